What follows belongs to an exercise in optimizing a design on an open flow for small area; a production flow would make more cautious choices.
At most, simulation tests tie the RTL to the original design; equivalence was not proved.
Order is by start time. A run may have started before the one above it ended, and the first run may already hold edits.
Not every run is shown, and edits may drop behaviour that the tests do not exercise.
The RTL of runs 2 to 4 was laid out without a check of its function.
Power is estimated from default activity; no workload was simulated.

$ cat flow/config.mk
export PLATFORM = sky130hd
export DESIGN_NAME = si_countrate
export DESIGN_NICKNAME = si_countrate
export VERILOG_FILES = /design/flow/design.v
export SDC_FILE = /design/flow/constraint.sdc
export NUM_CORES = 4
export LEC_CHECK = 0
export CAP_MARGIN = 20
export CORE_MARGIN = 2
export CORE_UTILIZATION = 40
export SLEW_MARGIN = 20
$ cat flow/design.v
module si_countrate #(
    parameter int WORD_WIDTH = 4,
    parameter int CNT_WIDTH  = 16
) (
    input  logic                     clk,
    input  logic                     rst,
    input  logic                     s_axis_tvalid,
    output logic                     s_axis_tready,
    input  logic [WORD_WIDTH-1:0]    s_axis_tkeep,
    input  logic [5*WORD_WIDTH-1:0]  s_axis_channel,
    input  logic [64*WORD_WIDTH-1:0] s_axis_tagtime,
    input  logic [WORD_WIDTH-1:0]    s_axis_rising_edge,
    input  logic [7:0]               wb_adr_i,
    input  logic [31:0]              wb_dat_i,
    output logic [31:0]              wb_dat_o,
    input  logic                     wb_we_i,
    input  logic                     wb_stb_i,
    input  logic                     wb_cyc_i,
    output logic                     wb_ack_o
);
    localparam int NCH   = 32;
    localparam int PC_W  = $clog2(WORD_WIDTH + 1);
    localparam int SUM_W = CNT_WIDTH + PC_W;
    localparam logic [CNT_WIDTH-1:0] CNT_MAX = '1;
    localparam logic [63:0] WLEN_RESET = 64'd1_000_000_000;
    logic        ctrl_en_q;
    logic [1:0]  ctrl_mode_q;
    logic [63:0] wlen_q;
    logic [31:0] wdone_q;
    logic        gap_q;
    logic        sat_q;
    logic        ack_q;
    logic [31:0] dat_q;
    logic [31:0] rd_data;
    logic        wb_req;
    logic        wb_wr;
    logic        clr_status;
    logic [CNT_WIDTH-1:0] live_q [NCH];
    logic [CNT_WIDTH-1:0] snap_q [NCH];
    assign s_axis_tready = ~rst;
    assign wb_ack_o      = ack_q;
    assign wb_dat_o      = dat_q;
    assign wb_req     = wb_cyc_i & wb_stb_i & ~ack_q;
    assign wb_wr      = wb_req & wb_we_i;
    assign clr_status = wb_wr && (wb_adr_i == 8'h10);
    always_comb begin
        rd_data = '0;
        if (wb_adr_i[1:0] == 2'b00) begin
            if (wb_adr_i[7]) begin
                rd_data = 32'(snap_q[wb_adr_i[6:2]]);
            end else begin
                case (wb_adr_i[6:2])
                    5'd0:    rd_data = {29'd0, ctrl_mode_q, ctrl_en_q};
                    5'd1:    rd_data = wlen_q[31:0];
                    5'd2:    rd_data = wlen_q[63:32];
                    5'd3:    rd_data = wdone_q;
                    5'd4:    rd_data = {30'd0, sat_q, gap_q};
                    default: rd_data = '0;
                endcase
            end
        end
    end
    always_ff @(posedge clk) begin
        if (rst) begin
            ctrl_en_q   <= 1'b0;
            ctrl_mode_q <= 2'b00;
            wlen_q      <= WLEN_RESET;
            ack_q       <= 1'b0;
            dat_q       <= '0;
        end else begin
            ack_q <= wb_req;
            if (wb_req) begin
                dat_q <= rd_data;
            end
            if (wb_wr) begin
                case (wb_adr_i)
                    8'h00: begin
                        ctrl_en_q   <= wb_dat_i[0];
                        ctrl_mode_q <= wb_dat_i[2:1];
                    end
                    8'h04:   wlen_q[31:0]  <= wb_dat_i;
                    8'h08:   wlen_q[63:32] <= wb_dat_i;
                    default: ;
                endcase
            end
        end
    end
    logic [WORD_WIDTH-1:0]    acc_in;
    logic [WORD_WIDTH-1:0]    s1_acc_q;
    logic [5*WORD_WIDTH-1:0]  s1_ch_q;
    logic [64*WORD_WIDTH-1:0] s1_tag_q;
    always_comb begin
        acc_in = '0;
        for (int i = 0; i < WORD_WIDTH; i++) begin
            acc_in[i] = s_axis_tvalid & s_axis_tkeep[i] & ctrl_en_q &
                        (ctrl_mode_q[1] | (s_axis_rising_edge[i] ^ ctrl_mode_q[0]));
        end
    end
    always_ff @(posedge clk) begin
        if (rst) begin
            s1_acc_q <= '0;
            s1_ch_q  <= '0;
            s1_tag_q <= '0;
        end else begin
            s1_acc_q <= acc_in;
            s1_ch_q  <= s_axis_channel;
            s1_tag_q <= s_axis_tagtime;
        end
    end
    logic                  started_q;
    logic [63:0]           wend_q;
    logic [WORD_WIDTH-1:0] acc2;
    logic [63:0]           len_eff;
    logic                  first_found;
    logic [63:0]           first_tag;
    logic [63:0]           end_eff;
    logic                  b_found;
    logic [63:0]           b_tag;
    logic [63:0]           wend_d;
    logic                  gap_d;
    logic [WORD_WIDTH-1:0] pre_d;
    logic [WORD_WIDTH-1:0] post_d;
    logic [WORD_WIDTH-1:0]   s2_pre_q;
    logic [WORD_WIDTH-1:0]   s2_post_q;
    logic [5*WORD_WIDTH-1:0] s2_ch_q;
    logic                    s2_close_q;
    logic                    s2_gap_q;
    always_comb begin
        len_eff     = (wlen_q == 64'd0) ? 64'd1 : wlen_q;
        acc2        = ctrl_en_q ? s1_acc_q : '0;
        first_found = 1'b0;
        first_tag   = '0;
        for (int i = 0; i < WORD_WIDTH; i++) begin
            if (acc2[i] && !first_found) begin
                first_found = 1'b1;
                first_tag   = s1_tag_q[i*64 +: 64];
            end
        end
        end_eff = started_q ? wend_q : (first_tag + len_eff);
        b_found = 1'b0;
        b_tag   = '0;
        pre_d   = acc2;
        post_d  = '0;
        for (int i = 0; i < WORD_WIDTH; i++) begin
            if (acc2[i] && !b_found && (s1_tag_q[i*64 +: 64] >= end_eff)) begin
                b_found = 1'b1;
                b_tag   = s1_tag_q[i*64 +: 64];
            end
            if (b_found) begin
                pre_d[i]  = 1'b0;
                post_d[i] = acc2[i];
            end
        end
        wend_d = end_eff;
        gap_d  = 1'b0;
        if (b_found) begin
            if (b_tag < (end_eff + len_eff)) begin
                wend_d = end_eff + len_eff;
            end else begin
                wend_d = b_tag + len_eff;
                gap_d  = 1'b1;
            end
        end
    end
    always_ff @(posedge clk) begin
        if (rst || !ctrl_en_q) begin
            started_q  <= 1'b0;
            wend_q     <= '0;
            s2_pre_q   <= '0;
            s2_post_q  <= '0;
            s2_ch_q    <= '0;
            s2_close_q <= 1'b0;
            s2_gap_q   <= 1'b0;
        end else begin
            if (first_found) begin
                started_q <= 1'b1;
                wend_q    <= wend_d;
            end
            s2_pre_q   <= pre_d;
            s2_post_q  <= post_d;
            s2_ch_q    <= s1_ch_q;
            s2_close_q <= b_found;
            s2_gap_q   <= gap_d;
        end
    end
    logic [PC_W-1:0]      pre_cnt  [NCH];
    logic [PC_W-1:0]      post_cnt [NCH];
    logic [SUM_W-1:0]     sum_pre  [NCH];
    logic [SUM_W-1:0]     sum_post [NCH];
    logic [CNT_WIDTH-1:0] live_d   [NCH];
    logic [CNT_WIDTH-1:0] snap_d   [NCH];
    logic                 sat_hit;
    function automatic logic [CNT_WIDTH-1:0] sat_cnt(input logic [SUM_W-1:0] s);
        sat_cnt = (s >= SUM_W'(CNT_MAX)) ? CNT_MAX : s[CNT_WIDTH-1:0];
    endfunction
    always_comb begin
        sat_hit = 1'b0;
        for (int c = 0; c < NCH; c++) begin
            pre_cnt[c]  = '0;
            post_cnt[c] = '0;
            for (int i = 0; i < WORD_WIDTH; i++) begin
                if (s2_ch_q[i*5 +: 5] == 5'(c)) begin
                    if (s2_pre_q[i]) begin
                        pre_cnt[c] = pre_cnt[c] + PC_W'(1);
                    end
                    if (s2_post_q[i]) begin
                        post_cnt[c] = post_cnt[c] + PC_W'(1);
                    end
                end
            end
            sum_pre[c]  = SUM_W'(live_q[c]) + SUM_W'(pre_cnt[c]);
            sum_post[c] = SUM_W'(post_cnt[c]);
            snap_d[c]   = snap_q[c];
            if (s2_close_q) begin
                snap_d[c] = sat_cnt(sum_pre[c]);
                live_d[c] = sat_cnt(sum_post[c]);
            end else begin
                live_d[c] = sat_cnt(sum_pre[c]);
            end
            if (((pre_cnt[c] != '0) && (sum_pre[c] >= SUM_W'(CNT_MAX))) ||
                (s2_close_q && (post_cnt[c] != '0) && (sum_post[c] >= SUM_W'(CNT_MAX)))) begin
                sat_hit = 1'b1;
            end
        end
    end
    always_ff @(posedge clk) begin
        if (rst) begin
            for (int c = 0; c < NCH; c++) begin
                live_q[c] <= '0;
                snap_q[c] <= '0;
            end
            wdone_q <= '0;
            gap_q   <= 1'b0;
            sat_q   <= 1'b0;
        end else begin
            gap_q <= (gap_q & ~(clr_status & wb_dat_i[0])) |
                     (ctrl_en_q & s2_close_q & s2_gap_q);
            sat_q <= (sat_q & ~(clr_status & wb_dat_i[1])) |
                     (ctrl_en_q & sat_hit);
            if (!ctrl_en_q) begin
                for (int c = 0; c < NCH; c++) begin
                    live_q[c] <= '0;
                end
            end else begin
                for (int c = 0; c < NCH; c++) begin
                    live_q[c] <= live_d[c];
                    snap_q[c] <= snap_d[c];
                end
                if (s2_close_q) begin
                    wdone_q <= wdone_q + 32'd1;
                end
            end
        end
    end
endmodule
$ cat flow/run.sh
#!/bin/bash
# synth_recipe.tcl (not shown) runs the flow's synth.tcl, then flattens the netlist and writes it again
# the make line also repeats each setting of config.mk as NAME=value (left out here)
make -C /OpenROAD-flow-scripts/flow DESIGN_CONFIG=/design/flow/config.mk WORK_HOME=/design/flow/orfs CLKGATE_MAP_FILE= SYNTH_SCRIPT=/design/flow/synth_recipe.tcl finish
$ cat flow/constraint.sdc
create_clock -name core_clock -period 12.0 [get_ports {clk}]
set_input_delay 2.4000 -clock core_clock [delete_from_list [all_inputs] [get_ports {clk}]]
set_output_delay 2.4000 -clock core_clock [all_outputs]
set_load 0.01 [all_outputs]
==> flow_summary.json, run 1 <==
{
  "synth-edff-count": 0,
  "io_buffers": 363,
  "setup_ws_ns": 0.221,
  "met2_usage": 0.497,
  "clock_latency_ns": 0.90,
  "antenna_found_initial": 54,
  "synth_most_common_cell": "nor2_1",
  "clk_path_buf_depth": 3,
  "drc": 0,
  "place_ws_ns": -0.894,
  "peakVddDrop_mv": 0.111,
  "grt_busiest_layer": "met1",
  "synth_cell_type_count": 100,
  "worstSetupStartpointType": "register",
  "worstPathRequired_ns": 12.77,
  "grt_pass1_wl_mm": 619,
  "cts_buffers": 174,
  "seq_area_frac_synth": 0.325,
  "nFillCells": 22785,
  "cts.reportedPaths.clkPinSlew_ns": 0.07,
  "whs_path_depth": 1,
  "fin_tns_setup_ns": 0,
  "avgRoutedWirePerCell_um": 28.7,
  "dp_hpwl_mm": 350,
  "ant_nets": 0,
  "outcome": "timing/DRC/antenna clean",
  "synth_common_cells": "nor2_1 (1,772), dfxtp_1 (1,533), nand2_1 (892), ha_1 (797), a21oi_1 (750)",
  "worstMarginPinSlew_ns": 1.33,
  "cts_root_buf": "clkbuf_16",
  "hp-class": "register to register",
  "grt_max_degree": 192,
  "path_buf_inv": 7,
  "fin_util": 0.472,
  "r2r-start": "s1_acc_q[0]",
  "netlist_instances": 11525,
  "worstSetupPathType": "register to register",
  "seqCellArea_um2": 30700,
  "hold_viol_final": 0,
  "start_util": 0.402,
  "die-area_um2": 240000,
  "cts_tree": "done",
  "r2r_cells": 43,
  "syn-cell-area_um2": 94400,
  "slowest_delay_ns": 0.67,
  "ys_seq_elements": 1533,
  "reg2reg_slack_ns": 0.22,
  "use_met1": 0.503,
  "slew_violations": 0,
  "syn2layout_area_growth_pct": 17.5,
  "grt.total_usage": 0.354,
  "r2r-end": "wend_q[62]",
  "die_w_um": 490,
  "fin_area_um2": 111000,
  "overflow": 0,
  "yosysWarnings": 9,
  "multi_input_area_um2": 60700,
  "fp-row-count": 178,
  "fmax_mhz": 84.9,
  "place_area_um2": 104000,
  "num_io_pins": 364,
  "cp_num_cells": 43,
  "synth_top_area_cell": "dfxtp_1",
  "critical-path-slowest-cell": "or4_4",
  "postSynthAreaPerCell_um2": 8.19,
  "crit_top_cell": "buf_4",
  "leakage_nw": 44.1,
  "min_from": "s1_ch_q[7]",
  "gp_congestion": 1.04,
  "p_per_area_nw_per_um2": 103,
  "period_share": 0.982,
  "cts.htree.levels": 4,
  "synth.top_cells.by_area": "dfxtp_1 (33%), ha_1 (11%), nor2_1 (7.0%), a21oi_1 (4.0%), xnor2_1 (3.7%)",
  "drive_gt1_frac": 0.101,
  "vias": 94396,
  "cts.sinks": 1533,
  "met3_usage": 0.0929,
  "synth_fp_nets": 12687,
  "cap_viol_max_count": 0,
  "crit_family": "compound AO/OA/AOI/OAI gates",
  "postRouteWirelength_mm": 440,
  "nets": 13177,
  "worstSetupEndpointType": "register",
  "cts-hold-fix-buffers": 0,
  "drt_iter0_markers": 12590,
  "slew_headroom": 0.112,
  "path_max_fanout": 49,
  "synth_top_area_share": 0.325,
  "core_um2": 235000,
  "grt_pass1_vias": 86282,
  "synth_flop_cell": "dfxtp_1",
  "power_mw": 11.5,
  "min_to": "s2_ch_q[7]",
  "arrival_ns": 12.55,
  "clock-skew-final_ns": 0.0744,
  "avgViaCountPerCell": 6.16,
  "drt_pass1_iterations": 10,
  "die_h_um": 490,
  "async_reset_ff_frac": 0,
  "min_period_ns": 11.78,
  "finalSetupViolCount": 0
}
routing by layer:
metal	wire length [µm]	part of all wire
met1	192000	0.44
met2	174000	0.40
met3	51100	0.12
met4	22600	0.051
met5	172	0.00039
layout make-up:
cell class | count | area share
antenna | 22 | 0.000497
clock buffer | 231 | 0.0442
clock inverter | 87 | 0.0117
inverter | 184 | 0.00623
multi-input combinational | 9129 | 0.548
sequential | 1533 | 0.277
tap | 3150 | 0.0356
timing repair buffer | 993 | 0.0771
cells by family after synthesis:
group | count (synthesis) | synth area share
AO/OA/AOI/OAI | 2812 | 0.204
XOR/XNOR | 782 | 0.0727
adder cells (fa/ha/maj) | 832 | 0.113
buffers and inverters | 863 | 0.0350
flip-flops | 1533 | 0.325
multiplexers | 281 | 0.0324
AND/OR/NAND/NOR | 4422 | 0.218
stage by stage:
step           hold slack (ns)  std cells
2_1_floorplan            0.406      11525
3_3_place_gp             0.421      14982
3_5_place_dp             0.424      14984
4_1_cts                  0.436      15302
5_1_grt                  0.455      15320
6_report                 0.439      15329
flip-flops by register name, summed over array words and instances (netlist names), 2 cells and up:
name,flops
s2_ch_q,20
s2_pre_q,4
wend_q,64
wlen_q,64
live_q,512
s1_acc_q,4
snap_q,512
s1_ch_q,20
wdone_q,32
dat_q,32
s2_post_q,4
s1_tag_q,256
ctrl_mode_q,2
report_power, final:
group          leakage (nW)  total [mW]  switching [mW]  internal [mW]
sequential             12.4        5.22          0.0760           5.14
clock                  3.02        5.81            2.43           3.38
combinational          28.7       0.426           0.228          0.198
total                  44.1        11.5            2.73           8.72
how the worst max path moves through the flow:
stage	start	end	slack [ns]
6_report	s1_acc_q[0]	wend_q[62]	0.22
5_1_grt	ctrl_en_q	wend_q[62]	-0.01
4_1_cts	s1_acc_q[0]	wend_q[62]	0.003
3_5_place_dp	ctrl_en_q	wend_q[62]	-0.89
3_3_place_gp	ctrl_en_q	wend_q[0]	-0.78
2_1_floorplan	ctrl_en_q	wend_q[61]	2.02
timing repair:
action,in CTS,in global routing
setup buffers,0,5
setup endpoints to repair,65,65
pin swaps,0,5
resized for setup,12,29
layout by cell type, fill, tap and decap left out, types with 33 or more instances in the layout:
cell	synthesis	final
a22o_1	59	59
nand2b_1	59	57
and3_1	74	73
a31oi_1	48	46
buf_4	4	614
fa_1	35	35
nor2_1	1772	1764
and2_1	140	136
nor4_1	84	75
o21a_1	45	45
o31ai_1	38	37
a21o_1	182	181
clkdlybuf4s50_1	0	361
nand3b_1	33	33
nor3_1	213	206
a221oi_1	82	81
a211oi_1	366	364
inv_1	183	182
a21oi_1	750	750
a222oi_1	63	63
nand3_1	365	364
nor2b_1	396	392
a221o_1	68	68
xnor2_1	402	402
o21ai_0	350	342
dfxtp_1	1533	1531
nor3b_1	39	39
clkbuf_16	0	175
o22ai_1	93	93
nand2_1	892	887
xor2_1	379	379
nand4_1	227	227
ha_1	797	796
mux2_2	184	184
mux2i_1	96	95
a22oi_1	244	244
o21bai_1	41	41
a311oi_1	171	171
worst reg2reg max path: cells and delay by family (launching register included):
| family | cells | cell delay, ns |
|---|---|---|
| compound gates | 19 | 5.06 |
| simple gates | 11 | 3.23 |
| flops | 1 | 0.37 |
| buf+inv | 7 | 1.25 |
| fa+ha+maj | 4 | 1.44 |
| xor+xnor | 2 | 0.34 |
==> run 2: changes to the inputs <==
==> flow/design.v (replaced) <==
module si_countrate #(
    parameter int WORD_WIDTH = 4,
    parameter int CNT_WIDTH  = 16
) (
    input  logic                     clk,
    input  logic                     rst,
    input  logic                     s_axis_tvalid,
    output logic                     s_axis_tready,
    input  logic [WORD_WIDTH-1:0]    s_axis_tkeep,
    input  logic [5*WORD_WIDTH-1:0]  s_axis_channel,
    input  logic [64*WORD_WIDTH-1:0] s_axis_tagtime,
    input  logic [WORD_WIDTH-1:0]    s_axis_rising_edge,
    input  logic [7:0]               wb_adr_i,
    input  logic [31:0]              wb_dat_i,
    output logic [31:0]              wb_dat_o,
    input  logic                     wb_we_i,
    input  logic                     wb_stb_i,
    input  logic                     wb_cyc_i,
    output logic                     wb_ack_o
);
    localparam int NCH   = 32;
    localparam int PC_W  = $clog2(WORD_WIDTH + 1);
    localparam int SUM_W = CNT_WIDTH + PC_W;
    localparam logic [CNT_WIDTH-1:0] CNT_MAX = '1;
    localparam logic [63:0] WLEN_RESET = 64'd1_000_000_000;
    logic        ctrl_en_q;
    logic [1:0]  ctrl_mode_q;
    logic [63:0] wlen_q;
    logic [31:0] wdone_q;
    logic        gap_q;
    logic        sat_q;
    logic        ack_q;
    logic [31:0] dat_q;
    logic [31:0] rd_data;
    logic        wb_req;
    logic        wb_wr;
    logic        clr_status;
    logic        snap_vld_q;
    logic        ctrl_en_n;
    logic [1:0]  ctrl_mode_n;
    logic [63:0] wlen_n;
    logic [CNT_WIDTH-1:0] live_q [NCH];
    logic [CNT_WIDTH-1:0] snap_q [NCH];
    assign s_axis_tready = ~rst;
    assign wb_ack_o      = ack_q;
    assign wb_dat_o      = dat_q;
    assign wb_req     = wb_cyc_i & wb_stb_i & ~ack_q;
    assign wb_wr      = wb_req & wb_we_i;
    assign clr_status = wb_wr && (wb_adr_i == 8'h10);
    always_comb begin
        rd_data = '0;
        if (wb_adr_i[1:0] == 2'b00) begin
            if (wb_adr_i[7]) begin
                rd_data = snap_vld_q ? 32'(snap_q[wb_adr_i[6:2]]) : 32'd0;
            end else begin
                case (wb_adr_i[6:2])
                    5'd0:    rd_data = {29'd0, ctrl_mode_q, ctrl_en_q};
                    5'd1:    rd_data = wlen_q[31:0];
                    5'd2:    rd_data = wlen_q[63:32];
                    5'd3:    rd_data = wdone_q;
                    5'd4:    rd_data = {30'd0, sat_q, gap_q};
                    default: rd_data = '0;
                endcase
            end
        end
    end
    always_comb begin
        ctrl_en_n   = ctrl_en_q;
        ctrl_mode_n = ctrl_mode_q;
        wlen_n      = wlen_q;
        if (wb_wr && wb_adr_i == 8'h00) begin
            ctrl_en_n   = wb_dat_i[0];
            ctrl_mode_n = wb_dat_i[2:1];
        end
        if (wb_wr && wb_adr_i == 8'h04) wlen_n[31:0]  = wb_dat_i;
        if (wb_wr && wb_adr_i == 8'h08) wlen_n[63:32] = wb_dat_i;
        if (rst) begin
            ctrl_en_n   = 1'b0;
            ctrl_mode_n = 2'b00;
            wlen_n      = WLEN_RESET;
        end
    end
    always_ff @(posedge clk) begin
        ctrl_en_q   <= ctrl_en_n;
        ctrl_mode_q <= ctrl_mode_n;
        wlen_q      <= wlen_n;
        if (rst) begin
            ack_q <= 1'b0;
        end else begin
            ack_q <= wb_req;
            if (wb_req) begin
                dat_q <= rd_data;
            end
        end
    end
    logic [WORD_WIDTH-1:0]    acc_in;
    logic [63:0]              len_n;
    logic [63:0]              ftag_in;
    logic [WORD_WIDTH-1:0]    s1_acc_q;
    logic [5*WORD_WIDTH-1:0]  s1_ch_q;
    logic [64*WORD_WIDTH-1:0] s1_tag_q;
    logic [63:0]              s1_open_q;
    always_comb begin
        for (int i = 0; i < WORD_WIDTH; i++) begin
            acc_in[i] = s_axis_tvalid & s_axis_tkeep[i] & ctrl_en_q &
                        (ctrl_mode_q[1] | (s_axis_rising_edge[i] ^ ctrl_mode_q[0]));
        end
        len_n   = {wlen_n[63:1], wlen_n[0] | (wlen_n[63:1] == 63'd0)};
        ftag_in = s_axis_tagtime[64*(WORD_WIDTH-1) +: 64];
        for (int i = WORD_WIDTH - 2; i >= 0; i--) begin
            if (acc_in[i]) ftag_in = s_axis_tagtime[i*64 +: 64];
        end
    end
    always_ff @(posedge clk) begin
        s1_acc_q  <= acc_in;
        s1_ch_q   <= s_axis_channel;
        s1_tag_q  <= s_axis_tagtime;
        s1_open_q <= ftag_in + len_n;
    end
    logic                  started_q;
    logic [63:0]           wend_q;
    logic [WORD_WIDTH-1:0] acc2;
    logic [63:0]           len_eff;
    logic [63:0]           end_eff;
    logic [63:0]           end2;
    logic                  b_found;
    logic [63:0]           b_tag;
    logic [63:0]           wend_d;
    logic                  gap_d;
    logic [WORD_WIDTH-1:0] pre_d;
    logic [WORD_WIDTH-1:0] post_d;
    always_comb begin
        len_eff = {wlen_q[63:1], wlen_q[0] | (wlen_q[63:1] == 63'd0)};
        acc2    = ctrl_en_q ? s1_acc_q : '0;
        end_eff = started_q ? wend_q : s1_open_q;
        end2    = end_eff + len_eff;
        b_found = 1'b0;
        b_tag   = '0;
        pre_d   = acc2;
        post_d  = '0;
        for (int i = 0; i < WORD_WIDTH; i++) begin
            if (acc2[i] && !b_found && (s1_tag_q[i*64 +: 64] >= end_eff)) begin
                b_found = 1'b1;
                b_tag   = s1_tag_q[i*64 +: 64];
            end
            if (b_found) begin
                pre_d[i]  = 1'b0;
                post_d[i] = acc2[i];
            end
        end
        wend_d = end_eff;
        gap_d  = 1'b0;
        if (b_found) begin
            if (b_tag < end2) begin
                wend_d = end2;
            end else begin
                wend_d = b_tag + len_eff;
                gap_d  = 1'b1;
            end
        end
    end
    always_ff @(posedge clk) begin
        if (rst || !ctrl_en_q) begin
            started_q <= 1'b0;
            wend_q    <= '0;
        end else if (acc2 != '0) begin
            started_q <= 1'b1;
            wend_q    <= wend_d;
        end
    end
    logic [WORD_WIDTH-1:0]   s2_pre_q;
    logic [WORD_WIDTH-1:0]   s2_post_q;
    logic [5*WORD_WIDTH-1:0] s2_ch_q;
    logic                    s2_close_q;
    logic                    s2_gap_q;
    always_ff @(posedge clk) begin
        s2_pre_q   <= pre_d;
        s2_post_q  <= post_d;
        s2_ch_q    <= s1_ch_q;
        s2_close_q <= b_found;
        s2_gap_q   <= gap_d;
    end
    logic [CNT_WIDTH-1:0] sat_pre [NCH];
    logic [CNT_WIDTH-1:0] live_d  [NCH];
    logic                 sat_hit;
    logic                 live_keep;
    logic                 snap_take;
    always_comb begin
        logic [WORD_WIDTH-1:0] a, p;
        logic [2:0] pc, qc;
        logic       s1, c1, cc;
        logic [3:0] lo;
        logic       allhi, sat;
        logic [CNT_WIDTH:3] cy;
        sat_hit = 1'b0;
        for (int c = 0; c < NCH; c++) begin
            for (int i = 0; i < WORD_WIDTH; i++) begin
                a[i] = (s2_ch_q[i*5 +: 5] == 5'(c)) & s2_pre_q[i];
                p[i] = (s2_ch_q[i*5 +: 5] == 5'(c)) & s2_post_q[i];
            end
            s1 = a[0] ^ a[1] ^ a[2];
            c1 = (a[0] & a[1]) | (a[2] & (a[0] ^ a[1]));
            pc = {c1 & s1 & a[3], c1 ^ (s1 & a[3]), s1 ^ a[3]};
            s1 = p[0] ^ p[1] ^ p[2];
            c1 = (p[0] & p[1]) | (p[2] & (p[0] ^ p[1]));
            qc = {c1 & s1 & p[3], c1 ^ (s1 & p[3]), s1 ^ p[3]};
            lo    = {1'b0, live_q[c][2:0]} + {1'b0, pc};
            allhi = &live_q[c][CNT_WIDTH-1:3];
            sat   = lo[3] & allhi;
            cy[3] = lo[3] & ~allhi;
            sat_pre[c][2:0] = lo[2:0] | {3{sat}};
            for (int b = 3; b < CNT_WIDTH; b++) begin
                sat_pre[c][b] = live_q[c][b] ^ cy[b];
                cy[b+1]       = live_q[c][b] & cy[b];
            end
            if ((pc != 3'd0) && allhi && (lo[3] || (lo[2:0] == 3'd7))) sat_hit = 1'b1;
            live_d[c] = s2_close_q ? CNT_WIDTH'(qc) : sat_pre[c];
        end
    end
    assign live_keep = ~rst & ctrl_en_q;
    assign snap_take = live_keep & s2_close_q;
    always_ff @(posedge clk) begin
        for (int c = 0; c < NCH; c++) begin
            live_q[c] <= live_keep ? live_d[c] : '0;
            if (snap_take) begin
                snap_q[c] <= sat_pre[c];
            end
        end
        if (rst) begin
            snap_vld_q <= 1'b0;
            wdone_q    <= '0;
            gap_q      <= 1'b0;
            sat_q      <= 1'b0;
        end else begin
            gap_q <= (gap_q & ~(clr_status & wb_dat_i[0])) |
                     (ctrl_en_q & s2_close_q & s2_gap_q);
            sat_q <= (sat_q & ~(clr_status & wb_dat_i[1])) |
                     (ctrl_en_q & sat_hit);
            if (snap_take) begin
                snap_vld_q <= 1'b1;
                wdone_q    <= wdone_q + 32'd1;
            end
        end
    end
endmodule
==> run 2 against run 1 <==
Still clean. Total power is 8.5% higher. Non-clock buffer count shrank 432. Sequential cell count is 65 higher. Hold slack lost 0.12 ns. Largest power group unchanged. Highest routed layer unchanged.
==> flow_summary.json, run 2 <==
{
  "outcome": "timing/DRC/antenna clean",
  "met2_usage": 0.513,
  "cts_resized": 0,
  "multi_input_area_um2": 45600,
  "clock_latency_ns": 0.90,
  "leakage_nw": 42.8,
  "whs_path_depth": 0,
  "synth_flop_cell": "dfxtp_1",
  "postSynthAreaPerCell_um2": 10.2,
  "synth_fp_nets": 9835,
  "r2r_cells": 24,
  "peakVddDrop_mv": 0.156,
  "die_w_um": 465,
  "grt_max_degree": 287,
  "grt_pass1_wl_mm": 495,
  "final_cell_mix": "ha_1 (1,053), dfxtp_1 (1,053), nand2_1 (711), nor2_1 (630), edfxtp_1 (544)",
  "place_area_um2": 92700,
  "worstSetupStartpointType": "register",
  "worstPathRequired_ns": 12.73,
  "num_io_pins": 364,
  "grt_busiest_layer": "met2",
  "synth-edff-count": 544,
  "period_share": 0.902,
  "gp_congestion": 1.00,
  "fin_area_um2": 99000,
  "seqCellArea_um2": 37400,
  "avgViaCountPerCell": 5.98,
  "die-area_um2": 216000,
  "syn2layout_area_growth_pct": 16.4,
  "seq_area_frac_synth": 0.440,
  "finalSetupViolCount": 0,
  "drive_gt1_frac": 0.0667,
  "reg2reg_slack_ns": 1.17,
  "nFillCells": 19589,
  "synth_top_area_share": 0.248,
  "fin_tns_setup_ns": 0,
  "drt_iter0_markers": 7603,
  "clock-skew-final_ns": 0.0861,
  "start_util": 0.402,
  "cts-hold-fix-buffers": 0,
  "rsz0062_at_grt": "false",
  "drt_pass1_iterations": 6,
  "min_period_ns": 10.83,
  "postRouteWirelength_mm": 353,
  "r2r-end": "wend_q[63]",
  "grt.total_usage": 0.316,
  "die_h_um": 465,
  "hp-class": "register to register",
  "min_to": "s2_ch_q[14]",
  "reg_top3": "live_q (512), snap_q (512), s1_tag_q (256)",
  "hold_viol_final": 0,
  "post_cts_buffers": 0,
  "nets": 10230,
  "placed_cells": 11388,
  "yosysWarnings": 5,
  "cts.htree.levels": 4,
  "ys_seq_elements": 1598,
  "worstMarginPinSlew_ns": 1.25,
  "io_buffers": 363,
  "worstSetupPathType": "register to register",
  "fp-row-count": 169,
  "syn-cell-area_um2": 85000,
  "worstSetupEndpointType": "register",
  "synth_top_area_cell": "dfxtp_1",
  "fmax_mhz": 92.4,
  "synth_most_common_cell": "dfxtp_1",
  "netlist_instances": 8353,
  "arrival_ns": 11.55,
  "synth.top_cells.by_area": "dfxtp_1 (25%), edfxtp_1 (19%), ha_1 (15%), and2_1 (3.2%), nand2_1 (3.1%)",
  "met3_usage": 0.0549,
  "antenna_found_initial": 14,
  "cts_tree": "done",
  "dp_hpwl_mm": 274,
  "min_from": "s1_ch_q[14]",
  "cts_root_buf": "clkbuf_16",
  "async_reset_ff_frac": 0,
  "core_um2": 212000,
  "use_met1": 0.395,
  "cap_viol_max_count": 0,
  "cts.reportedPaths.clkPinSlew_ns": 0.06,
  "avgRoutedWirePerCell_um": 30.1,
  "overflow": 0,
  "path_max_fanout": 38,
  "layout.cells.non_filler": 11731,
  "drc": 0,
  "vias": 70175,
  "cts_buffers": 177,
  "clk_path_buf_depth": 3,
  "r2r-start": "started_q",
  "grt_pass1_vias": 69147,
  "slew_headroom": 0.160,
  "slew_violations": 0,
  "synth_common_cells": "dfxtp_1 (1,054), ha_1 (1,053), nand2_1 (712), nor2_1 (642), edfxtp_1 (544)",
  "ant_nets": 0,
  "synth_cell_type_count": 89,
  "p_per_area_nw_per_um2": 126,
  "cts.sinks": 1598
}
[run 2: changes by cell type in the layout (fill, tap and decap cells not counted), moves of 257 or more]
cell      change
a211oi_1    -311
and2_1      +299
buf_4       -422
dfxtp_1     -478
edfxtp_1    +544
ha_1        +257
nor2_1     -1134
nor2b_1     -339
[run 2: worst max-delay path by stage]
stage / from / end / depth (start not counted)
after floorplan: rst / live_q[0][1] / 3
after global placement: wb_adr_i[6] / s1_open_q[58] / 24
after detailed placement: wb_adr_i[6] / s1_open_q[58] / 25
after CTS: started_q / wend_q[63] / 24
after global routing: started_q / wend_q[63] / 24
final: started_q / wend_q[63] / 24
[run 2: power by group]
part           internal, mW  total, mW  switching, mW
logic                 0.363      0.939          0.576
registers              5.63       5.70         0.0657
clock network          3.30       5.79           2.48
total                  9.30       12.4           3.13
[run 2: final cells by class]
type / instances / area share
diodes: 10 / 0.000253
clock buffers: 249 / 0.0513
clock inverters: 82 / 0.0118
inverters: 254 / 0.00966
multi-input cells: 6156 / 0.461
flip-flops and latches: 1598 / 0.378
well taps: 2821 / 0.0357
repair buffers: 561 / 0.0524
[run 2: cells by family (layout without fill, tap and decap cells)]
logic type	count (synthesis)	count (layout)	synth area share
xor gates and xnor gates	338	338	0.0348
other	0	10	0
adders and majority gates	1152	1152	0.178
and+or+nand+nor	2673	2673	0.155
DFF	1598	1598	0.440
muxes	94	94	0.0113
buffers and inverters	599	1146	0.0269
AOI/OAI and AO/OA	1899	1899	0.153
[run 2: metrics by stage]
stage          setup WS, ns  utilization  power (mW)  hold WS [ns]
3_5_place_dp           1.33        0.438        6.72         0.314
5_1_grt                1.11        0.468        12.8         0.331
6_report               1.17        0.468        12.4         0.323
3_3_place_gp           1.35        0.438        6.72         0.314
2_1_floorplan          2.08            -        6.25         0.310
4_1_cts                1.38        0.467        12.5         0.324
[run 2: worst max-delay path, stage by stage, from the launching register on]
cell,delay (ns)
dfxtp_4,0.91
buf_4,0.38
mux2i_1,0.74
ha_1,0.24
and3_1,0.18
nand3_1,0.07
or4_1,0.52
or4_1,0.68
nor3_1,0.71
a2111oi_1,0.34
nor2_2,0.26
and3_2,0.51
buf_4,0.45
a221o_1,0.31
ha_1,0.27
a2111oi_0,0.36
o21ai_0,0.17
a311oi_1,0.53
a21oi_1,0.36
o221a_2,0.37
and2_1,0.19
a221o_2,0.56
nor2_4,0.86
nor2_1,0.20
a221oi_1,0.30
[run 2: metal layers]
layer	routed length, µm	vias up
li1	-	31558
met1	141000	34600
met2	161000	3245
met3	26100	766
met4	24000	6
met5	46	-
==> run 3: changes to the inputs <==
--- a/flow/design.v
+++ b/flow/design.v
@@ -95,2 +95,34 @@
     end
+    function automatic logic [63:0] add64(input logic [63:0] x, input logic [63:0] y);
+        logic [63:0] g, p, gg, pp;
+        g  = x & y;
+        p  = x ^ y;
+        gg = g;
+        pp = p;
+        for (int l = 0; l < 6; l++) begin
+            for (int i = (2 << l) - 1; i < 64; i += (2 << l)) begin
+                gg[i] = gg[i] | (pp[i] & gg[i - (1 << l)]);
+                pp[i] = pp[i] & pp[i - (1 << l)];
+            end
+        end
+        for (int l = 4; l >= 0; l--) begin
+            for (int i = 3 * (1 << l) - 1; i < 64; i += (2 << l)) begin
+                gg[i] = gg[i] | (pp[i] & gg[i - (1 << l)]);
+                pp[i] = pp[i] & pp[i - (1 << l)];
+            end
+        end
+        add64 = p ^ {gg[62:0], 1'b0};
+    endfunction
+    function automatic logic ge64(input logic [63:0] x, input logic [63:0] y);
+        logic [63:0] g, p;
+        g = x & ~y;
+        p = x | ~y;
+        for (int l = 0; l < 6; l++) begin
+            for (int i = (2 << l) - 1; i < 64; i += (2 << l)) begin
+                g[i] = g[i] | (p[i] & g[i - (1 << l)]);
+                p[i] = p[i] & p[i - (1 << l)];
+            end
+        end
+        ge64 = g[63] | p[63];
+    endfunction
     logic [WORD_WIDTH-1:0]    acc_in;
@@ -101,3 +133,2 @@
     logic [64*WORD_WIDTH-1:0] s1_tag_q;
-    logic [63:0]              s1_open_q;
     always_comb begin
@@ -114,6 +145,5 @@
     always_ff @(posedge clk) begin
-        s1_acc_q  <= acc_in;
-        s1_ch_q   <= s_axis_channel;
-        s1_tag_q  <= s_axis_tagtime;
-        s1_open_q <= ftag_in + len_n;
+        s1_acc_q <= acc_in;
+        s1_ch_q  <= s_axis_channel;
+        s1_tag_q <= s_axis_tagtime;
     end
@@ -122,9 +152,13 @@
     logic [WORD_WIDTH-1:0] acc2;
-    logic [63:0]           len_eff;
-    logic [63:0]           end_eff;
-    logic [63:0]           end2;
+    logic                  any2;
+    logic                  open_mode;
+    logic [63:0]           len_q;
+    logic [63:0]           sum_a;
+    logic [63:0]           sum_b;
+    logic [63:0]           sum1;
     logic                  b_found;
     logic [63:0]           b_tag;
-    logic [63:0]           wend_d;
+    logic [63:0]           gap_end;
     logic                  gap_d;
+    logic                  started_n;
     logic [WORD_WIDTH-1:0] pre_d;
@@ -132,6 +166,9 @@
     always_comb begin
-        len_eff = {wlen_q[63:1], wlen_q[0] | (wlen_q[63:1] == 63'd0)};
-        acc2    = ctrl_en_q ? s1_acc_q : '0;
-        end_eff = started_q ? wend_q : s1_open_q;
-        end2    = end_eff + len_eff;
+        len_q     = {wlen_q[63:1], wlen_q[0] | (wlen_q[63:1] == 63'd0)};
+        acc2      = ctrl_en_q ? s1_acc_q : '0;
+        any2      = acc2 != '0;
+        open_mode = ~started_q & ~any2;
+        sum_a     = open_mode ? ftag_in : wend_q;
+        sum_b     = open_mode ? len_n : len_q;
+        sum1      = add64(sum_a, sum_b);
         b_found = 1'b0;
@@ -141,3 +178,3 @@
         for (int i = 0; i < WORD_WIDTH; i++) begin
-            if (acc2[i] && !b_found && (s1_tag_q[i*64 +: 64] >= end_eff)) begin
+            if (acc2[i] && !b_found && ge64(s1_tag_q[i*64 +: 64], wend_q)) begin
                 b_found = 1'b1;
@@ -150,20 +187,12 @@
         end
-        wend_d = end_eff;
-        gap_d  = 1'b0;
-        if (b_found) begin
-            if (b_tag < end2) begin
-                wend_d = end2;
-            end else begin
-                wend_d = b_tag + len_eff;
-                gap_d  = 1'b1;
-            end
-        end
-    end
-    always_ff @(posedge clk) begin
-        if (rst || !ctrl_en_q) begin
-            started_q <= 1'b0;
-            wend_q    <= '0;
-        end else if (acc2 != '0) begin
-            started_q <= 1'b1;
-            wend_q    <= wend_d;
+        gap_end = add64(b_tag, len_q);
+        gap_d   = b_found & ge64(b_tag, sum1);
+        started_n = ~rst & ctrl_en_q & (started_q | any2);
+    end
+    always_ff @(posedge clk) begin
+        started_q <= started_n;
+        if (!started_n || open_mode) begin
+            wend_q <= sum1;
+        end else if (b_found) begin
+            wend_q <= gap_d ? gap_end : sum1;
         end
==> run 3 against run 2 <==
Utilization is 0.54 points higher. Critical endpoint is now wend_q[8]. Wire length is 7.6% lower. Still clean. Largest cell class unchanged. Total power is 6.4% lower. Highest routed layer unchanged. Register-to-register slack better by 0.54 ns. Die area is 6.8% lower.
==> flow_summary.json, run 3 <==
{
  "outcome": "timing/DRC/antenna clean",
  "cts_tree": "done",
  "min_from": "s1_ch_q[5]",
  "synth-edff-count": 608,
  "yosysWarnings": 5,
  "wl_met2_mm": 149,
  "drt_iter0_markers": 7311,
  "p_switching_mw": 2.87,
  "p_sw_frac": 0.247,
  "syn2layout_area_growth_pct": 17.7,
  "min_period_ns": 11.50,
  "start_util": 0.402,
  "cts_buffers": 169,
  "synth_top_area_share": 0.234,
  "arrival_ns": 12.06,
  "nFillCells": 18295,
  "hp-class": "register to register",
  "drc": 0,
  "worstSetupEndpointType": "register",
  "postSynthAreaPerCell_um2": 10.3,
  "crit_family": "compound AO/OA/AOI/OAI gates",
  "synth_fp_nets": 8874,
  "async_reset_ff_frac": 0,
  "fin_util": 0.473,
  "p_per_area_nw_per_um2": 125,
  "syn-cell-area_um2": 79200,
  "r2r-start": "wend_q[59]",
  "clock_latency_ns": 0.87,
  "die-area_um2": 201000,
  "layout.cells.non_filler": 10979,
  "slowest_delay_ns": 0.57,
  "wl_met1_mm": 128,
  "seq_area_frac_synth": 0.465,
  "clock-skew-final_ns": 0.0730,
  "postRouteWirelength_mm": 326,
  "drive_gt1_frac": 0.0869,
  "slew_headroom": 0.132,
  "cts.htree.levels": 4,
  "synth_flop_cell": "dfxtp_1",
  "peakVddDrop_mv": 0.158,
  "leakage_nw": 39.1,
  "synth_most_common_cell": "dfxtp_1",
  "vias": 65456,
  "placed_cells": 10657,
  "die_w_um": 449,
  "fmax_mhz": 86.9,
  "synth_cell_type_count": 101,
  "cts_root_buf": "clkbuf_16",
  "num_io_pins": 364,
  "hold_viol_final": 0,
  "fin_tns_setup_ns": 0,
  "synth_top_area_cell": "dfxtp_1",
  "ant_nets": 0,
  "clk_path_buf_depth": 3,
  "avgRoutedWirePerCell_um": 29.7,
  "p_int_mw": 8.76,
  "cap_viol_max_count": 0,
  "grt.total_usage": 0.313,
  "period_share": 0.958,
  "slew_violations": 0,
  "cts.reportedPaths.clkPinSlew_ns": 0.06,
  "io_buffers": 363,
  "grt_pass1_vias": 64105,
  "finalSetupViolCount": 0,
  "combPwrFrac": 0.060,
  "overflow": 0,
  "cts.sinks": 1534,
  "fin_area_um2": 93200,
  "worstSetupStartpointType": "primary input",
  "cts-hold-fix-buffers": 0,
  "worstPathRequired_ns": 12.56,
  "grt_max_degree": 296,
  "fp-row-count": 163,
  "final_cell_mix": "dfxtp_1 (925), nand2_1 (741), ha_1 (667), edfxtp_1 (608), nor2_1 (561)",
  "worstMarginPinSlew_ns": 1.29,
  "gp_congestion": 0.981,
  "ys_seq_elements": 1534,
  "avgViaCountPerCell": 5.96,
  "netlist_instances": 7717,
  "reg_top3": "live_q (512), snap_q (512), s1_tag_q (256)",
  "nets": 9347,
  "critical-path-slowest-cell": "fa_1",
  "worstSetupStartpoint": "wb_adr_i[6]",
  "p_seq_frac": 0.478,
  "core_um2": 197000,
  "met3_length_mm": 24.4,
  "grt_pass1_wl_mm": 461,
  "synth.top_cells.by_area": "dfxtp_1 (23%), edfxtp_1 (23%), ha_1 (11%), fa_1 (4.0%), and3_1 (3.7%)",
  "routed.top_layer": "met5",
  "antenna_found_initial": 18,
  "path_max_fanout": 21,
  "synth_common_cells": "dfxtp_1 (926), nand2_1 (745), ha_1 (667), edfxtp_1 (608), nor2_1 (572)",
  "rsz0062_at_grt": "false",
  "layout_commonest_cell": "dfxtp_1",
  "path_buf_inv": 9,
  "die_h_um": 449,
  "dp_hpwl_mm": 248,
  "drt_pass1_iterations": 7,
  "worstSetupPathType": "primary input to register",
  "clkPwrFrac": 0.461,
  "place_area_um2": 87400
}
-- run 3: power by group through the flow --
stage | clock, mW | combinational [mW] | sequential, mW
2_1_floorplan | 0 | 0.335 | 5.61
3_3_place_gp | 0 | 0.684 | 5.67
3_5_place_dp | 0 | 0.682 | 5.66
4_1_cts | 5.43 | 0.688 | 5.55
5_1_grt | 5.64 | 0.738 | 5.56
6_report | 5.37 | 0.703 | 5.56
-- run 3: layout make-up --
cell class                 instances  area [µm²]  area share
sequential                      1534       36800       0.395
antenna                            6        15.0    0.000161
clock buffer                     243        4870      0.0523
inverter                         429        1620      0.0174
multi-input combinational       5394       39700       0.426
timing repair buffer             662        6030      0.0647
tap                             2640        3300      0.0354
clock inverter                    71         862     0.00925
-- run 3: worst reg2reg max path: cells and delay by family (launching register included) --
kind                       cells  cell delay, ns
DFF                            1            0.53
adders and majority gates      3            1.01
muxes                          1            0.08
and+or+nand+nor                8            2.35
AOI/OAI and AO/OA             19            5.27
xor gates and xnor gates       2            0.32
buffers and inverters          3            0.45
-- run 3: repair_timing --
action	4_1_cts	5_1_grt
setup endpoints to repair	0	64
setup buffers	0	1
resized for setup	0	9
-- run 3: cell families (layout without fill, tap and decap cells) --
logic type / Yosys count / count (layout) / synth area share
AOI/OAI and AO/OA: 1527 / 1527 / 0.136
xor gates and xnor gates: 230 / 230 / 0.0254
adders and majority gates: 898 / 898 / 0.155
buffers and inverters: 789 / 1405 / 0.0388
DFF: 1534 / 1534 / 0.465
muxes: 130 / 130 / 0.0171
other: 0 / 6 / 0
and+or+nand+nor: 2609 / 2609 / 0.162
-- run 3: stage by stage --
step	hold slack (ns)	total power, mW	worst slack (ns)
floorplan	0.310	5.95	-0.0864
global placement	0.313	6.35	-0.585
detailed placement	0.312	6.35	-0.573
CTS	0.287	11.7	0.235
global route	0.302	11.9	0.0586
finish	0.286	11.6	0.498
-- run 3: layer usage --
layer | vias up | GRT usage
met5 | - | 0
met4 | 6 | 0.196
met3 | 713 | 0.0497
met2 | 3164 | 0.504
met1 | 32362 | 0.394
li1 | 29211 | -
-- run 3: path summary, 6_finish.rpt --
kind,to,slack (ns),depth (start not counted)
max,wend_q[8],0.50,45
min reg2reg,s2_ch_q[5],0.29,0
max reg2reg,wend_q[63],1.71,36
min,s2_ch_q[5],0.29,0
==> run 4: changes to the inputs <==
--- a/flow/config.mk
+++ b/flow/config.mk
@@ -9,3 +9,5 @@
 export CORE_MARGIN = 2
-export CORE_UTILIZATION = 40
+export CORE_UTILIZATION = 65
+export CTS_BUF_LIST = sky130_fd_sc_hd__clkbuf_4 sky130_fd_sc_hd__clkbuf_8
+export PLACE_DENSITY = 0.72
 export SLEW_MARGIN = 20
==> run 4 against run 3 <==
Clock skew rose by 0.0051 ns. Synthesized area did not move. Utilization rose by 28 points. Critical path type unchanged. Critical endpoint is now wend_q[0]. Largest power group unchanged.
==> flow_summary.json, run 4 <==
{
  "outcome": "timing/DRC/antenna clean",
  "start_util": 0.653,
  "grt.total_usage": 0.482,
  "path_max_fanout": 23,
  "period_share": 0.926,
  "hold_viol_final": 0,
  "yosysWarnings": 5,
  "syn-cell-area_um2": 79200,
  "postSynthAreaPerCell_um2": 10.3,
  "slew_headroom": 0.0895,
  "die_w_um": 353,
  "slowest_delay_ns": 0.44,
  "grt_max_degree": 300,
  "clk_path_buf_depth": 3,
  "leakage_nw": 39.1,
  "die_h_um": 353,
  "netlist_instances": 7717,
  "cts.htree.levels": 4,
  "layout_commonest_cell": "dfxtp_1",
  "drc": 0,
  "reg_top3": "live_q (512), snap_q (512), s1_tag_q (256)",
  "vias": 69325,
  "whs_ns": 0.325,
  "fmax_mhz": 90.0,
  "combPwrFrac": 0.062,
  "rsz0062_at_grt": "false",
  "cts_root_buf": "clkbuf_8",
  "whs_path_depth": 0,
  "seq_area_frac_synth": 0.465,
  "worstSetupStartpointType": "primary input",
  "synth_fp_nets": 8874,
  "clkPwrFrac": 0.439,
  "worstSetupPathType": "primary input to register",
  "worstSetupEndpointType": "register",
  "postRouteWirelength_mm": 309,
  "core_um2": 121000,
  "ys_seq_elements": 1534,
  "cts_tree": "done",
  "p_per_area_nw_per_um2": 122,
  "synth.top_cells.by_area": "dfxtp_1 (23%), edfxtp_1 (23%), ha_1 (11%), fa_1 (4.0%), and3_1 (3.7%)",
  "num_io_pins": 364,
  "synth_top_area_share": 0.234,
  "cts.reportedPaths.clkPinSlew_ns": 0.07,
  "gp_congestion": 1.08,
  "avgViaCountPerCell": 6.89,
  "cap_viol_max_count": 0,
  "synth-edff-count": 608,
  "drt_iter0_markers": 11196,
  "hp-class": "register to register",
  "fp-row-count": 128,
  "ant_nets": 0,
  "grt_pass1_vias": 67776,
  "syn2layout_area_growth_pct": 15.4,
  "min_period_ns": 11.11,
  "async_reset_ff_frac": 0,
  "slew_violations": 0,
  "peakVddDrop_mv": 0.137,
  "arrival_ns": 11.84,
  "place_ws_ns": -0.202,
  "avgRoutedWirePerCell_um": 30.6,
  "synth_common_cells": "dfxtp_1 (926), nand2_1 (745), ha_1 (667), edfxtp_1 (608), nor2_1 (572)",
  "dp_hpwl_mm": 225,
  "nets": 9381,
  "critical-path-slowest-cell": "clkdlybuf4s50_1",
  "finalSetupViolCount": 0,
  "die-area_um2": 125000,
  "clock_latency_ns": 1.04,
  "p_seq_frac": 0.499,
  "overflow": 0,
  "setup_ws_ns": 0.892,
  "synth_flop_cell": "dfxtp_1",
  "cts.sinks": 1534,
  "clock-skew-final_ns": 0.0780,
  "io_buffers": 363,
  "crit_top_cell": "buf_4",
  "antenna_found_initial": 24,
  "synth_top_area_cell": "dfxtp_1",
  "p_int_mw": 8.38,
  "drt_pass1_iterations": 9,
  "grt_pass1_wl_mm": 442,
  "cts_buffers": 235,
  "p_switching_mw": 2.76,
  "p_sw_frac": 0.248,
  "post_cts_buffers": 0,
  "final_cell_mix": "dfxtp_1 (925), nand2_1 (741), ha_1 (667), edfxtp_1 (608), nor2_1 (563)",
  "worstMarginPinSlew_ns": 1.36,
  "r2r_cells": 35,
  "drive_gt1_frac": 0.100,
  "worstPathRequired_ns": 12.73,
  "synth_cell_type_count": 101,
  "synth_most_common_cell": "dfxtp_1"
}
[run 4: cell count changes in the layout (fill, tap and decap cells not counted), sizes merged]
| cell | previous run | this run |
|---|---|---|
| clkbuf | 243 | 366 |
| buf | 301 | 268 |
| diode | 6 | 16 |
| bufinv | 7 | 10 |
| clkinvlp | 4 | 1 |
| clkinv | 55 | 57 |
| inv | 434 | 435 |
[run 4: final cells by class]
class	instances	area, µm²
tap	1625	2030
fill	8071	29900
timing repair buffer	630	5840
clock buffer	365	4510
sequential	1534	36800
clock inverter	74	806
inverter	429	1620
multi-input combinational	5394	39700
antenna	16	40.0
[run 4: logic make-up (layout without fill, tap and decap cells)]
logic type               Yosys count  after routing  synth area share
XOR/XNOR                         230            230            0.0254
AND/OR/NAND/NOR                 2609           2609             0.162
multiplexers                     130            130            0.0171
adder cells (fa/ha/maj)          898            898             0.155
other                              0             16                 0
flip-flops                      1534           1534             0.465
AO/OA/AOI/OAI                   1527           1527             0.136
buffers and inverters            789           1498            0.0388
[run 4: power groups by stage]
| stage | sequential [mW] | clock (mW) | combinational (mW) |
|---|---|---|---|
| floorplan | 5.61 | 0 | 0.335 |
| global placement | 5.66 | 0 | 0.652 |
| CTS | 5.55 | 4.86 | 0.664 |
| detailed placement | 5.66 | 0 | 0.657 |
| global route | 5.56 | 5.09 | 0.719 |
| finish | 5.56 | 4.89 | 0.694 |
[run 4: per-stage QoR]
step | total power [mW] | utilization | setup TNS [ns] | area, µm² | instances
after floorplan | 5.95 | - | -0.0957 | 79200 | 7717
after global placement | 6.31 | 0.708 | -0.0309 | 85900 | 9611
after detailed placement | 6.31 | 0.708 | -5.72 | 85900 | 9611
after CTS | 11.1 | 0.752 | 0 | 91200 | 10050
after global routing | 11.4 | 0.753 | 0 | 91300 | 10055
final | 11.1 | 0.753 | 0 | 91300 | 10067
[run 4: worst max-delay path: cells and delay by family]
family	cells	cell delay [ns]
buf+inv	9	1.81
fa+ha+maj	3	0.82
compound gates	19	3.63
mux	2	0.63
xor+xnor	1	0.21
simple gates	13	2.26
[run 4: path summary, 6_finish.rpt]
| check | from | endpoint | slack [ns] |
|---|---|---|---|
| max | wb_adr_i[7] | wend_q[0] | 0.89 |
| max reg2reg | wend_q[19] | wend_q[63] | 1.36 |
| min | s1_ch_q[6] | s2_ch_q[6] | 0.33 |
| min reg2reg | s1_ch_q[6] | s2_ch_q[6] | 0.33 |
[run 4: layer usage]
metal,GRT usage,routed length [µm]
met2,0.703,128000
met3,0.150,43900
met5,0,55
met4,0.396,30500
met1,0.588,106000
[run 4: what timing repair did]
action | CTS | global route
hold buffers | 0 | 0
hold endpoints to repair | 0 | 0
gates resized for setup | 0 | 4
setup endpoints to repair | 0 | 56
==> run 5: changes to the inputs <==
--- a/flow/design.v
+++ b/flow/design.v
@@ -216,7 +216,20 @@
     logic                 snap_take;
+    logic [3:0] hpre  [WORD_WIDTH];
+    logic [3:0] hpost [WORD_WIDTH];
+    logic [7:0] lo8   [WORD_WIDTH];
+    always_comb begin
+        for (int i = 0; i < WORD_WIDTH; i++) begin
+            for (int k = 0; k < 4; k++) begin
+                hpre[i][k]  = s2_pre_q[i]  & (s2_ch_q[i*5+3 +: 2] == 2'(k));
+                hpost[i][k] = s2_post_q[i] & (s2_ch_q[i*5+3 +: 2] == 2'(k));
+            end
+            for (int j = 0; j < 8; j++) begin
+                lo8[i][j] = (s2_ch_q[i*5 +: 3] == 3'(j));
+            end
+        end
+    end
     always_comb begin
         logic [WORD_WIDTH-1:0] a, p;
-        logic [2:0] pc, qc;
-        logic       s1, c1, cc;
-        logic [3:0] lo;
+        logic       s1, k1, k2, k3, c3;
+        logic [2:0] lo, qc;
         logic       allhi, sat;
@@ -226,16 +239,17 @@
             for (int i = 0; i < WORD_WIDTH; i++) begin
-                a[i] = (s2_ch_q[i*5 +: 5] == 5'(c)) & s2_pre_q[i];
-                p[i] = (s2_ch_q[i*5 +: 5] == 5'(c)) & s2_post_q[i];
-            end
-            s1 = a[0] ^ a[1] ^ a[2];
-            c1 = (a[0] & a[1]) | (a[2] & (a[0] ^ a[1]));
-            pc = {c1 & s1 & a[3], c1 ^ (s1 & a[3]), s1 ^ a[3]};
-            s1 = p[0] ^ p[1] ^ p[2];
-            c1 = (p[0] & p[1]) | (p[2] & (p[0] ^ p[1]));
-            qc = {c1 & s1 & p[3], c1 ^ (s1 & p[3]), s1 ^ p[3]};
-            lo    = {1'b0, live_q[c][2:0]} + {1'b0, pc};
+                a[i] = hpre[i][c >> 3]  & lo8[i][c & 7];
+                p[i] = hpost[i][c >> 3] & lo8[i][c & 7];
+            end
+            s1 = live_q[c][0] ^ a[0] ^ a[1];
+            k1 = (live_q[c][0] & a[0]) | (a[1] & (live_q[c][0] ^ a[0]));
+            lo[0] = s1 ^ a[2] ^ a[3];
+            k2 = (s1 & a[2]) | (a[3] & (s1 ^ a[2]));
+            lo[1] = live_q[c][1] ^ k1 ^ k2;
+            k3 = (live_q[c][1] & k1) | (k2 & (live_q[c][1] ^ k1));
+            lo[2] = live_q[c][2] ^ k3;
+            c3    = live_q[c][2] & k3;
             allhi = &live_q[c][CNT_WIDTH-1:3];
-            sat   = lo[3] & allhi;
-            cy[3] = lo[3] & ~allhi;
-            sat_pre[c][2:0] = lo[2:0] | {3{sat}};
+            sat   = c3 & allhi;
+            cy[3] = c3 & ~allhi;
+            sat_pre[c][2:0] = lo | {3{sat}};
             for (int b = 3; b < CNT_WIDTH; b++) begin
@@ -244,3 +258,6 @@
             end
-            if ((pc != 3'd0) && allhi && (lo[3] || (lo[2:0] == 3'd7))) sat_hit = 1'b1;
+            if ((a != '0) && allhi && (c3 || (lo == 3'd7))) sat_hit = 1'b1;
+            s1 = p[0] ^ p[1] ^ p[2];
+            k1 = (p[0] & p[1]) | (p[2] & (p[0] ^ p[1]));
+            qc = {k1 & s1 & p[3], k1 ^ (s1 & p[3]), s1 ^ p[3]};
             live_d[c] = s2_close_q ? CNT_WIDTH'(qc) : sat_pre[c];
--- a/flow/config.mk
+++ b/flow/config.mk
@@ -9,5 +9,3 @@
 export CORE_MARGIN = 2
-export CORE_UTILIZATION = 65
-export CTS_BUF_LIST = sky130_fd_sc_hd__clkbuf_4 sky130_fd_sc_hd__clkbuf_8
-export PLACE_DENSITY = 0.72
+export CORE_UTILIZATION = 40
 export SLEW_MARGIN = 20
==> run 5 against run 4 <==
Critical path type unchanged. First-iteration DRC count decreased by 37%. Combinational power down 4.6%. Synthesized area is 2.6% lower. Largest cell class unchanged. Critical path depth unchanged. Register-to-register slack worse by 0.30 ns. Non-clock buffer count up 38. Total power is 4.7% higher. Still clean on timing, DRC and antenna. Clock skew down 0.024 ns. Fmax fell by 1.5%. Largest power group unchanged. Design area hardly changed.
==> flow_summary.json, run 5 <==
{
  "core_um2": 192000,
  "worstSetupEndpointType": "register",
  "peakVddDrop_mv": 0.152,
  "cap_viol_max_count": 0,
  "synth.top_cells.by_area": "dfxtp_1 (24%), edfxtp_1 (24%), ha_1 (9.3%), fa_1 (5.0%), and2_1 (3.5%)",
  "nFillCells": 17711,
  "cts.sinks": 1534,
  "arrival_ns": 11.82,
  "synthMuxAreaShare": 0.0201,
  "async_reset_ff_frac": 0,
  "hp-class": "register to register",
  "whs_path_depth": 0,
  "avgRoutedWirePerCell_um": 29.9,
  "overflow": 0,
  "cts.htree.levels": 4,
  "synth_most_common_cell": "dfxtp_1",
  "cts_resized": 0,
  "start_util": 0.402,
  "yosys.area_share.simple": 0.162,
  "rsz0062_at_grt": "false",
  "layout_commonest_cell": "dfxtp_1",
  "grt.total_usage": 0.313,
  "cts_buffers": 167,
  "path_max_fanout": 32,
  "synth_cell_type_count": 98,
  "grt_pass1_wl_mm": 443,
  "die-area_um2": 196000,
  "leakage_nw": 38.7,
  "slew_violations": 0,
  "yosysWarnings": 8,
  "gp_congestion": 1.00,
  "drc": 0,
  "synthAdderAreaFrac": 0.153,
  "vias": 61672,
  "postSynthAreaPerCell_um2": 10.6,
  "worstPathRequired_ns": 12.54,
  "outcome": "timing/DRC/antenna clean",
  "r2r_cells": 31,
  "min_period_ns": 11.28,
  "drt_pass1_iterations": 6,
  "reg_top3": "live_q (512), snap_q (512), s1_tag_q (256)",
  "grt_pass1_vias": 60927,
  "synth_fp_nets": 8390,
  "antenna_found_initial": 13,
  "num_io_pins": 364,
  "slew_headroom": 0.0984,
  "clock-skew-final_ns": 0.0539,
  "p_per_area_nw_per_um2": 128,
  "syn-cell-area_um2": 77100,
  "final_cell_mix": "dfxtp_1 (926), nand2_1 (704), edfxtp_1 (608), ha_1 (571), nor2_1 (464)",
  "cts_tree": "done",
  "dp_hpwl_mm": 243,
  "synth-edff-count": 608,
  "cts-hold-fix-buffers": 0,
  "hold_viol_final": 0,
  "worstMarginPinSlew_ns": 1.35,
  "post_cts_buffers": 0,
  "die_h_um": 443,
  "power_mw": 11.7,
  "drive_gt1_frac": 0.0922,
  "worstSetupPathType": "primary input to register",
  "netlist_instances": 7297,
  "fmax_mhz": 88.6,
  "synth_flop_cell": "dfxtp_1",
  "synth_comb_area_leader": "simple AND/OR/NAND/NOR gates",
  "ant_nets": 0,
  "fin_util": 0.475,
  "die_w_um": 443,
  "grt_max_degree": 269,
  "nets": 8917,
  "clock_latency_ns": 0.86,
  "postRouteWirelength_mm": 314,
  "worstSetupStartpointType": "primary input",
  "synth_compound_area_frac": 0.135,
  "whs_ns": 0.324,
  "cp_num_cells": 47,
  "synth_top_area_cell": "dfxtp_1",
  "placed_cells": 10181,
  "io_buffers": 363,
  "yosys.area_share.xor_xnor": 0.0186,
  "avgViaCountPerCell": 5.88,
  "drt_iter0_markers": 7048,
  "synth_top_area_share": 0.240,
  "period_share": 0.940,
  "layout.cells.non_filler": 10496,
  "clk_path_buf_depth": 3,
  "syn2layout_area_growth_pct": 18.4,
  "cts.reportedPaths.clkPinSlew_ns": 0.06,
  "slowest_delay_ns": 0.47,
  "seq_area_frac_synth": 0.477,
  "crit_family": "compound AO/OA/AOI/OAI gates",
  "finalSetupViolCount": 0,
  "synth_common_cells": "dfxtp_1 (926), nand2_1 (705), edfxtp_1 (608), ha_1 (571), nor2_1 (474)",
  "cts_root_buf": "clkbuf_16",
  "ys_seq_elements": 1534,
  "fp-row-count": 161,
  "critical-path-slowest-cell": "nor4_2",
  "path_buf_inv": 8
}
run 5: path summary, 6_finish.rpt:
kind	end	slack [ns]	from
setup / recovery	wend_q[33]	0.72	wb_adr_i[6]
setup reg to reg	wend_q[63]	1.06	s1_tag_q[171]
hold / removal	s2_ch_q[0]	0.32	s1_ch_q[0]
hold reg to reg	s2_ch_q[0]	0.32	s1_ch_q[0]
run 5: final cells by class:
type | count | area [µm²] | area share
Multi-Input combinational cell | 5075 | 38000 | 0.416
Clock inverter | 83 | 1060 | 0.0116
Tap cell | 2526 | 3160 | 0.0346
Clock buffer | 224 | 4740 | 0.0519
Sequential cell | 1534 | 36800 | 0.403
Antenna cell | 8 | 20.0 | 0.000219
Inverter | 378 | 1420 | 0.0156
Timing Repair Buffer | 668 | 6060 | 0.0664
run 5: through the flow:
step / TNS [ns] / worst slack (ns) / area, µm²
after floorplan: 0 / 1.54 / 77100
after global placement: -8.81 / -0.255 / 85400
after detailed placement: -14.80 / -0.356 / 85400
after CTS: 0 / 0.460 / 91200
after global routing: 0 / 0.0398 / 91300
final: 0 / 0.717 / 91300
run 5: cell families after synthesis:
group / Yosys count
XOR/XNOR: 164
adder cells (fa/ha/maj): 842
multiplexers: 146
flip-flops: 1534
buffers and inverters: 688
AO/OA/AOI/OAI: 1445
AND/OR/NAND/NOR: 2478
run 5: power breakdown:
part	total (mW)	switching, mW	internal, mW
clock network	5.44	2.33	3.11
logic	0.662	0.376	0.286
registers	5.57	0.110	5.46
run 5: metal layers:
metal	up-vias	wire length (µm)	GRT usage	share of wire
li1	27564	-	-	-
met1	30573	124000	0.392	0.40
met2	2860	143000	0.503	0.46
met3	669	25400	0.0628	0.081
met4	6	20800	0.177	0.066
met5	-	49	0	0.00016
==> run 6: changes to the inputs <==
--- a/flow/config.mk
+++ b/flow/config.mk
@@ -7,5 +7,7 @@
 export LEC_CHECK = 0
-export CAP_MARGIN = 20
+export CAP_MARGIN = 10
 export CORE_MARGIN = 2
-export CORE_UTILIZATION = 40
-export SLEW_MARGIN = 20
+export CORE_UTILIZATION = 50
+export CTS_CLUSTER_DIAMETER = 60
+export CTS_CLUSTER_SIZE = 20
+export SLEW_MARGIN = 10
==> run 6 against run 5 <==
Still clean. Clock-buffer cell count fell by 79. Wire length down 3.8%. Critical path depth is 2 lower. Hold slack improved by 0.0064 ns. Register-to-register slack gained 0.41 ns. Setup slack worse by 0.17 ns. Total power shrank 9.4%. Design area down 2.9%. Critical endpoint is now wend_q[3].
==> flow_summary.json, run 6 <==
{
  "fp-row-count": 144,
  "outcome": "timing/DRC/antenna clean",
  "fin_area_um2": 88700,
  "combPwrFrac": 0.060,
  "place_area_um2": 84300,
  "grt.total_usage": 0.376,
  "clkPwrFrac": 0.414,
  "slowest_delay_ns": 0.67,
  "cts.sinks": 1534,
  "die-area_um2": 157000,
  "synth_common_cells": "dfxtp_1 (926), nand2_1 (705), edfxtp_1 (608), ha_1 (571), nor2_1 (474)",
  "overflow": 0,
  "min_from": "s1_ch_q[13]",
  "async_reset_ff_frac": 0,
  "syn2layout_area_growth_pct": 15.0,
  "synth_cell_type_count": 98,
  "leakage_nw": 37.7,
  "finalSetupViolCount": 0,
  "yosysWarnings": 8,
  "r2r-start": "s1_tag_q[171]",
  "p_switching_mw": 2.72,
  "synth_most_common_cell": "dfxtp_1",
  "layout.cells.non_filler": 9879,
  "r2r_cells": 32,
  "die_h_um": 397,
  "clk_path_buf_depth": 3,
  "cts.reportedPaths.clkPinSlew_ns": 0.08,
  "syn-cell-area_um2": 77100,
  "cap_viol_max_count": 0,
  "start_util": 0.502,
  "avgViaCountPerCell": 6.21,
  "p_per_area_nw_per_um2": 119,
  "fin_tns_setup_ns": 0,
  "post_cts_buffers": 0,
  "reg_top3": "live_q (512), snap_q (512), s1_tag_q (256)",
  "cts.htree.levels": 3,
  "period_share": 0.955,
  "synth_flop_cell": "dfxtp_1",
  "fin_util": 0.578,
  "cts_root_buf": "clkbuf_16",
  "worstSetupPathType": "primary input to register",
  "arrival_ns": 11.95,
  "p_int_mw": 7.85,
  "postRouteWirelength_mm": 302,
  "worstSetupStartpointType": "primary input",
  "num_io_pins": 364,
  "ys_seq_elements": 1534,
  "antenna_found_initial": 24,
  "netlist_instances": 7297,
  "synth_top_area_share": 0.240,
  "hold_viol_final": 0,
  "crit_family": "compound AO/OA/AOI/OAI gates",
  "cts-hold-fix-buffers": 0,
  "cts_buffers": 120,
  "cts_tree": "done",
  "io_buffers": 363,
  "synth_fp_nets": 8390,
  "drive_gt1_frac": 0.0779,
  "critical-path-slowest-cell": "clkdlybuf4s50_1",
  "slew_violations": 0,
  "min_period_ns": 11.46,
  "r2r-end": "wend_q[63]",
  "whs_path_depth": 0,
  "synth-edff-count": 608,
  "dp_hpwl_mm": 234,
  "place_ws_ns": -0.155,
  "clock_latency_ns": 0.81,
  "worstPathRequired_ns": 12.50,
  "worstMarginPinSlew_ns": 1.36,
  "grt_pass1_wl_mm": 427,
  "worstSetupEndpointType": "register",
  "synth_top_area_cell": "dfxtp_1",
  "drc": 0,
  "power_mw": 10.6,
  "p_sw_frac": 0.258,
  "avgRoutedWirePerCell_um": 30.6,
  "core_um2": 154000,
  "reg2reg_slack_ns": 1.47,
  "synth.top_cells.by_area": "dfxtp_1 (24%), edfxtp_1 (24%), ha_1 (9.3%), fa_1 (5.0%), and2_1 (3.5%)",
  "placed_cells": 9634,
  "path_buf_inv": 7,
  "clock-skew-final_ns": 0.0740,
  "min_to": "s2_ch_q[13]",
  "setup_ws_ns": 0.544,
  "slew_headroom": 0.0808,
  "hp-class": "register to register",
  "path_max_fanout": 29,
  "die_w_um": 397,
  "postSynthAreaPerCell_um2": 10.6,
  "final_cell_mix": "dfxtp_1 (926), nand2_1 (704), edfxtp_1 (608), ha_1 (571), nor2_1 (464)",
  "peakVddDrop_mv": 0.120,
  "cts_resized": 0,
  "grt_max_degree": 235,
  "vias": 61385,
  "ant_nets": 0,
  "layout_commonest_cell": "dfxtp_1",
  "seq_area_frac_synth": 0.477,
  "drt_pass1_iterations": 10,
  "drt_iter0_markers": 6859,
  "grt_pass1_vias": 60135,
  "fmax_mhz": 87.3,
  "whs_ns": 0.331,
  "nets": 8805,
  "crit_top_cell": "a21oi_1",
  "gp_congestion": 1.05,
  "p_seq_frac": 0.526
}
-- run 6: power groups by stage --
| stage | logic (mW) | registers (mW) | clock network, mW |
|---|---|---|---|
| after floorplan | 0.317 | 5.61 | 0 |
| after global placement | 0.618 | 5.68 | 0 |
| after detailed placement | 0.619 | 5.67 | 0 |
| after CTS | 0.624 | 5.55 | 4.42 |
| after global routing | 0.672 | 5.57 | 4.62 |
| final | 0.639 | 5.56 | 4.37 |
-- run 6: cell type report --
| class | count | area [µm²] |
|---|---|---|
| Fill cell | 13206 | 64800 |
| Multi-Input combinational cell | 5075 | 38000 |
| Sequential cell | 1534 | 36800 |
| Timing Repair Buffer | 603 | 5580 |
| Clock buffer | 145 | 3170 |
| Tap cell | 2044 | 2560 |
| Inverter | 378 | 1420 |
| Clock inverter | 82 | 1100 |
| Antenna cell | 18 | 45.0 |
-- run 6: routing by layer --
layer	part of all wire	global-route usage	vias up	wire [µm]
met5	0.00021	0	-	63
met4	0.062	0.197	12	18800
met3	0.089	0.0753	676	26900
met2	0.45	0.600	3046	136000
met1	0.40	0.483	30340	120000
li1	-	-	27311	-
-- run 6: logic make-up after synthesis --
| kind of cell | after synthesis | synth area share |
|---|---|---|
| compound gates | 1445 | 0.135 |
| xor+xnor | 164 | 0.0186 |
| fa+ha+maj | 842 | 0.153 |
| buf+inv | 688 | 0.0345 |
| flops | 1534 | 0.477 |
| mux | 146 | 0.0201 |
| simple gates | 2478 | 0.162 |
-- run 6: worst max-delay path by stage --
stage               cells after the start  slack, ns         from           end
floorplan                               5       1.54          rst  live_q[0][1]
global placement                       44      -0.05  wb_adr_i[1]     wend_q[2]
detailed placement                     46      -0.15  wb_adr_i[1]    wend_q[15]
CTS                                    46       0.58  wb_adr_i[1]    wend_q[35]
global route                           46      -0.02  wb_adr_i[1]    wend_q[35]
finish                                 45       0.54  wb_adr_i[6]     wend_q[3]
==> run 7: changes to the inputs <==
==> flow/flow/run.sh (new file) <==
#!/bin/bash
set -euo pipefail
export BUFFER_PORTS_ARGS="-buffer_cell sky130_fd_sc_hd__buf_1"
bash standard.sh > standard.log 2>&1
==> flow/standard.sh (new file) <==
#!/bin/bash
# synth_recipe.tcl (not shown) runs the flow's synth.tcl, then flattens the netlist and writes it again
# the make line also repeats each setting of config.mk as NAME=value (left out here)
make -C /OpenROAD-flow-scripts/flow DESIGN_CONFIG=/design/flow/config.mk WORK_HOME=/design/flow/orfs CLKGATE_MAP_FILE= SYNTH_SCRIPT=/design/flow/synth_recipe.tcl "${@:-finish}"
--- a/flow/config.mk
+++ b/flow/config.mk
@@ -7,3 +7,3 @@
 export LEC_CHECK = 0
-export CAP_MARGIN = 10
+export CAP_MARGIN = 0
 export CORE_MARGIN = 2
@@ -12,2 +12,2 @@
 export CTS_CLUSTER_SIZE = 20
-export SLEW_MARGIN = 10
+export SLEW_MARGIN = 0
removed: flow/run.sh
==> run 7 against run 6 <==
Still clean. Setup slack better by 0.13 ns. Design area down 1.9%. Wire length down 0.33%. Sequential cell count unchanged. Combinational power fell by 13%. Hold slack got worse by 0.016 ns. Critical path type unchanged.
==> flow_summary.json, run 7 <==
{
  "outcome": "timing/DRC/antenna clean",
  "start_util": 0.502,
  "drt_pass1_iterations": 9,
  "met2_usage": 0.599,
  "critical-path-slowest-cell": "fa_1",
  "cts_tree": "done",
  "cts_root_buf": "clkbuf_16",
  "peakVddDrop_mv": 0.150,
  "grt_pass1_vias": 59484,
  "min_period_ns": 11.33,
  "p_per_area_nw_per_um2": 126,
  "syn-cell-area_um2": 77100,
  "ys_seq_elements": 1534,
  "path_buf_inv": 11,
  "grt_busiest_layer": "met2",
  "worstSetupPathType": "primary input to register",
  "crit_top_cell": "buf_4",
  "worstSetupEndpointType": "register",
  "seqCellArea_um2": 36800,
  "nets": 8816,
  "reg_top3": "live_q (512), snap_q (512), s1_tag_q (256)",
  "arrival_ns": 11.85,
  "gp_congestion": 1.01,
  "fmax_mhz": 88.3,
  "place_area_um2": 82000,
  "yosysWarnings": 8,
  "path_max_fanout": 28,
  "met3_usage": 0.0692,
  "postRouteWirelength_mm": 301,
  "fin_area_um2": 87000,
  "post_cts_buffers": 0,
  "grt.total_usage": 0.375,
  "hp-class": "register to register",
  "drt_iter0_markers": 7571,
  "dp_hpwl_mm": 233,
  "postSynthAreaPerCell_um2": 10.6,
  "avgRoutedWirePerCell_um": 30.4,
  "fp-row-count": 144,
  "crit_family": "compound AO/OA/AOI/OAI gates",
  "grt_max_degree": 232,
  "avgViaCountPerCell": 6.22,
  "worstMarginPinSlew_ns": 1.42,
  "num_io_pins": 364,
  "final_cell_mix": "dfxtp_1 (926), nand2_1 (704), edfxtp_1 (608), ha_1 (571), nor2_1 (461)",
  "synth_fp_nets": 8390,
  "worstPathRequired_ns": 12.52,
  "synth.top_cells.by_area": "dfxtp_1 (24%), edfxtp_1 (24%), ha_1 (9.3%), fa_1 (5.0%), and2_1 (3.5%)",
  "vias": 61476,
  "cap_viol_max_count": 0,
  "antenna_found_initial": 25,
  "r2r_cells": 31,
  "synth_flop_cell": "dfxtp_1",
  "cts.reportedPaths.clkPinSlew_ns": 0.08,
  "async_reset_ff_frac": 0,
  "nFillCells": 13466,
  "core_um2": 154000,
  "cts_buffers": 136,
  "slew_headroom": 0.0407,
  "whs_path_depth": 0,
  "overflow": 0,
  "reg2reg_slack_ns": 1.47,
  "worstSetupStartpointType": "primary input",
  "layout_commonest_cell": "dfxtp_1",
  "multi_input_area_um2": 38000,
  "synth_top_area_cell": "dfxtp_1",
  "rsz0062_at_grt": "false",
  "syn2layout_area_growth_pct": 12.8,
  "synth_most_common_cell": "dfxtp_1",
  "cts.sinks": 1534,
  "die-area_um2": 157000,
  "slowest_delay_ns": 0.43,
  "drive_gt1_frac": 0.0804,
  "finalSetupViolCount": 0,
  "r2r-start": "wend_q[42]",
  "leakage_nw": 36.9,
  "min_from": "s1_ch_q[1]",
  "clock-skew-final_ns": 0.0341,
  "grt_pass1_wl_mm": 425,
  "die_w_um": 397,
  "clk_path_buf_depth": 3,
  "seq_area_frac_synth": 0.477,
  "die_h_um": 397,
  "cts.htree.levels": 4,
  "setup_ws_ns": 0.671,
  "r2r-end": "wend_q[63]",
  "drc": 0,
  "slew_violations": 0,
  "synth_cell_type_count": 98,
  "ant_nets": 0,
  "io_buffers": 363,
  "min_to": "s2_ch_q[1]",
  "synth-edff-count": 608,
  "clock_latency_ns": 0.80,
  "synth_top_area_share": 0.240,
  "use_met1": 0.489,
  "fin_util": 0.567,
  "netlist_instances": 7297,
  "place_ws_ns": -0.122,
  "period_share": 0.944,
  "hold_viol_final": 0,
  "synth_common_cells": "dfxtp_1 (926), nand2_1 (705), edfxtp_1 (608), ha_1 (571), nor2_1 (474)"
}
run 7: layer usage:
layer / wire length (µm) / part of all wire / vias to the layer above
met5: 81 / 0.00027 / -
met4: 18000 / 0.060 / 12
met3: 26100 / 0.087 / 612
li1: - / - / 27362
met1: 120000 / 0.40 / 30454
met2: 137000 / 0.45 / 3036
run 7: worst reg2reg max path: cells and delay by family (launching register included):
kind,cells,cell delay (ns)
fa+ha+maj,2,0.43
compound gates,17,6.12
buf+inv,1,0.21
simple gates,8,2.59
xor+xnor,2,0.33
mux,1,0.08
flops,1,0.54
run 7: worst max-delay path by stage:
| stage | from | to | depth (start not counted) |
|---|---|---|---|
| after floorplan | rst | live_q[0][1] | 5 |
| after global placement | wb_adr_i[0] | wend_q[16] | 50 |
| after detailed placement | wb_adr_i[0] | wend_q[51] | 50 |
| after CTS | wb_adr_i[0] | wend_q[18] | 51 |
| after global routing | wb_adr_i[0] | wend_q[22] | 51 |
| final | wb_adr_i[0] | wend_q[46] | 50 |
run 7: kinds of logic (layout without fill, tap and decap cells):
logic type,Yosys count,in the layout,share of synthesized area
AO/OA/AOI/OAI,1445,1445,0.135
XOR/XNOR,164,164,0.0186
adder cells (fa/ha/maj),842,842,0.153
buffers and inverters,688,1228,0.0345
flip-flops,1534,1534,0.477
multiplexers,146,146,0.0201
other,0,10,0
AND/OR/NAND/NOR,2478,2478,0.162
run 7: timing repair:
action	4_1_cts	5_1_grt
resized for setup	0	2
hold buffers	0	0
setup endpoints to repair	0	47
run 7: cell type report:
| class | count | share of cell area |
|---|---|---|
| Antenna cell | 10 | 0.000288 |
| Clock buffer | 165 | 0.0425 |
| Clock inverter | 87 | 0.0138 |
| Inverter | 378 | 0.0163 |
| Multi-Input combinational cell | 5075 | 0.437 |
| Sequential cell | 1534 | 0.423 |
| Tap cell | 2044 | 0.0294 |
| Timing Repair Buffer | 598 | 0.0377 |
run 7: metrics by stage:
step / setup TNS [ns] / cells / hold WS, ns / total power, mW
finish: 0 / 9891 / 0.315 / 11.0
floorplan: 0 / 7297 / 0.310 / 5.93
CTS: 0 / 9881 / 0.319 / 11.0
global route: 0 / 9881 / 0.321 / 11.2
global placement: -1.90 / 9629 / 0.310 / 6.21
detailed placement: -4.28 / 9629 / 0.312 / 6.21
run 7: where the power goes:
group | total [mW] | internal, mW | switching [mW]
Sequential | 5.56 | 5.45 | 0.112
Combinational | 0.558 | 0.201 | 0.357
Clock | 4.83 | 2.49 | 2.34
Total | 11.0 | 8.14 | 2.81
==> run 8: changes to the inputs <==
--- a/flow/config.mk
+++ b/flow/config.mk
@@ -7,3 +7,3 @@
 export LEC_CHECK = 0
-export CAP_MARGIN = 0
+export CAP_MARGIN = 10
 export CORE_MARGIN = 2
@@ -12,2 +12,3 @@
 export CTS_CLUSTER_SIZE = 20
-export SLEW_MARGIN = 0
+export GPL_TIMING_DRIVEN = 0
+export SLEW_MARGIN = 10
==> run 8 against run 7 <==
Now fails the layout checks on max-capacitance violations, max-slew violations, negative setup slack. Cell count up 1.2%. Register-to-register slack lost 1.6 ns. Combinational power up 5.7%. Sequential cell count did not move. Sequential share of layout area barely moved. Setup slack got worse by 0.76 ns. Global-route usage increased by 5.4 points. Highest routed layer unchanged. Sequential power about the same. Clock power decreased by 2%. Hold slack improved by 0.011 ns. First-iteration DRC count increased by 13%.
==> flow_summary.json, run 8 <==
{
  "antenna_found_initial": 40,
  "start_util": 0.502,
  "period_share": 1.01,
  "worstSetupStartpointType": "register",
  "path_max_fanout": 10,
  "avgViaCountPerCell": 6.39,
  "synth_top_area_share": 0.240,
  "multi_input_area_um2": 38200,
  "die-area_um2": 157000,
  "leakage_nw": 36.5,
  "grt_pass1_wl_mm": 471,
  "place_area_um2": 81700,
  "ys_seq_elements": 1534,
  "dp_hpwl_mm": 275,
  "cts_root_buf": "clkbuf_16",
  "overflow": 0,
  "layout.cells.non_filler": 10013,
  "avgRoutedWirePerCell_um": 34.3,
  "synth.top_cells.by_area": "dfxtp_1 (24%), edfxtp_1 (24%), ha_1 (9.3%), fa_1 (5.0%), and2_1 (3.5%)",
  "synth_common_cells": "dfxtp_1 (926), nand2_1 (705), edfxtp_1 (608), ha_1 (571), nor2_1 (474)",
  "synth_flop_cell": "dfxtp_1",
  "clock_latency_ns": 0.84,
  "critical-path-slowest-cell": "clkdlybuf4s15_1",
  "reg_top3": "live_q (512), snap_q (512), s1_tag_q (256)",
  "io_buffers": 359,
  "yosysWarnings": 8,
  "cts.htree.levels": 4,
  "grt_max_degree": 117,
  "postSynthAreaPerCell_um2": 10.6,
  "hold_viol_final": 0,
  "yosys.area_share.simple": 0.162,
  "syn-cell-area_um2": 77100,
  "clock-skew-final_ns": 0.0461,
  "slew_violations": 8,
  "ant_nets": 0,
  "worstMarginPinSlew_ns": 1.52,
  "peakVddDrop_mv": 0.157,
  "vias": 63969,
  "so.violations": "max-capacitance violations, max-slew violations, negative setup slack",
  "core_um2": 154000,
  "seqCellArea_um2": 36800,
  "netlist_instances": 7297,
  "grt.total_usage": 0.429,
  "clk_path_buf_depth": 3,
  "slowest_delay_ns": 1.01,
  "synth_comb_area_leader": "simple AND/OR/NAND/NOR gates",
  "die_w_um": 397,
  "synth_top_area_cell": "dfxtp_1",
  "fmax_mhz": 82.7,
  "drt_pass1_iterations": 8,
  "grt_pass1_vias": 62251,
  "setup_ws_ns": -0.0849,
  "synthMuxAreaShare": 0.0201,
  "die_h_um": 397,
  "cts.reportedPaths.clkPinSlew_ns": 0.08,
  "synthAdderAreaFrac": 0.153,
  "finalSetupViolCount": 1,
  "power_mw": 10.9,
  "num_io_pins": 364,
  "nFillCells": 13688,
  "seq_area_frac_synth": 0.477,
  "drt_iter0_markers": 8569,
  "worstSetupPathType": "register to register",
  "drc": 0,
  "worstSetupEndpointType": "register",
  "arrival_ns": 12.64,
  "hp-class": "register to register",
  "synth_cell_type_count": 98,
  "cts_buffers": 134,
  "cap_viol_max_count": 1,
  "slew_headroom": -0.0178,
  "postRouteWirelength_mm": 344,
  "layout_commonest_cell": "dfxtp_1",
  "drive_gt1_frac": 0.0649,
  "gp_congestion": 1.05,
  "worstPathRequired_ns": 12.56,
  "cts.sinks": 1534,
  "yosys.area_share.xor_xnor": 0.0186,
  "fp-row-count": 144,
  "cts_tree": "done",
  "synth_most_common_cell": "dfxtp_1",
  "fin_tns_setup_ns": -0.0849,
  "syn2layout_area_growth_pct": 12.7,
  "synth_fp_nets": 8390,
  "reg2reg_slack_ns": -0.08,
  "fin_area_um2": 86900,
  "synth-edff-count": 608,
  "nets": 8930,
  "placed_cells": 9735,
  "min_period_ns": 12.08,
  "final_cell_mix": "dfxtp_1 (926), nand2_1 (703), edfxtp_1 (608), ha_1 (571), nor2_1 (468)",
  "synth_compound_area_frac": 0.135,
  "whs_ns": 0.325,
  "outcome": "failed layout checks",
  "p_per_area_nw_per_um2": 125,
  "async_reset_ff_frac": 0
}
-- run 8: final timing paths --
path                      end  depth (start not counted)        start
hold reg to reg   s2_ch_q[11]                          0  s1_ch_q[11]
hold / removal    s2_ch_q[11]                          0  s1_ch_q[11]
setup reg to reg   wend_q[63]                         32   wend_q[61]
setup / recovery   wend_q[63]                         32   wend_q[61]
-- run 8: final cells by class --
cell class / instances / area share
diodes: 21 / 0.000605
plain buffers: 309 / 0.0149
clock buffers: 163 / 0.0417
clock inverters: 84 / 0.0128
inverters: 378 / 0.0163
multi-input cells: 5075 / 0.439
flip-flops and latches: 1534 / 0.423
well taps: 2044 / 0.0294
repair buffers: 405 / 0.0215
-- run 8: logic make-up after synthesis --
logic type	count (synthesis)
and+or+nand+nor	2478
muxes	146
AOI/OAI and AO/OA	1445
buffers and inverters	688
adders and majority gates	842
DFF	1534
xor gates and xnor gates	164
-- run 8: report_power, final --
group | leakage (nW) | internal, mW | total, mW | switching (mW)
logic | 21.0 | 0.200 | 0.590 | 0.390
registers | 13.3 | 5.45 | 5.55 | 0.101
clock network | 2.27 | 2.40 | 4.71 | 2.32
total | 36.5 | 8.05 | 10.9 | 2.81
-- run 8: worst max-delay path, delay by kind of cell, from the launching register on --
family / cells / cell delay (ns)
compound gates: 15 / 5.00
xor+xnor: 2 / 0.32
fa+ha+maj: 2 / 0.59
buf+inv: 6 / 3.08
flops: 1 / 0.54
mux: 1 / 0.09
simple gates: 6 / 2.15
-- run 8: stage by stage --
stage | worst slack (ns) | util
3_5_place_dp | -3.01 | 0.532
2_1_floorplan | 1.54 | -
5_1_grt | -0.00202 | 0.566
4_1_cts | 0.00476 | 0.564
3_3_place_gp | -3.24 | 0.528
6_report | -0.0849 | 0.566
-- run 8: timing repair --
action | in CTS | in global routing
endpoints found under the setup margin | 65 | 64
setup buffers | 3 | 4
pin swaps | 5 | 11
gates cloned | 0 | 0
hold buffers | 0 | 0
gates resized for setup | 43 | 44
-- run 8: metal layers --
layer / up-vias / wire, µm / track usage / part of all wire
met5: - / 149 / 0 / 0.00043
li1: 27589 / - / - / -
met3: 979 / 34200 / 0.0941 / 0.10
met2: 3761 / 150000 / 0.660 / 0.44
met4: 24 / 34200 / 0.344 / 0.10
met1: 31616 / 125000 / 0.521 / 0.36
==> run 9: changes to the inputs <==
--- a/flow/config.mk
+++ b/flow/config.mk
@@ -10,5 +10,5 @@
 export CORE_UTILIZATION = 50
-export CTS_CLUSTER_DIAMETER = 60
-export CTS_CLUSTER_SIZE = 20
-export GPL_TIMING_DRIVEN = 0
+export CTS_BUF_LIST = sky130_fd_sc_hd__clkbuf_8
+export CTS_CLUSTER_DIAMETER = 50
+export CTS_CLUSTER_SIZE = 15
 export SLEW_MARGIN = 10
==> run 9 against run 8 <==
Now clean on timing, DRC and antenna. Clock-buffer cell count up 14. Via count down 3.9%. Register-to-register slack better by 1.5 ns. Clock power down 17%. Sequential share of layout area up 0.53 points. Fmax up 6.8%. Die area unchanged. Critical path depth up 19. Cell count down 0.64%. Global-route usage down 5.4 points. Wire length down 13%.
==> flow_summary.json, run 9 <==
{
  "outcome": "timing/DRC/antenna clean",
  "arrival_ns": 11.99,
  "final_cell_mix": "dfxtp_1 (926), nand2_1 (704), edfxtp_1 (608), ha_1 (571), nor2_1 (461)",
  "cp_num_cells": 51,
  "clkPwrFrac": 0.389,
  "fin_util": 0.559,
  "die_w_um": 397,
  "layout_commonest_cell": "dfxtp_1",
  "drc": 0,
  "period_share": 0.943,
  "syn-cell-area_um2": 77100,
  "whs_path_depth": 0,
  "synth_fp_nets": 8390,
  "ant_nets": 0,
  "peakVddDrop_mv": 0.127,
  "avgViaCountPerCell": 6.18,
  "start_util": 0.502,
  "hp-class": "register to register",
  "path_max_fanout": 28,
  "ys_seq_elements": 1534,
  "synth_top_area_share": 0.240,
  "slew_headroom": 0.147,
  "grt_pass1_wl_mm": 424,
  "antenna_found_initial": 28,
  "post_cts_buffers": 0,
  "io_buffers": 363,
  "nets": 8845,
  "cts.htree.levels": 4,
  "p_int_mw": 7.37,
  "fmax_mhz": 88.4,
  "place_ws_ns": -0.122,
  "combPwrFrac": 0.056,
  "worstSetupPathType": "primary input to register",
  "core_um2": 154000,
  "yosysWarnings": 8,
  "critical-path-slowest-cell": "nor4_1",
  "grt.total_usage": 0.375,
  "clock_latency_ns": 0.97,
  "async_reset_ff_frac": 0,
  "min_period_ns": 11.32,
  "clock-skew-final_ns": 0.0480,
  "synth_common_cells": "dfxtp_1 (926), nand2_1 (705), edfxtp_1 (608), ha_1 (571), nor2_1 (474)",
  "fin_area_um2": 85800,
  "synth_most_common_cell": "dfxtp_1",
  "crit_family": "compound AO/OA/AOI/OAI gates",
  "cts_buffers": 165,
  "r2r_cells": 31,
  "clk_path_buf_depth": 3,
  "worstSetupEndpointType": "register",
  "cts-hold-fix-buffers": 0,
  "synth_top_area_cell": "dfxtp_1",
  "num_io_pins": 364,
  "gp_congestion": 1.01,
  "drive_gt1_frac": 0.0847,
  "worstMarginPinSlew_ns": 1.26,
  "synth-edff-count": 608,
  "rsz0062_at_grt": "false",
  "synth_flop_cell": "dfxtp_1",
  "synth_cell_type_count": 98,
  "p_sw_frac": 0.265,
  "hold_viol_final": 0,
  "p_per_area_nw_per_um2": 117,
  "leakage_nw": 36.6,
  "postSynthAreaPerCell_um2": 10.6,
  "cts_root_buf": "clkbuf_8",
  "vias": 61471,
  "p_switching_mw": 2.65,
  "slew_violations": 0,
  "cts_tree": "done",
  "die-area_um2": 157000,
  "cts.reportedPaths.clkPinSlew_ns": 0.09,
  "postRouteWirelength_mm": 300,
  "grt_pass1_vias": 59575,
  "synth.top_cells.by_area": "dfxtp_1 (24%), edfxtp_1 (24%), ha_1 (9.3%), fa_1 (5.0%), and2_1 (3.5%)",
  "die_h_um": 397,
  "setup_ws_ns": 0.682,
  "drt_iter0_markers": 7438,
  "dp_hpwl_mm": 233,
  "avgRoutedWirePerCell_um": 30.2,
  "slowest_delay_ns": 0.43,
  "worstPathRequired_ns": 12.68,
  "cap_viol_max_count": 0,
  "finalSetupViolCount": 0,
  "fp-row-count": 144,
  "place_area_um2": 82000,
  "worstSetupStartpointType": "primary input",
  "drt_pass1_iterations": 8,
  "netlist_instances": 7297,
  "power_mw": 10.0,
  "fin_tns_setup_ns": 0,
  "path_buf_inv": 12,
  "syn2layout_area_growth_pct": 11.3,
  "p_seq_frac": 0.555,
  "crit_top_cell": "buf_4",
  "cts_resized": 0,
  "cts.sinks": 1534,
  "reg_top3": "live_q (512), snap_q (512), s1_tag_q (256)",
  "seq_area_frac_synth": 0.477,
  "grt_max_degree": 232,
  "overflow": 0
}
[run 9: cell counts after synthesis]
No cell type changed its count.
[run 9: layer usage]
| metal | share of wire | routed length [µm] | track usage | up-vias |
|---|---|---|---|---|
| li1 | - | - | - | 27437 |
| met1 | 0.40 | 120000 | 0.488 | 30372 |
| met2 | 0.45 | 137000 | 0.597 | 3053 |
| met3 | 0.087 | 26100 | 0.0703 | 595 |
| met4 | 0.060 | 17900 | 0.191 | 14 |
| met5 | 0.00039 | 117 | 0 | - |
[run 9: final cells by class]
type / instances / area [µm²]
clock buffer: 177 / 2440
clock inverter: 127 / 1280
timing repair buffer: 598 / 3280
fill: 13637 / 67700
inverter: 378 / 1420
multi-input combinational: 5075 / 38000
tap: 2044 / 2560
sequential: 1534 / 36800
antenna: 16 / 40.0
[run 9: stage by stage]
stage | hold WS (ns) | std cells
after floorplan | 0.310 | 7297
final | 0.322 | 9949
after global routing | 0.323 | 9936
after CTS | 0.321 | 9933
after global placement | 0.310 | 9629
after detailed placement | 0.312 | 9629
[run 9: path summary, 6_finish.rpt]
| kind | start | endpoint | slack [ns] |
|---|---|---|---|
| worst max-delay path | wb_adr_i[0] | wend_q[46] | 0.68 |
| worst min-delay path | s1_ch_q[1] | s2_ch_q[1] | 0.32 |
| worst max register to register | wend_q[42] | wend_q[63] | 1.46 |
| worst min register to register | s1_ch_q[1] | s2_ch_q[1] | 0.32 |
[run 9: cell families (layout without fill, tap and decap cells)]
logic type | after synthesis | in the layout | synth area share
AOI/OAI and AO/OA | 1445 | 1445 | 0.135
xor gates and xnor gates | 164 | 164 | 0.0186
adders and majority gates | 842 | 842 | 0.153
buffers and inverters | 688 | 1280 | 0.0345
DFF | 1534 | 1534 | 0.477
muxes | 146 | 146 | 0.0201
other | 0 | 16 | 0
and+or+nand+nor | 2478 | 2478 | 0.162
[run 9: power by group through the flow]
stage | Combinational [mW] | Sequential [mW] | Clock, mW
CTS | 0.544 | 5.55 | 3.95
finish | 0.558 | 5.56 | 3.90
global route | 0.592 | 5.57 | 4.15
floorplan | 0.317 | 5.61 | 0
detailed placement | 0.540 | 5.67 | 0
global placement | 0.539 | 5.68 | 0
==> run 10: changes to the inputs <==
--- a/flow/config.mk
+++ b/flow/config.mk
@@ -10,5 +10,4 @@
 export CORE_UTILIZATION = 50
-export CTS_BUF_LIST = sky130_fd_sc_hd__clkbuf_8
-export CTS_CLUSTER_DIAMETER = 50
-export CTS_CLUSTER_SIZE = 15
+export CTS_CLUSTER_DIAMETER = 60
+export CTS_CLUSTER_SIZE = 20
 export SLEW_MARGIN = 10
==> run 10 against run 9 <==
Sequential share of layout area shrank 0.58 points. Synthesized area is the same. First-iteration DRC count grew 1.8%. Critical path depth shrank 1. Via count is essentially flat. Die area is the same.
==> flow_summary.json, run 10 <==
{
  "avgViaCountPerCell": 6.21,
  "synth_fp_nets": 8390,
  "cts_tree": "done",
  "slew_headroom": 0.102,
  "netlist_instances": 7297,
  "rsz0062_at_grt": "false",
  "reg_top3": "live_q (512), snap_q (512), s1_tag_q (256)",
  "cts_resized": 0,
  "min_period_ns": 11.33,
  "die_w_um": 397,
  "grt_max_degree": 232,
  "leakage_nw": 36.9,
  "start_util": 0.502,
  "worstSetupEndpointType": "register",
  "period_share": 0.944,
  "fin_util": 0.567,
  "reg2reg_slack_ns": 1.49,
  "critical-path-slowest-cell": "fa_1",
  "layout_commonest_cell": "dfxtp_1",
  "postRouteWirelength_mm": 301,
  "final_cell_mix": "dfxtp_1 (926), nand2_1 (704), edfxtp_1 (608), ha_1 (571), nor2_1 (461)",
  "avgRoutedWirePerCell_um": 30.4,
  "r2r-end": "wend_q[63]",
  "min_to": "s2_ch_q[1]",
  "async_reset_ff_frac": 0,
  "p_int_mw": 8.14,
  "fp-row-count": 144,
  "r2r-start": "wend_q[42]",
  "combPwrFrac": 0.051,
  "whs_ns": 0.315,
  "p_switching_mw": 2.81,
  "syn-cell-area_um2": 77100,
  "vias": 61451,
  "cts_buffers": 136,
  "fmax_mhz": 88.3,
  "cts.reportedPaths.clkPinSlew_ns": 0.08,
  "worstMarginPinSlew_ns": 1.33,
  "place_area_um2": 82000,
  "die-area_um2": 157000,
  "peakVddDrop_mv": 0.150,
  "worstSetupPathType": "primary input to register",
  "p_per_area_nw_per_um2": 126,
  "outcome": "timing/DRC/antenna clean",
  "synth-edff-count": 608,
  "min_from": "s1_ch_q[1]",
  "fin_area_um2": 87000,
  "r2r_cells": 31,
  "hp-class": "register to register",
  "grt_pass1_vias": 59484,
  "drc": 0,
  "drt_pass1_iterations": 7,
  "clk_path_buf_depth": 3,
  "drive_gt1_frac": 0.0804,
  "p_seq_frac": 0.508,
  "grt_pass1_wl_mm": 425,
  "slew_violations": 0,
  "use_met1": 0.489,
  "overflow": 0,
  "nets": 8816,
  "grt.total_usage": 0.375,
  "cap_viol_max_count": 0,
  "worstPathRequired_ns": 12.52,
  "die_h_um": 397,
  "clock-skew-final_ns": 0.0336,
  "drt_iter0_markers": 7571,
  "synth.top_cells.by_area": "dfxtp_1 (24%), edfxtp_1 (24%), ha_1 (9.3%), fa_1 (5.0%), and2_1 (3.5%)",
  "hold_viol_final": 0,
  "antenna_found_initial": 25,
  "cts-hold-fix-buffers": 0,
  "clock_latency_ns": 0.80,
  "core_um2": 154000,
  "arrival_ns": 11.85,
  "slowest_delay_ns": 0.43,
  "placed_cells": 9629,
  "synth_cell_type_count": 98,
  "layout.cells.non_filler": 9891,
  "ys_seq_elements": 1534,
  "crit_top_cell": "buf_4",
  "yosysWarnings": 8,
  "cts.sinks": 1534,
  "grt_busiest_layer": "met2",
  "synth_common_cells": "dfxtp_1 (926), nand2_1 (705), edfxtp_1 (608), ha_1 (571), nor2_1 (474)",
  "clkPwrFrac": 0.441,
  "ant_nets": 0,
  "worstSetupStartpointType": "primary input",
  "cts_root_buf": "clkbuf_16",
  "dp_hpwl_mm": 233,
  "gp_congestion": 1.01,
  "synth_top_area_cell": "dfxtp_1",
  "synth_flop_cell": "dfxtp_1",
  "p_sw_frac": 0.256,
  "whs_path_depth": 0,
  "cts.htree.levels": 4,
  "seq_area_frac_synth": 0.477,
  "postSynthAreaPerCell_um2": 10.6,
  "finalSetupViolCount": 0,
  "synth_most_common_cell": "dfxtp_1",
  "synth_top_area_share": 0.240,
  "syn2layout_area_growth_pct": 12.8,
  "num_io_pins": 364,
  "path_max_fanout": 28,
  "io_buffers": 363,
  "post_cts_buffers": 0,
  "worstSetupStartpoint": "wb_adr_i[0]",
  "met3_usage": 0.0692,
  "met2_usage": 0.599
}
==> run 10: cell counts after synthesis <==
No cell type changed its count.
==> run 10: layout make-up <==
| class | count | area [µm²] |
|---|---|---|
| fill | 13466 | 66500 |
| multi-input combinational | 5075 | 38000 |
| sequential | 1534 | 36800 |
| clock buffer | 165 | 3700 |
| timing repair buffer | 598 | 3280 |
| tap | 2044 | 2560 |
| inverter | 378 | 1420 |
| clock inverter | 87 | 1200 |
| antenna | 10 | 25.0 |
==> run 10: cell families after synthesis <==
group,Yosys count,share of synthesized area
AOI/OAI and AO/OA,1445,0.135
xor gates and xnor gates,164,0.0186
adders and majority gates,842,0.153
buffers and inverters,688,0.0345
DFF,1534,0.477
muxes,146,0.0201
and+or+nand+nor,2478,0.162
==> run 10: per-layer routing <==
layer,vias to the layer above,part of all wire
met5,-,0.00027
met4,12,0.059
met3,598,0.087
met2,2980,0.45
met1,30492,0.40
li1,27369,-
==> run 10: worst max-delay path by stage <==
stage / to / slack [ns] / depth (start not counted)
2_1_floorplan: live_q[0][1] / 1.54 / 5
4_1_cts: wend_q[18] / 0.64 / 51
5_1_grt: wend_q[22] / 0.07 / 51
3_5_place_dp: wend_q[51] / -0.12 / 50
3_3_place_gp: wend_q[16] / -0.07 / 50
6_report: wend_q[46] / 0.67 / 50
==> run 10: through the flow <==
stage                     power (mW)  setup WS (ns)  setup TNS, ns
final                           11.0          0.675              0
after global routing            11.2         0.0720              0
after CTS                       11.0          0.638              0
after detailed placement        6.21         -0.122          -4.28
after global placement          6.21        -0.0728          -1.90
after floorplan                 5.93           1.54              0
==> run 10: power by group through the flow <==
stage | Sequential [mW] | Combinational [mW] | Clock (mW)
2_1_floorplan | 5.61 | 0.317 | 0
3_3_place_gp | 5.68 | 0.539 | 0
3_5_place_dp | 5.67 | 0.540 | 0
4_1_cts | 5.55 | 0.544 | 4.88
5_1_grt | 5.57 | 0.592 | 5.07
6_report | 5.56 | 0.558 | 4.83
==> run 10: worst max-delay path: cells and delay by family <==
family | cells | cell delay [ns]
compound gates | 22 | 3.71
xor+xnor | 1 | 0.25
fa+ha+maj | 3 | 0.82
buf+inv | 11 | 1.93
mux | 1 | 0.13
simple gates | 12 | 2.58
==> run 11: changes to the inputs <==
==> flow/flow/run.sh (replaced) <==
#!/bin/bash
set -euo pipefail
export BUFFER_PORTS_ARGS="-buffer_cell sky130_fd_sc_hd__buf_1"
export CTS_ARGS="-sink_clustering_enable -repair_clock_nets -sink_clustering_size 15 -sink_clustering_max_diameter 50 -buf_list sky130_fd_sc_hd__clkbuf_8 -dont_use_dummy_load"
bash standard.sh > standard.log 2>&1
--- a/flow/config.mk
+++ b/flow/config.mk
@@ -10,4 +10,5 @@
 export CORE_UTILIZATION = 50
-export CTS_CLUSTER_DIAMETER = 60
-export CTS_CLUSTER_SIZE = 20
+export CTS_BUF_LIST = sky130_fd_sc_hd__clkbuf_8
+export CTS_CLUSTER_DIAMETER = 50
+export CTS_CLUSTER_SIZE = 15
 export SLEW_MARGIN = 10
==> run 11 against run 10 <==
Hold slack got worse by 0.011 ns. Wire length decreased by 0.18%. Highest routed layer unchanged. Total power decreased by 17%. Setup slack got worse by 0.069 ns. Design area decreased by 3.0%. Still clean on timing, DRC and antenna. Die area unchanged. Combinational power about the same. Critical path depth unchanged. Sequential power about the same. Critical endpoint unchanged.
==> flow_summary.json, run 11 <==
{
  "synth_most_common_cell": "dfxtp_1",
  "synth-edff-count": 608,
  "slew_violations": 0,
  "yosysWarnings": 8,
  "grt.total_usage": 0.374,
  "cts_tree": "done",
  "io_buffers": 363,
  "combPwrFrac": 0.061,
  "worstSetupEndpointType": "register",
  "netlist_instances": 7297,
  "clk_path_buf_depth": 3,
  "die_h_um": 397,
  "worstPathRequired_ns": 12.60,
  "arrival_ns": 12.00,
  "nets": 8845,
  "clkPwrFrac": 0.329,
  "cts.htree.levels": 4,
  "synth_flop_cell": "dfxtp_1",
  "synth_common_cells": "dfxtp_1 (926), nand2_1 (705), edfxtp_1 (608), ha_1 (571), nor2_1 (474)",
  "crit_top_cell": "buf_4",
  "seq_area_frac_synth": 0.477,
  "slowest_delay_ns": 0.43,
  "reg_top3": "live_q (512), snap_q (512), s1_tag_q (256)",
  "grt_pass1_wl_mm": 423,
  "drt_iter0_markers": 7034,
  "clock_latency_ns": 0.95,
  "postSynthAreaPerCell_um2": 10.6,
  "slew_headroom": 0.106,
  "avgRoutedWirePerCell_um": 30.6,
  "min_period_ns": 11.39,
  "layout_commonest_cell": "dfxtp_1",
  "rsz0062_at_grt": "false",
  "p_per_area_nw_per_um2": 108,
  "worstSetupPathType": "primary input to register",
  "outcome": "timing/DRC/antenna clean",
  "dp_hpwl_mm": 233,
  "cts-hold-fix-buffers": 0,
  "place_ws_ns": -0.122,
  "synth_top_area_cell": "dfxtp_1",
  "grt_pass1_vias": 59360,
  "nFillCells": 13732,
  "period_share": 0.950,
  "syn-cell-area_um2": 77100,
  "leakage_nw": 35.8,
  "overflow": 0,
  "p_switching_mw": 2.25,
  "post_cts_buffers": 0,
  "ys_seq_elements": 1534,
  "path_max_fanout": 28,
  "synth_fp_nets": 8390,
  "drt_pass1_iterations": 9,
  "peakVddDrop_mv": 0.119,
  "final_cell_mix": "dfxtp_1 (926), nand2_1 (704), edfxtp_1 (608), ha_1 (571), nor2_1 (461)",
  "vias": 61049,
  "fp-row-count": 144,
  "p_seq_frac": 0.610,
  "avgViaCountPerCell": 6.22,
  "drive_gt1_frac": 0.0725,
  "start_util": 0.502,
  "worstSetupStartpointType": "primary input",
  "p_int_mw": 6.87,
  "hp-class": "register to register",
  "synth_top_area_share": 0.240,
  "critical-path-slowest-cell": "nor4_1",
  "grt_max_degree": 232,
  "fmax_mhz": 87.8,
  "worstMarginPinSlew_ns": 1.32,
  "power_mw": 9.12,
  "die-area_um2": 157000,
  "cts.reportedPaths.clkPinSlew_ns": 0.09,
  "cts_root_buf": "clkbuf_8",
  "finalSetupViolCount": 0,
  "path_buf_inv": 11,
  "drc": 0,
  "antenna_found_initial": 27,
  "core_um2": 154000,
  "hold_viol_final": 0,
  "cap_viol_max_count": 0,
  "die_w_um": 397,
  "cts.sinks": 1534,
  "cts_resized": 0,
  "p_sw_frac": 0.247,
  "synth_cell_type_count": 98,
  "cts_buffers": 165,
  "setup_ws_ns": 0.606,
  "syn2layout_area_growth_pct": 9.43,
  "crit_family": "compound AO/OA/AOI/OAI gates",
  "async_reset_ff_frac": 0,
  "synth.top_cells.by_area": "dfxtp_1 (24%), edfxtp_1 (24%), ha_1 (9.3%), fa_1 (5.0%), and2_1 (3.5%)",
  "gp_congestion": 1.01,
  "clock-skew-final_ns": 0.0985,
  "num_io_pins": 364,
  "postRouteWirelength_mm": 300,
  "ant_nets": 0
}
-- run 11: path summary, 6_finish.rpt --
check	cells after the start	slack, ns	to	startpoint
setup / recovery	50	0.61	wend_q[46]	wb_adr_i[0]
hold reg to reg	0	0.30	s2_ch_q[7]	s1_ch_q[7]
setup reg to reg	31	1.51	wend_q[63]	wend_q[42]
hold / removal	0	0.30	s2_ch_q[7]	s1_ch_q[7]
-- run 11: area by class of cell --
type | count | area [µm²] | share of cell area
Timing Repair Buffer | 598 | 3280 | 0.0389
Clock buffer | 165 | 2270 | 0.0269
Tap cell | 2044 | 2560 | 0.0303
Multi-Input combinational cell | 5075 | 38000 | 0.450
Inverter | 378 | 1420 | 0.0168
Antenna cell | 15 | 37.5 | 0.000445
Sequential cell | 1534 | 36800 | 0.436
-- run 11: power groups by stage --
stage | Clock (mW) | Combinational (mW) | Sequential, mW
finish | 3.00 | 0.558 | 5.56
detailed placement | 0 | 0.540 | 5.67
floorplan | 0 | 0.317 | 5.61
global placement | 0 | 0.539 | 5.68
CTS | 3.05 | 0.544 | 5.56
global route | 3.23 | 0.592 | 5.57
-- run 11: logic make-up (layout without fill, tap and decap cells) --
group | Yosys count | in the layout | share of synthesized area
and+or+nand+nor | 2478 | 2478 | 0.162
DFF | 1534 | 1534 | 0.477
AOI/OAI and AO/OA | 1445 | 1445 | 0.135
adders and majority gates | 842 | 842 | 0.153
buffers and inverters | 688 | 1141 | 0.0345
xor gates and xnor gates | 164 | 164 | 0.0186
muxes | 146 | 146 | 0.0201
other | 0 | 15 | 0
-- run 11: metal layers --
| layer | track usage | share of wire | up-vias |
|---|---|---|---|
| li1 | - | - | 27265 |
| met1 | 0.488 | 0.40 | 30198 |
| met2 | 0.596 | 0.45 | 2974 |
| met3 | 0.0683 | 0.087 | 596 |
| met4 | 0.191 | 0.060 | 16 |
| met5 | 0 | 0.00034 | - |
-- run 11: through the flow --
| stage | hold slack, ns | setup TNS, ns | util | area [µm²] | instances |
|---|---|---|---|---|---|
| after detailed placement | 0.312 | -4.28 | 0.535 | 82000 | 9629 |
| after global placement | 0.310 | -1.90 | 0.535 | 82000 | 9629 |
| after floorplan | 0.310 | 0 | - | 77100 | 7297 |
| after global routing | 0.299 | 0 | 0.549 | 84300 | 9798 |
| final | 0.304 | 0 | 0.550 | 84400 | 9809 |
| after CTS | 0.305 | 0 | 0.549 | 84300 | 9794 |
==> run 12: changes to the inputs <==
==> flow/flow/run.sh (replaced) <==
#!/bin/bash
set -euo pipefail
export BUFFER_PORTS_ARGS="-buffer_cell sky130_fd_sc_hd__buf_1"
export CTS_ARGS="-sink_clustering_enable -repair_clock_nets -sink_clustering_size 18 -sink_clustering_max_diameter 55 -buf_list sky130_fd_sc_hd__clkbuf_8 -dont_use_dummy_load"
bash standard.sh > standard.log 2>&1
--- a/flow/config.mk
+++ b/flow/config.mk
@@ -11,4 +11,4 @@
 export CTS_BUF_LIST = sky130_fd_sc_hd__clkbuf_8
-export CTS_CLUSTER_DIAMETER = 50
-export CTS_CLUSTER_SIZE = 15
+export CTS_CLUSTER_DIAMETER = 55
+export CTS_CLUSTER_SIZE = 18
 export SLEW_MARGIN = 10
==> run 12 against run 11 <==
Non-clock buffer count unchanged. Critical path depth unchanged. Combinational power hardly changed. Sequential share of layout area rose by 0.097 points. Register-to-register slack worse by 0.07 ns. Design area shrank 0.22%. Total power fell by 1.2%. Synthesized area is the same. Clock-buffer cell count is 13 lower. Global-route usage about the same. Largest cell class unchanged.
==> flow_summary.json, run 12 <==
{
  "met2_usage": 0.602,
  "avgRoutedWirePerCell_um": 30.7,
  "ys_seq_elements": 1534,
  "synth_fp_nets": 8390,
  "postRouteWirelength_mm": 300,
  "avgViaCountPerCell": 6.24,
  "p_seq_frac": 0.618,
  "seq_area_frac_synth": 0.477,
  "fmax_mhz": 88.1,
  "overflow": 0,
  "whs_path_depth": 0,
  "clkPwrFrac": 0.320,
  "slew_violations": 0,
  "synth_top_area_share": 0.240,
  "p_switching_mw": 2.23,
  "hp-class": "register to register",
  "worstPathRequired_ns": 12.60,
  "cts_buffers": 152,
  "grt_busiest_layer": "met2",
  "cts_tree": "done",
  "cts-hold-fix-buffers": 0,
  "io_buffers": 363,
  "period_share": 0.946,
  "netlist_instances": 7297,
  "whs_ns": 0.300,
  "syn-cell-area_um2": 77100,
  "cts.reportedPaths.clkPinSlew_ns": 0.10,
  "finalSetupViolCount": 0,
  "syn2layout_area_growth_pct": 9.19,
  "clock-skew-final_ns": 0.108,
  "vias": 61129,
  "r2r_cells": 31,
  "path_max_fanout": 28,
  "critical-path-slowest-cell": "nor4_1",
  "outcome": "timing/DRC/antenna clean",
  "crit_top_cell": "buf_4",
  "die-area_um2": 157000,
  "drt_iter0_markers": 6915,
  "worstSetupPathType": "primary input to register",
  "drt_pass1_iterations": 8,
  "core_um2": 154000,
  "synth.top_cells.by_area": "dfxtp_1 (24%), edfxtp_1 (24%), ha_1 (9.3%), fa_1 (5.0%), and2_1 (3.5%)",
  "dp_hpwl_mm": 233,
  "p_sw_frac": 0.248,
  "die_h_um": 397,
  "clk_path_buf_depth": 3,
  "grt_pass1_vias": 59229,
  "hold_viol_final": 0,
  "nFillCells": 13734,
  "die_w_um": 397,
  "synth_cell_type_count": 98,
  "layout_commonest_cell": "dfxtp_1",
  "synth_flop_cell": "dfxtp_1",
  "cap_viol_max_count": 0,
  "leakage_nw": 35.7,
  "slowest_delay_ns": 0.44,
  "grt_max_degree": 232,
  "yosysWarnings": 8,
  "drive_gt1_frac": 0.0710,
  "gp_congestion": 1.01,
  "min_period_ns": 11.35,
  "postSynthAreaPerCell_um2": 10.6,
  "slew_headroom": 0.0930,
  "nets": 8832,
  "cts.sinks": 1534,
  "met3_usage": 0.0728,
  "final_cell_mix": "dfxtp_1 (926), nand2_1 (704), edfxtp_1 (608), ha_1 (571), nor2_1 (461)",
  "peakVddDrop_mv": 0.117,
  "synth_top_area_cell": "dfxtp_1",
  "rsz0062_at_grt": "false",
  "drc": 0,
  "p_per_area_nw_per_um2": 107,
  "power_mw": 9.01,
  "worstMarginPinSlew_ns": 1.34,
  "async_reset_ff_frac": 0,
  "synth-edff-count": 608,
  "combPwrFrac": 0.062,
  "arrival_ns": 11.95,
  "synth_most_common_cell": "dfxtp_1",
  "start_util": 0.502,
  "worstSetupEndpointType": "register",
  "cts_root_buf": "clkbuf_8",
  "worstSetupStartpointType": "primary input",
  "ant_nets": 0,
  "num_io_pins": 364,
  "cts.htree.levels": 4,
  "synth_common_cells": "dfxtp_1 (926), nand2_1 (705), edfxtp_1 (608), ha_1 (571), nor2_1 (474)",
  "grt.total_usage": 0.374,
  "use_met1": 0.486,
  "fp-row-count": 144,
  "reg_top3": "live_q (512), snap_q (512), s1_tag_q (256)",
  "p_int_mw": 6.78,
  "grt_pass1_wl_mm": 423,
  "antenna_found_initial": 23,
  "post_cts_buffers": 0,
  "cts_resized": 0,
  "clock_latency_ns": 0.95
}
run 12: power by group through the flow:
stage | Clock (mW) | Combinational, mW | Sequential [mW]
floorplan | 0 | 0.317 | 5.61
global placement | 0 | 0.539 | 5.68
detailed placement | 0 | 0.540 | 5.67
CTS | 2.93 | 0.544 | 5.56
global route | 3.11 | 0.592 | 5.57
finish | 2.89 | 0.558 | 5.56
run 12: final cells by class:
cell class	count	area [µm²]	share of cell area
Antenna cell	12	30.0	0.000357
Clock buffer	152	2090	0.0249
Inverter	378	1420	0.0169
Multi-Input combinational cell	5075	38000	0.451
Sequential cell	1534	36800	0.437
Tap cell	2044	2560	0.0304
Timing Repair Buffer	598	3280	0.0390
run 12: worst paths after layout:
path | start | end | slack (ns)
setup / recovery | wb_adr_i[0] | wend_q[46] | 0.65
hold / removal | s1_ch_q[4] | s2_ch_q[4] | 0.30
setup reg to reg | wend_q[42] | wend_q[63] | 1.44
hold reg to reg | s1_ch_q[4] | s2_ch_q[4] | 0.30
run 12: metrics by stage:
stage / utilization / instances / TNS (ns) / worst slack (ns) / area (µm²)
2_1_floorplan: - / 7297 / 0 / 1.54 / 77100
3_3_place_gp: 0.535 / 9629 / -1.90 / -0.0728 / 82000
3_5_place_dp: 0.535 / 9629 / -4.28 / -0.122 / 82000
4_1_cts: 0.548 / 9781 / 0 / 0.729 / 84100
5_1_grt: 0.548 / 9783 / 0 / 0.0721 / 84200
6_report: 0.548 / 9793 / 0 / 0.646 / 84200
run 12: kinds of logic after synthesis:
group,share of synthesized area
multiplexers,0.0201
flip-flops,0.477
AND/OR/NAND/NOR,0.162
AO/OA/AOI/OAI,0.135
XOR/XNOR,0.0186
buffers and inverters,0.0345
adder cells (fa/ha/maj),0.153
run 12: layer usage:
metal,vias to the layer above,routed length [µm]
met5,-,95
met4,16,16800
met3,573,26700
met2,2921,137000
met1,30377,119000
li1,27242,-
run 12: critical path: cells and delay by family:
family / cells / cell delay, ns
AOI/OAI and AO/OA: 22 / 3.73
and+or+nand+nor: 12 / 2.68
buffers and inverters: 11 / 1.92
adders and majority gates: 3 / 0.81
xor gates and xnor gates: 1 / 0.24
muxes: 1 / 0.13
==> run 13: changes to the inputs <==
==> flow/flow/run.sh (replaced) <==
#!/bin/bash
set -euo pipefail
export BUFFER_PORTS_ARGS="-buffer_cell sky130_fd_sc_hd__buf_1"
export CTS_ARGS="-sink_clustering_enable -repair_clock_nets -sink_clustering_size 15 -sink_clustering_max_diameter 50 -buf_list sky130_fd_sc_hd__clkbuf_8 -dont_use_dummy_load"
bash standard.sh > standard.log 2>&1
--- a/flow/config.mk
+++ b/flow/config.mk
@@ -9,6 +9,7 @@
 export CORE_MARGIN = 2
-export CORE_UTILIZATION = 50
+export CORE_UTILIZATION = 62
 export CTS_BUF_LIST = sky130_fd_sc_hd__clkbuf_8
-export CTS_CLUSTER_DIAMETER = 55
-export CTS_CLUSTER_SIZE = 18
+export CTS_CLUSTER_DIAMETER = 50
+export CTS_CLUSTER_SIZE = 15
+export PLACE_DENSITY = 0.7
 export SLEW_MARGIN = 10
==> run 13 against run 12 <==
Clock power fell by 2%. Register-to-register slack improved by 0.42 ns. Combinational power down 2%.
==> flow_summary.json, run 13 <==
{
  "outcome": "timing/DRC/antenna clean",
  "netlist_instances": 7297,
  "combPwrFrac": 0.061,
  "syn2layout_area_growth_pct": 8.47,
  "synth.top_cells.by_area": "dfxtp_1 (24%), edfxtp_1 (24%), ha_1 (9.3%), fa_1 (5.0%), and2_1 (3.5%)",
  "num_io_pins": 364,
  "ys_seq_elements": 1534,
  "seq_area_frac_synth": 0.477,
  "min_period_ns": 11.32,
  "die-area_um2": 127000,
  "drive_gt1_frac": 0.0692,
  "synthAdderAreaFrac": 0.153,
  "worstSetupPathType": "primary input to register",
  "worstSetupStartpointType": "primary input",
  "cts_resized": 0,
  "clock_latency_ns": 0.95,
  "synthMuxAreaShare": 0.0201,
  "postSynthAreaPerCell_um2": 10.6,
  "p_per_area_nw_per_um2": 107,
  "dp_hpwl_mm": 217,
  "yosys.area_share.simple": 0.162,
  "critPathCapture": "wend_q[27]",
  "fp-row-count": 129,
  "placed_cells": 9222,
  "slew_headroom": 0.105,
  "power_mw": 8.94,
  "drt_iter0_markers": 8794,
  "clock-skew-final_ns": 0.0896,
  "worstSetupStartpoint": "wb_adr_i[6]",
  "leakage_nw": 35.7,
  "synth_comb_area_leader": "simple AND/OR/NAND/NOR gates",
  "synth_top_area_share": 0.240,
  "p_seq_frac": 0.622,
  "syn-cell-area_um2": 77100,
  "vias": 62734,
  "synth-edff-count": 608,
  "overflow": 0,
  "gp_congestion": 1.10,
  "period_share": 0.943,
  "die_w_um": 357,
  "whs_ns": 0.331,
  "io_buffers": 363,
  "synth_flop_cell": "dfxtp_1",
  "r2r-end": "wend_q[63]",
  "reg2reg_slack_ns": 1.86,
  "fmax_mhz": 88.4,
  "nFillCells": 9686,
  "setup_ws_ns": 0.682,
  "nets": 8830,
  "avgViaCountPerCell": 6.68,
  "p_sw_frac": 0.243,
  "grt.total_usage": 0.437,
  "slowest_delay_ns": 0.57,
  "cts-hold-fix-buffers": 0,
  "final_cell_mix": "dfxtp_1 (926), nand2_1 (704), edfxtp_1 (608), ha_1 (571), nor2_1 (467)",
  "arrival_ns": 11.93,
  "worstPathRequired_ns": 12.61,
  "rsz0062_at_grt": "false",
  "cts_root_buf": "clkbuf_8",
  "drt_pass1_iterations": 9,
  "r2r_cells": 33,
  "antenna_found_initial": 17,
  "die_h_um": 357,
  "finalSetupViolCount": 0,
  "async_reset_ff_frac": 0,
  "clk_path_buf_depth": 3,
  "hold_viol_final": 0,
  "cts_tree": "done",
  "grt_pass1_vias": 59900,
  "drc": 0,
  "place_ws_ns": -0.00837,
  "cts_buffers": 150,
  "p_switching_mw": 2.18,
  "yosys.area_share.xor_xnor": 0.0186,
  "r2r-start": "wend_q[42]",
  "synth_most_common_cell": "dfxtp_1",
  "core_um2": 123000,
  "layout_commonest_cell": "dfxtp_1",
  "grt_pass1_wl_mm": 402,
  "grt_max_degree": 309,
  "synth_top_area_cell": "dfxtp_1",
  "path_max_fanout": 28,
  "critical-path-slowest-cell": "o311ai_0",
  "avgRoutedWirePerCell_um": 30.2,
  "postRouteWirelength_mm": 283,
  "cts.htree.levels": 4,
  "hp-class": "register to register",
  "start_util": 0.624,
  "p_int_mw": 6.76,
  "cap_viol_max_count": 0,
  "layout.cells.non_filler": 9385,
  "yosysWarnings": 8,
  "clkPwrFrac": 0.317,
  "synth_cell_type_count": 98,
  "cts.sinks": 1534,
  "peakVddDrop_mv": 0.129,
  "worstMarginPinSlew_ns": 1.34,
  "synth_common_cells": "dfxtp_1 (926), nand2_1 (705), edfxtp_1 (608), ha_1 (571), nor2_1 (474)",
  "worstSetupEndpointType": "register",
  "synth_compound_area_frac": 0.135,
  "post_cts_buffers": 0,
  "synth_fp_nets": 8390,
  "slew_violations": 0,
  "cts.reportedPaths.clkPinSlew_ns": 0.07,
  "ant_nets": 0,
  "reg_top3": "live_q (512), snap_q (512), s1_tag_q (256)"
}
-- run 13: cell types whose count changed in the layout (fill, tap and decap cells not counted), moves of 2 or more --
cell	before	now
nor2_1	461	467
nor2_2	6	4
nor4_1	52	59
buf_12	12	15
buf_4	223	219
clkbuf_8	152	150
nor4_2	28	20
nor2_4	8	4
-- run 13: worst max-delay path, delay by kind of cell --
family | cells | cell delay (ns)
AOI/OAI and AO/OA | 22 | 3.97
and+or+nand+nor | 12 | 2.71
buffers and inverters | 9 | 1.62
adders and majority gates | 3 | 0.82
xor gates and xnor gates | 1 | 0.24
muxes | 1 | 0.13
-- run 13: worst min path at each step --
stage	startpoint	cells after the start	to	slack, ns
after floorplan	s1_ch_q[0]	0	s2_ch_q[0]	0.31
after global routing	s1_ch_q[1]	0	s2_ch_q[1]	0.34
final	s1_ch_q[1]	0	s2_ch_q[1]	0.33
after global placement	s1_ch_q[0]	0	s2_ch_q[0]	0.31
after detailed placement	s1_ch_q[15]	0	s2_ch_q[15]	0.31
after CTS	s1_ch_q[1]	0	s2_ch_q[1]	0.33
-- run 13: routing by layer --
metal | GRT usage | wire, µm
met1 | 0.549 | 104000
met2 | 0.658 | 122000
met3 | 0.115 | 33700
met4 | 0.307 | 23800
met5 | 0 | 91
-- run 13: power by group through the flow --
stage                     clock, mW  sequential, mW  combinational, mW
after floorplan                   0            5.61              0.317
after CTS                      2.84            5.55              0.529
after global placement            0            5.67              0.519
after detailed placement          0            5.67              0.525
final                          2.83            5.56              0.548
after global routing           3.02            5.56              0.578
-- run 13: cells by family after synthesis --
logic type      count (synthesis)
flops                        1534
simple gates                 2478
mux                           146
xor+xnor                      164
compound gates               1445
buf+inv                       688
fa+ha+maj                     842
-- run 13: through the flow --
| step | utilization | setup TNS [ns] | cell area, µm² |
|---|---|---|---|
| after global routing | 0.677 | 0 | 83600 |
| after detailed placement | 0.660 | -0.0157 | 81500 |
| after CTS | 0.677 | 0 | 83600 |
| final | 0.677 | 0 | 83600 |
| after global placement | 0.660 | 0 | 81500 |
| after floorplan | - | 0 | 77100 |
-- run 13: layout make-up --
type,instances,area (µm²),area share
timing repair buffer,598,3320,0.0397
antenna,13,32.5,0.000389
clock buffer,150,2060,0.0247
multi-input combinational,5075,37900,0.454
tap,1637,2050,0.0245
sequential,1534,36800,0.440
inverter,378,1420,0.0170

[what the ideal ports hide]
The results above use ideal ports. As a check the final layouts listed here were re-extracted and re-timed, cells and wires unchanged. Step 1, drivers: a clkbuf_16 drives clk and a buf_2 each remaining input, both assumed. Step 2, shift: input delay + t, output delay - t, t = (earliest + latest rising clock arrival at the registers) / 2. This alone moves slack from input paths to output paths. a / b / c = ideal ports / drivers / drivers and shift; a / b = the first two.
| run | t (ns) | setup slack, ns | worst register clock-pin slew, ns | worst data-port slew with drivers (ns) | cell pins on the clock port's net |
|---|---|---|---|---|---|
| run 1 | 0.961 | 0.221 / 0.221 / 0.221 | 0.07 / 0.07 | 0.15 | 1 |
| run 2 | 0.947 | 1.174 / 1.174 / 1.174 | 0.07 / 0.07 | 0.19 | 1 |
| run 3 | 0.927 | 0.498 / 0.566 / -0.361 | 0.07 / 0.07 | 0.23 | 1 |
| run 4 | 1.077 | 0.892 / 0.946 / -0.131 | 0.08 / 0.08 | 0.18 | 1 |
| run 5 | 0.925 | 0.717 / 0.790 / -0.135 | 0.07 / 0.07 | 0.19 | 1 |
| run 6 | 0.861 | 0.544 / 0.611 / -0.250 | 0.09 / 0.09 | 0.19 | 1 |
| run 7 | 0.879 | 0.671 / 0.733 / -0.146 | 0.09 / 0.09 | 0.19 | 1 |
| run 8 | 0.896 | -0.085 / -0.085 / -0.731 | 0.09 / 0.09 | 0.19 | 1 |
| run 9 | 1.036 | 0.682 / 0.739 / -0.297 | 0.11 / 0.11 | 0.19 | 1 |
| run 10 | 0.880 | 0.675 / 0.737 / -0.143 | 0.09 / 0.09 | 0.19 | 1 |
| run 11 | 0.981 | 0.606 / 0.654 / -0.327 | 0.10 / 0.10 | 0.18 | 1 |
| run 12 | 0.978 | 0.646 / 0.694 / -0.283 | 0.11 / 0.11 | 0.18 | 1 |
| run 13 | 0.976 | 0.682 / 0.713 / -0.264 | 0.10 / 0.10 | 0.17 | 1 |
Met with ideal ports but missed after step 2: setup timing in 10 of these runs. For run 4, which loses most, drivers alone change the setup slack by +0.054 ns; drivers and shift together by -1.023 ns.
